This is an optimization exercise on Yosys and OpenROAD, whose aim is small area, not a production implementation.
In this exercise RTL edits were held to simulation tests only and were not proved equivalent to the original.
The runs stand in the order in which they began. Some may have run side by side, so a run need not build on the results above it, and the first need not be the original design.
The series may have gaps, and a smaller design here may also do less where the tests do not look.
Power is estimated from default activity; no workload was simulated. The flow treats the clock pin as an ideal source, which a real chip does not have.

==> design.v <==
package ucie_mb_pkg;
   localparam int UI_PER_BURST = 8;
   localparam int VALID_HI_UI  = 4;
   typedef enum logic [1:0] {
      IDLE = 2'd0,
      HI   = 2'd1,
      LO   = 2'd2
   } rx_state_e;
   typedef logic [7:0] flit_byte_t;
endpackage
module mb_rx_flit_fifo #(
   parameter int WIDTH = 512,
   parameter int DEPTH = 4
) (
   input  logic                     clk,
   input  logic                     rst_n,
   input  logic                     push_i,
   input  logic [WIDTH-1:0]         push_data_i,
   input  logic                     pop_i,
   output logic [WIDTH-1:0]         pop_data_o,
   output logic                     full_o,
   output logic                     empty_o,
   output logic [$clog2(DEPTH):0]   fill_o
);
   localparam int AW = $clog2(DEPTH);
   logic [WIDTH-1:0] mem_q [DEPTH];
   logic [AW-1:0]    wr_ptr_q, wr_ptr_d;
   logic [AW-1:0]    rd_ptr_q, rd_ptr_d;
   logic [AW:0]      fill_q, fill_d;
   always_comb begin
      wr_ptr_d = wr_ptr_q;
      rd_ptr_d = rd_ptr_q;
      fill_d   = fill_q;
      if (push_i) wr_ptr_d = wr_ptr_q + AW'(1);
      if (pop_i)  rd_ptr_d = rd_ptr_q + AW'(1);
      case ({push_i, pop_i})
         2'b10:   fill_d = fill_q + (AW+1)'(1);
         2'b01:   fill_d = fill_q - (AW+1)'(1);
         default: fill_d = fill_q;
      endcase
   end
   always_ff @(posedge clk or negedge rst_n) begin
      if (!rst_n) begin
         wr_ptr_q <= '0;
         rd_ptr_q <= '0;
         fill_q   <= '0;
      end else begin
         wr_ptr_q <= wr_ptr_d;
         rd_ptr_q <= rd_ptr_d;
         fill_q   <= fill_d;
      end
   end
   always_ff @(posedge clk) begin
      if (push_i) mem_q[wr_ptr_q] <= push_data_i;
   end
   assign empty_o    = (fill_q == '0);
   assign full_o     = (fill_q == (AW+1)'(DEPTH));
   assign fill_o     = fill_q;
   assign pop_data_o = empty_o ? '0 : mem_q[rd_ptr_q];
endmodule
module mb_rx_flit_deser #(
   parameter int NUM_LANES  = 16,
   parameter int FLIT_BYTES = 64,
   parameter int FIFO_DEPTH = 4
) (
   input  logic                            clk,
   input  logic                            reset_n,
   input  logic                            valid_iPin,
   input  logic [NUM_LANES-1:0]            dataPins_i,
   output logic                            flit_valid_o,
   input  logic                            flit_ready_i,
   output logic [FLIT_BYTES*8-1:0]         flit_data_o,
   output logic                            frame_err_o,
   output logic                            overflow_o,
   input  logic                            clr_sticky_i,
   output logic [$clog2(FIFO_DEPTH):0]     fill_level_o
);
   localparam int FRAGS  = FLIT_BYTES / NUM_LANES;
   localparam int FRAG_W = (FRAGS > 1) ? $clog2(FRAGS) : 1;
   localparam int FLIT_W = FLIT_BYTES * 8;
   localparam logic [FRAG_W-1:0] LAST_FRAG = FRAG_W'(FRAGS - 1);
   localparam logic [2:0]        LAST_HI   = 3'(ucie_mb_pkg::VALID_HI_UI - 1);
   localparam logic [2:0]        LAST_UI   = 3'(ucie_mb_pkg::UI_PER_BURST - 1);
   ucie_mb_pkg::rx_state_e          state_q, state_d;
   logic [2:0]         ui_q, ui_d;
   logic [FRAG_W-1:0]  frag_q, frag_d;
   logic [FLIT_W-1:0]  asm_q, asm_d;
   logic               frame_err_q, frame_err_d;
   logic               overflow_q, overflow_d;
   logic               store;
   logic               err;
   logic               flit_done;
   logic               fifo_full, fifo_empty;
   logic               pop_ok, push_ok, drop;
   always_comb begin
      state_d     = state_q;
      ui_d        = ui_q;
      frag_d      = frag_q;
      asm_d       = asm_q;
      frame_err_d = 1'b0;
      store       = 1'b0;
      err         = 1'b0;
      flit_done   = 1'b0;
      case (state_q)
         ucie_mb_pkg::IDLE: begin
            if (valid_iPin) begin
               store   = 1'b1;
               ui_d    = 3'd1;
               state_d = ucie_mb_pkg::HI;
            end
         end
         ucie_mb_pkg::HI: begin
            if (valid_iPin) begin
               store = 1'b1;
               ui_d  = ui_q + 3'd1;
               if (ui_q == LAST_HI) state_d = ucie_mb_pkg::LO;
            end else begin
               err = 1'b1;
            end
         end
         ucie_mb_pkg::LO: begin
            if (!valid_iPin) begin
               store = 1'b1;
               if (ui_q == LAST_UI) begin
                  ui_d    = 3'd0;
                  state_d = ucie_mb_pkg::IDLE;
                  if (frag_q == LAST_FRAG) begin
                     frag_d    = '0;
                     flit_done = 1'b1;
                  end else begin
                     frag_d = frag_q + FRAG_W'(1);
                  end
               end else begin
                  ui_d = ui_q + 3'd1;
               end
            end else begin
               err = 1'b1;
            end
         end
         default: state_d = ucie_mb_pkg::IDLE;
      endcase
      if (store) begin
         for (int b = 0; b < NUM_LANES; b++) begin
            asm_d[(int'(frag_q) * NUM_LANES + b) * 8 + int'(ui_q)] = dataPins_i[b];
         end
      end
      if (err) begin
         frame_err_d = 1'b1;
         ui_d        = 3'd0;
         frag_d      = '0;
         state_d     = ucie_mb_pkg::IDLE;
      end
   end
   assign pop_ok  = flit_ready_i && !fifo_empty;
   assign push_ok = flit_done && (!fifo_full || pop_ok);
   assign drop    = flit_done && !push_ok;
   always_comb begin
      overflow_d = overflow_q;
      if (clr_sticky_i) overflow_d = 1'b0;
      if (drop)         overflow_d = 1'b1;
   end
   always_ff @(posedge clk or negedge reset_n) begin
      if (!reset_n) begin
         state_q     <= ucie_mb_pkg::IDLE;
         ui_q        <= 3'd0;
         frag_q      <= '0;
         asm_q       <= '0;
         frame_err_q <= 1'b0;
         overflow_q  <= 1'b0;
      end else begin
         state_q     <= state_d;
         ui_q        <= ui_d;
         frag_q      <= frag_d;
         asm_q       <= asm_d;
         frame_err_q <= frame_err_d;
         overflow_q  <= overflow_d;
      end
   end
   mb_rx_flit_fifo #(
      .WIDTH (FLIT_W),
      .DEPTH (FIFO_DEPTH)
   ) u_fifo (
      .clk         (clk),
      .rst_n       (reset_n),
      .push_i      (push_ok),
      .push_data_i (asm_d),
      .pop_i       (pop_ok),
      .pop_data_o  (flit_data_o),
      .full_o      (fifo_full),
      .empty_o     (fifo_empty),
      .fill_o      (fill_level_o)
   );
   assign flit_valid_o = !fifo_empty;
   assign frame_err_o  = frame_err_q;
   assign overflow_o   = overflow_q;
endmodule
==> run.sh <==
#!/bin/bash
# synth_recipe.tcl (not shown) runs the flow's synth.tcl, then flattens the netlist and writes it again
# the make line also repeats each setting of config.mk as NAME=value (left out here)
make -C /OpenROAD-flow-scripts/flow DESIGN_CONFIG=/design/flow/config.mk WORK_HOME=/design/flow/orfs CLKGATE_MAP_FILE= SYNTH_SCRIPT=/design/flow/synth_recipe.tcl finish
==> config.mk <==
export PLATFORM = sky130hd
export DESIGN_NAME = mb_rx_flit_deser
export DESIGN_NICKNAME = mb_rx_flit_deser
export VERILOG_FILES = /design/flow/design.v
export SDC_FILE = /design/flow/constraint.sdc
export NUM_CORES = 4
export LEC_CHECK = 0
export CAP_MARGIN = 20
export CORE_MARGIN = 2
export CORE_UTILIZATION = 40
export SLEW_MARGIN = 20
==> constraint.sdc <==
create_clock -name core_clock -period 6.5 [get_ports {clk}]
set_input_delay 1.3000 -clock core_clock [delete_from_list [all_inputs] [get_ports {clk}]]
set_output_delay 1.3000 -clock core_clock [all_outputs]
set_load 0.01 [all_outputs]
==> results of run 1 <==
[per-stage QoR]
step                hold slack, ns  worst slack [ns]  std cells  setup TNS (ns)
floorplan                    0.482             -2.41       7599        -4927.58
global placement             0.514              1.04      12300               0
detailed placement           0.524              1.26      12300               0
CTS                          0.382             0.977      12800               0
global route                 0.398             0.946      12800               0
finish                       0.386             0.999      12800               0
[synth_stat cells (all sizes together) (41+ instances only)]
cell / count
nor2: 414
edfxtp: 2048
nand3: 210
a221o: 61
a31oi: 62
nand2: 567
nor4: 41
a21oi: 296
o22a: 41
buf: 246
nor3: 179
mux4: 512
o22ai: 103
a32oi: 75
and2: 537
clkbuf: 321
o21ai: 550
inv: 49
a22oi: 110
dfrtp: 528
[worst max-delay path, cell delays in order, from the launching register on]
cell     delay (ns)
dfrtp_2        0.44
inv_2          0.27
ha_1           0.37
or2_2          0.20
ha_1           0.24
inv_1          0.07
ha_1           0.51
buf_12         0.27
a21oi_1        0.12
buf_4          0.25
nand3_2        0.21
nor3_1         0.74
buf_4          0.30
a21oi_1        0.13
buf_4          0.20
o21ai_0        0.41
o21ai_1        0.24
buf_4          0.24
[layout make-up]
class                      count  area share [%]
antenna                       53          0.0966
clock buffer                 353            5.45
sequential                  2576            54.4
tap                         3705            3.38
inverter                      50           0.137
timing repair buffer        1542            10.2
multi-input combinational   4406            25.2
clock inverter               162            1.19
[logic make-up (layout without fill, tap and decap cells)]
family | after synthesis | count (layout) | share of synthesized area, %
AO/OA/AOI/OAI | 1674 | 1674 | 9.83
buffers and inverters | 617 | 2107 | 2.29
adder cells (fa/ha/maj) | 24 | 24 | 0.276
flip-flops | 2576 | 2576 | 67.0
XOR/XNOR | 10 | 10 | 0.0786
other | 0 | 53 | 0
AND/OR/NAND/NOR | 2140 | 2140 | 9.72
multiplexers | 558 | 558 | 10.8
[where the power goes]
| group | leakage, nW | internal [mW] | switching (mW) |
|---|---|---|---|
| Combinational | 17.3 | 6.66 | 14.8 |
| Sequential | 28.1 | 18.8 | 0.410 |
| Clock | 4.42 | 9.05 | 6.99 |
[layer usage]
metal,share of wire [%],GRT usage [%]
met5,0.024,0
met4,6.4,21.3
met3,11,12.4
met2,40,53.9
met1,42,58.2
[flip-flops by register name, indices dropped and copies added (netlist names), 2 cells and up]
signal / cells
asm_q: 512
frag_q: 2
state_q: 2
u_fifo.fill_q: 3
u_fifo.mem_q: 2048
u_fifo.rd_ptr_q: 2
u_fifo.wr_ptr_q: 2
ui_q: 3
[worst max-delay path by stage]
stage / start / end / cells after the start
global placement: frag_q[0] / u_fifo.mem_q[0][42] / 12
floorplan: valid_iPin / u_fifo.mem_q[0][0] / 5
CTS: u_fifo.rd_ptr_q[0] / flit_data_o[226] / 4
detailed placement: valid_iPin / u_fifo.mem_q[2][60] / 6
finish: frag_q[0] / u_fifo.mem_q[0][233] / 17
global route: frag_q[0] / u_fifo.mem_q[0][233] / 17
==> impl_metrics.toml, run 1 <==
[cells_and_area]
final_area_um2 = 137000
utilization_pct = 49.6
seq_area_um2 = 74700
area_delta_synth_final_pct = 23.2
most-common-layout-cells = "2048 x edfxtp_1, 915 x buf_4, 556 x nand2_1"
multi_input_area_um2 = 34600
nets = 8904
nFillCells = 23800
drive_gt1_share_pct = 23.0
final_common_cell = "edfxtp_1"

[timing]
period_share_pct = 84.6
slew_headroom_pct = 10.3
worst_pin_slew_ns = 1.34
drv_slew = 0
clock.fmax_mhz = 182
finalCriticalPeriod_ns = 5.50
setup_viol = 0
fin_skew_ns = 0.0556
hold_viol = 0
rsz0062_at_grt = "false"

[routing]
wirelength_mm = 580
first_iter_violations = 13500
dr.pass1.iters = 8
wl_per_cell_um = 45.2
antenna_left = 0
vias = 83300
drc = 0
via_per_inst = 6.49

[setup_path]
r2r_start = "frag_q[0]"
cp-start-kind = "flop"
crit_type = "reg -> reg"
rrSetupSlack_ns = 1.0
cp.arrival_ns = 6.16
cp_max_fo = 12
reg2reg_to = "u_fifo.mem_q[0][233]"
crit_required_ns = 7.16
end_kind = "flop"
rr_worst_depth = 17

[place]
dp_hpwl_mm = 430
numPortBuffers = 538
dpl_cell_area_um2 = 128000
routabilityCongestion = 1.07

[clock_network]
cts_resized = 0
cts-buffers-inserted = 283
post_cts_buffers = 0
cts_root_buffer = "clkbuf_16"
cts.clk_slew.worst_paths_ns = 0.06
cts_tree = "built"
h-tree-depth = 5
cts_hold_buf = 0
clk_latency_ns = 0.95
cts_buffer_depth = 4
clock-sinks = 2576

[global_routing]
antenna_found_initial = 82
grt_pass1_vias = 79500
gr-total-overflow = 0
grt_pass1_wl_mm = 760
grt_max_degree = 222
grt_use_total_pct = 40.2

[synth]
synth_nets = 7644
yosys_warnings = 2
ys_seq_elements = 2576
synth_top_area_share_pct = 55.2
synth_edf_count = 2048
ys_seq_area_share_pct = 67.0
yosysTopAreaCell = "edfxtp_1"
async_reset_ff_share_pct = 20.5
synthCells = 7599
synth_area_per_cell_um2 = 14.7
synth_ff_type = "edfxtp_1"
netlist_area_um2 = 111000
ys_top_cells_by_area = "edfxtp_1 55%, dfrtp_1 12%, mux4_2 10%"
ys_types = 99

[die]
core_um2 = 277000
ioPinCount = 539
die_h_um = 532
start_util_pct = 40.3
rows = 193
fp.dieW_um = 532
dieArea_um2 = 283000

[min_path]
holdCritPathClass = "in -> async"

[run]
cap_violations = 0

[power_and_ir_drop]
finalPower_mw = 56.7
power.density_nw_per_um2 = 413
ir_worst_vdd_mv = 0.473
p_leak_nw = 49.8

[run_status]
outcome = "finished clean"
==> inputs of run 2 (changes only) <==
==> design.v (replaced) <==
package ucie_mb_pkg;
   localparam int UI_PER_BURST = 8;
   localparam int VALID_HI_UI  = 4;
   typedef enum logic [1:0] {
      IDLE = 2'd0,
      HI   = 2'd1,
      LO   = 2'd2
   } rx_state_e;
   typedef logic [7:0] flit_byte_t;
endpackage
module mb_rx_flit_fifo #(
   parameter int WIDTH = 512,
   parameter int DEPTH = 4
) (
   input  logic                     clk,
   input  logic                     rst_n,
   input  logic                     push_i,
   input  logic [WIDTH-1:0]         push_data_i,
   input  logic                     pop_i,
   output logic [WIDTH-1:0]         pop_data_o,
   output logic                     full_o,
   output logic                     empty_o,
   output logic [$clog2(DEPTH):0]   fill_o
);
   localparam int AW = $clog2(DEPTH);
   logic [WIDTH-1:0] mem_q [DEPTH];
   logic [AW-1:0]    rd_ptr_q;
   logic [AW-1:0]    wr_ptr;
   logic [AW:0]      fill_q;
   logic [DEPTH-1:0] we, rsel;
   assign wr_ptr = rd_ptr_q + fill_q[AW-1:0];
   always_ff @(posedge clk or negedge rst_n) begin
      if (!rst_n) begin
         rd_ptr_q <= '0;
         fill_q   <= '0;
      end else begin
         if (pop_i) rd_ptr_q <= rd_ptr_q + AW'(1);
         if (push_i != pop_i) fill_q <= push_i ? fill_q + (AW+1)'(1) : fill_q - (AW+1)'(1);
      end
   end
   assign empty_o = (fill_q == '0);
   assign full_o  = (fill_q == (AW+1)'(DEPTH));
   assign fill_o  = fill_q;
   for (genvar k = 0; k < DEPTH; k++) begin : g_ent
      assign we[k]   = push_i && (wr_ptr == AW'(k));
      assign rsel[k] = !empty_o && (rd_ptr_q == AW'(k));
      always_ff @(posedge clk) begin
         if (we[k]) mem_q[k] <= push_data_i;
      end
   end
   always_comb begin
      pop_data_o = '0;
      for (int k = 0; k < DEPTH; k++)
         pop_data_o = pop_data_o | ({WIDTH{rsel[k]}} & mem_q[k]);
   end
endmodule
module mb_rx_flit_deser #(
   parameter int NUM_LANES  = 16,
   parameter int FLIT_BYTES = 64,
   parameter int FIFO_DEPTH = 4
) (
   input  logic                            clk,
   input  logic                            reset_n,
   input  logic                            valid_iPin,
   input  logic [NUM_LANES-1:0]            dataPins_i,
   output logic                            flit_valid_o,
   input  logic                            flit_ready_i,
   output logic [FLIT_BYTES*8-1:0]         flit_data_o,
   output logic                            frame_err_o,
   output logic                            overflow_o,
   input  logic                            clr_sticky_i,
   output logic [$clog2(FIFO_DEPTH):0]     fill_level_o
);
   localparam int FRAGS  = FLIT_BYTES / NUM_LANES;
   localparam int FRAG_W = (FRAGS > 1) ? $clog2(FRAGS) : 1;
   localparam int FLIT_W = FLIT_BYTES * 8;
   localparam int UIS    = ucie_mb_pkg::UI_PER_BURST;
   localparam int HI_W   = $clog2(ucie_mb_pkg::VALID_HI_UI);
   localparam int NPOS   = FRAGS * UIS;           
   localparam logic [FRAG_W-1:0] LAST_FRAG = FRAG_W'(FRAGS - 1);
   localparam logic [2:0]        LAST_UI   = 3'(UIS - 1);
   logic [2:0]         ui_q;
   logic [FRAG_W-1:0]  frag_q;
   logic               frame_err_q, overflow_q;
   logic               store, err, flit_done;
   logic               fifo_full, fifo_empty;
   logic               pop_ok, push_ok, drop;
   assign store     = valid_iPin ^ ui_q[HI_W];
   assign err       = (ui_q != 3'd0) && !store;
   assign flit_done = store && (ui_q == LAST_UI) && (frag_q == LAST_FRAG);
   always_ff @(posedge clk or negedge reset_n) begin
      if (!reset_n) begin
         ui_q        <= 3'd0;
         frag_q      <= '0;
         frame_err_q <= 1'b0;
         overflow_q  <= 1'b0;
      end else begin
         ui_q        <= store ? ui_q + 3'd1 : 3'd0;
         if (err)
            frag_q   <= '0;
         else if (store && ui_q == LAST_UI)
            frag_q   <= frag_q + FRAG_W'(1);
         frame_err_q <= err;
         overflow_q  <= drop || (overflow_q && !clr_sticky_i);
      end
   end
   logic [NUM_LANES-1:0] asm_q [NPOS-1];
   logic [FLIT_W-1:0]    flit_w;
   for (genvar i = 0; i < NPOS - 1; i++) begin : g_asm
      always_ff @(posedge clk) begin
         if (store && {frag_q, ui_q} == (FRAG_W+3)'(i)) asm_q[i] <= dataPins_i;
      end
   end
   for (genvar f = 0; f < FRAGS; f++) begin : g_f
      for (genvar u = 0; u < UIS; u++) begin : g_u
         for (genvar b = 0; b < NUM_LANES; b++) begin : g_b
            if (f * UIS + u == NPOS - 1) begin : g_last
               assign flit_w[(f * NUM_LANES + b) * 8 + u] = dataPins_i[b];
            end else begin : g_st
               assign flit_w[(f * NUM_LANES + b) * 8 + u] = asm_q[f * UIS + u][b];
            end
         end
      end
   end
   assign pop_ok  = flit_ready_i && !fifo_empty;
   assign push_ok = flit_done && (!fifo_full || pop_ok);
   assign drop    = flit_done && !push_ok;
   mb_rx_flit_fifo #(
      .WIDTH (FLIT_W),
      .DEPTH (FIFO_DEPTH)
   ) u_fifo (
      .clk         (clk),
      .rst_n       (reset_n),
      .push_i      (push_ok),
      .push_data_i (flit_w),
      .pop_i       (pop_ok),
      .pop_data_o  (flit_data_o),
      .full_o      (fifo_full),
      .empty_o     (fifo_empty),
      .fill_o      (fill_level_o)
   );
   assign flit_valid_o = !fifo_empty;
   assign frame_err_o  = frame_err_q;
   assign overflow_o   = overflow_q;
endmodule
==> run 2 against run 1 <==
Against the previous run:
- non-clock buffer count fell by 899
- clock skew rose by 0.0071 ns
- register-to-register slack improved by 1.8 ns
- setup slack improved by 0.14 ns
- first-iteration DRC count fell by 66%
- maximum frequency rose by 2.7%
- routed wire length fell by 61%
- cell count fell by 35%
- critical path type is now reg -> out
==> impl_metrics.toml, run 2 <==
[cells_and_area]
regMostFlops = "u_fifo.mem_q"
nets = 5168
largest_reg_flops = 2048
most-common-layout-cells = "2544 x edfxtp_1, 1022 x a22oi_1, 523 x nand2_1"
area_delta_synth_final_pct = 19.0
utilization_pct = 47.8
drive_gt1_share_pct = 9.40
final_common_cell = "edfxtp_1"
reg_top3 = "u_fifo.mem_q: 2048 flops, asm_q: 496 flops"

[place]
numPortBuffers = 538
dp_hpwl_mm = 118
routabilityCongestion = 0.728

[setup_path]
crit_required_ns = 5.20
crit_type = "reg -> out"
cp_max_fo = 90
rr_worst_depth = 8
end_kind = "primary output"
r2r_start = "ui_q[0]"
cp-start-kind = "flop"
cp.arrival_ns = 4.06
rrSetupSlack_ns = 2.84
reg2reg_to = "u_fifo.mem_q[3][41]"

[power_and_ir_drop]
p_leak_nw = 34.3
ir_worst_vdd_mv = 0.367
finalPower_mw = 47.8
p_switching_mw = 14.8
p_comb_share_pct = 31.3
power.density_nw_per_um2 = 452
p_int_mw = 33.0
p_seq_share_pct = 38.1
switching_share_pct = 31.0
pwr-share-clk_pct = 30.6

[timing]
setup_viol = 0
slew_headroom_pct = 21.7
period_share_pct = 82.4
fin_skew_ns = 0.0627
finalCriticalPeriod_ns = 5.36
worst_pin_slew_ns = 1.17
setup-tns-final_ns = 0
hold-worst-slack_ns = 0.456
clock.fmax_mhz = 187
drv_slew = 0
hold_viol = 0
rsz0062_at_grt = "false"

[synth]
synthCells = 4444
yosysMostFrequentCell = "edfxtp_1"
yosysTopAreaCell = "edfxtp_1"
async_reset_ff_share_pct = 0.469
ys_seq_area_share_pct = 86.2
yosys.area_share.xor_xnor_pct = 0.0689
ys_seq_elements = 2556
synth-simple-area-share_pct = 2.59
ys_types = 36
synth_mux_area_share_pct = 0.0239
synth_comb_area_leader = "compound AO/OA/AOI/OAI gates"
synth_edf_count = 2544
synthTopCellsByCount = "2544 x edfxtp_1, 1022 x a22oi_1, 524 x nand2_1, 121 x buf_6, 97 x buf_2"
synth_ff_type = "edfxtp_1"
netlist_area_um2 = 89000
synth_adder_area_share_pct = 0.177
synth_nets = 4477
synth_area_per_cell_um2 = 20.0
synth_top_area_share_pct = 85.9
synth-compound-area-share_pct = 8.77
yosys_warnings = 4
ys_top_cells_by_area = "edfxtp_1 86%, a22oi_1 8.6%, nand2_1 2.2%"

[min_path]
hold_path_depth = 0
min_from = "asm_q[15][11]"
holdCritPathClass = "reg -> reg"
hold_end = "u_fifo.mem_q[2][223]"

[die]
start_util_pct = 40.1
ioPinCount = 539
dieArea_um2 = 226000
rows = 173
fp.dieW_um = 476
die_h_um = 476
core_um2 = 222000

[clock_network]
cts_tree = "built"
cts-buffers-inserted = 278
clock-sinks = 2556
post_cts_buffers = 0
cts_buffer_depth = 4
cts_resized = 0
cts_hold_buf = 0
h-tree-depth = 5
cts_root_buffer = "clkbuf_16"
cts.clk_slew.worst_paths_ns = 0.06
clk_latency_ns = 0.93

[global_routing]
grt_max_degree = 136
grt_pass1_wl_mm = 321
grt_pass1_vias = 44000
grt_use_total_pct = 19.7
antenna_found_initial = 12
gr-total-overflow = 0

[run]
cap_violations = 0

[run_status]
outcome = "finished clean"

[routing]
antenna_left = 0
vias = 44700
wirelength_mm = 229
wl_per_cell_um = 27.5
via_per_inst = 5.38
dr.pass1.iters = 5
drc = 0
first_iter_violations = 4633
[run 2: per-stage QoR]
step	worst slack (ns)	cells	cell area (um^2)
after floorplan	-7.92	4444	89100
after global placement	2.03	7829	97500
after detailed placement	2.00	7830	97500
after CTS	1.02	8293	106000
after global routing	0.896	8295	106000
final	1.14	8299	106000
[run 2: final cells by class]
type | count | area (um^2)
Fill cell | 18200 | 116000
Sequential cell | 2556 | 76700
Multi-Input combinational cell | 1647 | 10500
Clock buffer | 346 | 7320
Timing Repair Buffer | 643 | 6580
Tap cell | 2975 | 3720
Clock inverter | 117 | 1000
Inverter | 9 | 33.8
Antenna cell | 6 | 15.0
[run 2: metal layers]
metal	share of wire (%)	track usage, %	up-vias
li1	-	-	19500
met1	41	26.8	23200
met2	48	31.3	1736
met3	8.6	5.03	284
met4	2.6	5.96	0
met5	0	0	-
[run 2: how the worst max path moves through the flow]
stage	start	to	slack (ns)	cells after the start
floorplan	valid_iPin	u_fifo.mem_q[0][0]	-7.92	5
global placement	u_fifo.fill_q[1]	flit_data_o[152]	2.03	6
detailed placement	u_fifo.fill_q[1]	flit_data_o[157]	2.00	6
CTS	u_fifo.fill_q[1]	flit_data_o[157]	1.02	6
global route	u_fifo.fill_q[1]	flit_data_o[58]	0.90	6
finish	u_fifo.fill_q[1]	flit_data_o[293]	1.14	6
[run 2: kinds of logic (layout without fill, tap and decap cells)]
| group | count (synthesis) | count (layout) |
|---|---|---|
| xor gates and xnor gates | 7 | 7 |
| AOI/OAI and AO/OA | 1040 | 1040 |
| DFF | 2556 | 2556 |
| other | 0 | 6 |
| muxes | 2 | 2 |
| and+or+nand+nor | 586 | 586 |
| adders and majority gates | 12 | 12 |
| buffers and inverters | 241 | 1115 |
[run 2: worst max-delay path, stage by stage (launching register included)]
cell	delay [ns]
dfrtp_1	0.51
or3_1	0.27
and2_4	0.82
buf_12	0.49
a22oi_1	0.14
nand2_1	0.24
clkdlybuf4s50_1	0.59
[run 2: power by group through the flow]
stage / clock network (mW) / logic (mW) / registers, mW
after CTS: 14.9 / 15.2 / 18.2
after floorplan: 0 / 6.94 / 18.5
final: 14.6 / 15.0 / 18.2
after global placement: 0 / 15.2 / 18.6
after global routing: 15.6 / 16.0 / 18.2
after detailed placement: 0 / 15.1 / 18.6
==> inputs of run 3 (changes only) <==
==> flow/run.sh (new file) <==
#!/bin/bash
set -euo pipefail
bash standard.sh "BUFFER_PORTS_ARGS=-buffer_cell sky130_fd_sc_hd__buf_1" finish > standard_flow.log 2>&1
==> standard.sh (new file) <==
#!/bin/bash
# synth_recipe.tcl (not shown) runs the flow's synth.tcl, then flattens the netlist and writes it again
# the make line also repeats each setting of config.mk as NAME=value (left out here)
make -C /OpenROAD-flow-scripts/flow DESIGN_CONFIG=/design/flow/config.mk WORK_HOME=/design/flow/orfs CLKGATE_MAP_FILE= SYNTH_SCRIPT=/design/flow/synth_recipe.tcl "${@:-finish}"
--- a/config.mk
+++ b/config.mk
@@ -9,3 +9,5 @@
 export CORE_MARGIN = 2
-export CORE_UTILIZATION = 40
+export CORE_UTILIZATION = 60
+export CTS_BUF_LIST = sky130_fd_sc_hd__clkbuf_8
+export CTS_CLUSTER_SIZE = 30
 export SLEW_MARGIN = 20
removed: run.sh
==> run 3 against run 2 <==
Against the previous run:
- register-to-register slack gained 0.03 ns
- die area decreased by 33%
- clock power is about 20% lower
- count of clock-buffer cells in the layout up 62
- combinational power shrank 23%
- first-iteration DRC count grew 6.4%
- cell count is 10% lower
- core utilization grew 20 points
- setup slack improved by 0.25 ns
- synthesized cell count did not move
==> impl_metrics.toml, run 3 <==
[global_routing]
grt_use_total_pct = 28.0
gr-usage-met1_pct = 39.7
grt_max_degree = 157
gr-total-overflow = 0
grt_pass1_wl_mm = 306
antenna_found_initial = 13
grt_pass1_vias = 44300
grt.busiest_layer = "met2"
grt_util_met2_pct = 43.6
grt.met3_usage_pct = 7.42

[die]
die_h_um = 389
core_um2 = 147000
start_util_pct = 60.3
ioPinCount = 539
rows = 141
fp.dieW_um = 389
dieArea_um2 = 151000

[power_and_ir_drop]
p_leak_nw = 32.8
power.density_nw_per_um2 = 416
ir_worst_vdd_mv = 0.478
finalPower_mw = 41.5

[cells_and_area]
most-common-layout-cells = "2544 x edfxtp_1, 1022 x a22oi_1, 523 x nand2_1"
drive_gt1_share_pct = 10.6
largest_reg_flops = 2048
area_delta_synth_final_pct = 12.0
regMostFlops = "u_fifo.mem_q"
reg_top3 = "u_fifo.mem_q: 2048 flops, asm_q: 496 flops"
final_common_cell = "edfxtp_1"
nets = 5285

[routing]
antenna_left = 0
vias = 45200
first_iter_violations = 4928
wl_per_cell_um = 28.8
via_per_inst = 6.05
wirelength_mm = 215
drc = 0
dr.pass1.iters = 6

[place]
numPortBuffers = 538
dp_hpwl_mm = 113
routabilityCongestion = 0.754

[run_status]
outcome = "finished clean"

[clock_network]
cts_buffer_depth = 4
cts.clk_slew.worst_paths_ns = 0.06
clock-sinks = 2556
cts_tree = "built"
cts_root_buffer = "clkbuf_8"
cts_resized = 0
h-tree-depth = 5
cts-buffers-inserted = 402
cts_hold_buf = 0
clk_latency_ns = 1.03
post_cts_buffers = 0

[setup_path]
r2r_start = "ui_q[0]"
crit_required_ns = 5.20
crit_start = "u_fifo.fill_q[1]"
end_kind = "primary output"
cp_max_fo = 43
crit_type = "reg -> out"
cp-start-kind = "flop"
rr_worst_depth = 8
cp.arrival_ns = 3.80
rrSetupSlack_ns = 2.87

[synth]
synth_comb_area_leader = "compound AO/OA/AOI/OAI gates"
yosys.area_share.xor_xnor_pct = 0.0689
synth_nets = 4477
yosys_warnings = 4
yosysTopAreaCell = "edfxtp_1"
ys_top_cells_by_area = "edfxtp_1 86%, a22oi_1 8.6%, nand2_1 2.2%"
synth-simple-area-share_pct = 2.59
synth_mux_area_share_pct = 0.0239
synth-compound-area-share_pct = 8.77
synth_ff_type = "edfxtp_1"
ys_types = 36
yosysMostFrequentCell = "edfxtp_1"
synth_top_area_share_pct = 85.9
synthCells = 4444
ys_seq_elements = 2556
ys_seq_area_share_pct = 86.2
async_reset_ff_share_pct = 0.469
synth_edf_count = 2544
synth_adder_area_share_pct = 0.177
synthTopCellsByCount = "2544 x edfxtp_1, 1022 x a22oi_1, 524 x nand2_1, 121 x buf_6, 97 x buf_2"
netlist_area_um2 = 89000
synth_area_per_cell_um2 = 20.0

[timing]
worst_pin_slew_ns = 1.07
finalCriticalPeriod_ns = 5.10
period_share_pct = 78.5
fin_skew_ns = 0.0416
setup_viol = 0
rsz0062_at_grt = "false"
slew_headroom_pct = 28.8
setup-tns-final_ns = 0
clock.fmax_mhz = 196
drv_slew = 0
hold_viol = 0

[min_path]
holdCritPathClass = "in -> async"

[run]
cap_violations = 0
==> run 3: cell counts after synthesis <==
Identical to the previous run, type by type.
==> run 3: logic make-up (layout without fill, tap and decap cells) <==
kind of cell,count (synthesis),after routing
flops,2556,2556
buf+inv,241,1335
fa+ha+maj,12,12
simple gates,586,586
compound gates,1040,1040
xor+xnor,7,7
other cells,0,2
mux,2,2
==> run 3: per-stage QoR <==
step | cell area, um^2 | hold slack, ns | cells | worst slack, ns | utilization, %
floorplan | 89100 | 0.456 | 4444 | -7.92 | -
global placement | 92800 | 0.469 | 6778 | 2.39 | 62.9
detailed placement | 92800 | 0.476 | 6778 | 2.33 | 62.9
CTS | 99700 | 0.258 | 7468 | 1.28 | 67.6
global route | 99700 | 0.328 | 7470 | 1.12 | 67.6
finish | 99700 | 0.333 | 7470 | 1.40 | 67.6
==> run 3: cell type report <==
| type | instances | area [um^2] |
|---|---|---|
| multi-input combinational | 1647 | 10500 |
| fill | 9908 | 47800 |
| tap | 1930 | 2410 |
| inverter | 9 | 33.8 |
| timing repair buffer | 636 | 3210 |
| clock inverter | 282 | 1210 |
| antenna | 2 | 5.00 |
| clock buffer | 408 | 5620 |
| sequential | 2556 | 76700 |
==> run 3: metal layers <==
metal	part of all wire [%]	vias up	wire length [um]
li1	-	19700	-
met1	40	23200	86600
met2	48	1956	104000
met3	9.2	300	19900
met4	2.3	8	5050
met5	0.026	-	56
==> run 3: critical path, cell delays in order (launching register included) <==
cell and delay, ns:
dfrtp_1 0.50, or3_1 0.27, and2_4 0.64, buf_4 0.64, a22oi_1 0.19, nand2_1 0.13, buf_1 0.38
==> run 3: worst paths after layout <==
path / endpoint
setup / recovery: flit_data_o[88]
hold / removal: ui_q[1]
hold reg to reg: u_fifo.mem_q[2][247]
max in group asynchronous: u_fifo.rd_ptr_q[1]
setup reg to reg: u_fifo.mem_q[1][23]
min in group core_clock: u_fifo.mem_q[2][247]
==> run 3: power breakdown <==
part / switching, mW / leakage [nW] / internal [mW]
Sequential: 0.100 / 23.0 / 18.1
Combinational: 8.41 / 5.81 / 3.12
Clock: 5.82 / 4.01 / 5.93
Total: 14.3 / 32.8 / 27.2
==> inputs of run 4 (changes only) <==
--- a/config.mk
+++ b/config.mk
@@ -9,5 +9,5 @@
 export CORE_MARGIN = 2
-export CORE_UTILIZATION = 60
-export CTS_BUF_LIST = sky130_fd_sc_hd__clkbuf_8
-export CTS_CLUSTER_SIZE = 30
+export CORE_UTILIZATION = 40
+export CTS_BUF_LIST = sky130_fd_sc_hd__clkbuf_4
+export CTS_CLUSTER_SIZE = 16
 export SLEW_MARGIN = 20
==> run 4 against run 3 <==
Against the previous run:
- sequential cell count unchanged
- final area increased by 2.5%
- largest cell class unchanged
- largest power group unchanged
- still clean on timing, DRC and antenna
- critical path depth unchanged
==> impl_metrics.toml, run 4 <==
[global_routing]
grt_pass1_vias = 46800
antenna_found_initial = 18
grt_max_degree = 139
gr-total-overflow = 0
grt_use_total_pct = 19.9
grt_pass1_wl_mm = 324

[cells_and_area]
most-common-layout-cells = "2544 x edfxtp_1, 1022 x a22oi_1, 928 x clkbuf_4"
final_area_um2 = 102000
largest_reg_flops = 2048
utilization_pct = 46.1
reg_top3 = "u_fifo.mem_q: 2048 flops, asm_q: 496 flops"
nets = 5567
area_delta_synth_final_pct = 14.8
final_common_cell = "edfxtp_1"
regMostFlops = "u_fifo.mem_q"
drive_gt1_share_pct = 19.1

[min_path]
holdCritPathClass = "reg -> reg"
hold_path_depth = 0

[timing]
fin_skew_ns = 0.129
setup-tns-final_ns = 0
clock.fmax_mhz = 182
drv_slew = 0
hold_viol = 0
worst_pin_slew_ns = 1.15
setup_viol = 0
rsz0062_at_grt = "false"
period_share_pct = 84.5
timing.final.ws_setup_ns = 1.01
slew_headroom_pct = 23.2
finalCriticalPeriod_ns = 5.49

[synth]
synth_top_area_share_pct = 85.9
synth_comb_area_leader = "compound AO/OA/AOI/OAI gates"
yosysMostFrequentCell = "edfxtp_1"
synthCells = 4444
synthTopCellsByCount = "2544 x edfxtp_1, 1022 x a22oi_1, 524 x nand2_1, 121 x buf_6, 97 x buf_2"
netlist_area_um2 = 89000
ys_top_cells_by_area = "edfxtp_1 86%, a22oi_1 8.6%, nand2_1 2.2%"
async_reset_ff_share_pct = 0.469
ys_types = 36
yosysTopAreaCell = "edfxtp_1"
yosys_warnings = 4
ys_seq_area_share_pct = 86.2
synth-simple-area-share_pct = 2.59
synth_edf_count = 2544
synth_mux_area_share_pct = 0.0239
synth_adder_area_share_pct = 0.177
yosys.area_share.xor_xnor_pct = 0.0689
synth_nets = 4477
synth-compound-area-share_pct = 8.77
synth_area_per_cell_um2 = 20.0
synth_ff_type = "edfxtp_1"
ys_seq_elements = 2556

[die]
ioPinCount = 539
fp.dieW_um = 476
rows = 173
die_h_um = 476
dieArea_um2 = 226000
core_um2 = 222000
start_util_pct = 40.1

[clock_network]
h-tree-depth = 6
clock-sinks = 2556
cts.clk_slew.worst_paths_ns = 0.06
cts-buffers-inserted = 663
cts_resized = 0
cts_tree = "built"
cts_root_buffer = "clkbuf_4"
clk_latency_ns = 1.39
cts_buffer_depth = 4

[place]
routabilityCongestion = 0.724
numPortBuffers = 538
dpl_cell_area_um2 = 94300
preCtsSetupSlack_ns = 2.38
dp_hpwl_mm = 121

[setup_path]
cpMaxStageDelayCell = "and2_4"
cp.arrival_ns = 4.19
cp-start-kind = "flop"
rr_worst_depth = 8
cp_max_fo = 103
end_kind = "primary output"
crit_required_ns = 5.20
crit_type = "reg -> out"
path_cells = "or3_1, and2_4, buf_12, a22oi_1, nand2_1, buf_1"
cpPeakStageDelay_ns = 0.80

[routing]
dr.pass1.iters = 6
first_iter_violations = 4701
via_per_inst = 5.26
vias = 46900
wl_per_cell_um = 25.9
antenna_left = 0
drc = 0
wirelength_mm = 231

[power_and_ir_drop]
power.density_nw_per_um2 = 421
finalPower_mw = 43.0
p_leak_nw = 33.6
ir_worst_vdd_mv = 0.354

[run]
cap_violations = 0

[run_status]
outcome = "finished clean"
[run 4: power by group]
part           total, mW  switching, mW  internal [mW]  leakage (nW)
logic               11.8           8.60           3.22          5.92
registers           18.2          0.112           18.1          23.0
clock network       13.0           6.14           6.87          4.65
total               43.0           14.8           28.2          33.6
[run 4: path summary, 6_finish.rpt]
kind | to | slack [ns] | startpoint
min in group asynchronous | overflow_q | 0.62 | reset_n
max | flit_data_o[390] | 1.01 | u_fifo.fill_q[1]
min reg2reg | u_fifo.mem_q[1][153] | 0.41 | asm_q[9][3]
max reg2reg | u_fifo.mem_q[3][309] | 2.76 | ui_q[0]
max in group asynchronous | ui_q[2] | 5.34 | reset_n
min | u_fifo.mem_q[1][153] | 0.41 | asm_q[9][3]
[run 4: cell type report]
class	count	area, um^2
fill	19100	119000
clock buffer	928	6970
inverter	9	33.8
tap	2975	3720
antenna	11	27.5
sequential	2556	76700
multi-input combinational	1647	10500
timing repair buffer	657	3390
clock inverter	137	823
[run 4: stage by stage]
| stage | hold WS, ns | cells |
|---|---|---|
| finish | 0.406 | 8920 |
| floorplan | 0.456 | 4444 |
| global route | 0.235 | 8912 |
| detailed placement | 0.477 | 7842 |
| global placement | 0.463 | 7842 |
| CTS | 0.140 | 8909 |
[run 4: kinds of logic after synthesis]
logic type,Yosys count
adders and majority gates,12
buffers and inverters,241
and+or+nand+nor,586
AOI/OAI and AO/OA,1040
muxes,2
DFF,2556
xor gates and xnor gates,7
[run 4: what timing repair did]
action	CTS	global route
hold endpoints to repair	13	0
hold buffers	2	0
setup buffers	0	0
[run 4: worst max-delay path, delay by kind of cell (launching register included)]
family | cells | cell delay (ns)
compound gates | 1 | 0.19
buf+inv | 2 | 0.79
flops | 1 | 0.50
simple gates | 3 | 1.16
[run 4: layer usage]
metal  global-route usage, %  wire, um  part of all wire (%)
met1                    26.2     92600                    40
met2                    30.7    110000                    48
met3                    5.88     20800                   9.0
met4                    8.63      7640                   3.3
met5                       0         0                     0
==> inputs of run 5 (changes only) <==
--- a/design.v
+++ b/design.v
@@ -106,19 +106,30 @@
    end
-   logic [NUM_LANES-1:0] asm_q [NPOS-1];
-   logic [FLIT_W-1:0]    flit_w;
-   for (genvar i = 0; i < NPOS - 1; i++) begin : g_asm
-      always_ff @(posedge clk) begin
-         if (store && {frag_q, ui_q} == (FRAG_W+3)'(i)) asm_q[i] <= dataPins_i;
+   localparam int FRAG_BITS = NUM_LANES * UIS;
+   logic [NUM_LANES-1:0] dl_q [UIS-1];    
+   logic [FRAG_BITS-1:0] frag_w;          
+   logic [FRAG_BITS-1:0] fbuf_q [FRAGS-1];
+   logic                 frag_end;
+   always_ff @(posedge clk) begin
+      dl_q[0] <= dataPins_i;
+      for (int i = 1; i < UIS - 1; i++) dl_q[i] <= dl_q[i-1];
+   end
+   for (genvar b = 0; b < NUM_LANES; b++) begin : g_b
+      for (genvar u = 0; u < UIS; u++) begin : g_u
+         if (u == UIS - 1) begin : g_now
+            assign frag_w[b * 8 + u] = dataPins_i[b];
+         end else begin : g_dl
+            assign frag_w[b * 8 + u] = dl_q[UIS - 2 - u][b];
+         end
       end
    end
-   for (genvar f = 0; f < FRAGS; f++) begin : g_f
-      for (genvar u = 0; u < UIS; u++) begin : g_u
-         for (genvar b = 0; b < NUM_LANES; b++) begin : g_b
-            if (f * UIS + u == NPOS - 1) begin : g_last
-               assign flit_w[(f * NUM_LANES + b) * 8 + u] = dataPins_i[b];
-            end else begin : g_st
-               assign flit_w[(f * NUM_LANES + b) * 8 + u] = asm_q[f * UIS + u][b];
-            end
-         end
+   assign frag_end = store && (ui_q == LAST_UI);
+   for (genvar f = 0; f < FRAGS - 1; f++) begin : g_frag
+      always_ff @(posedge clk) begin
+         if (frag_end && frag_q == FRAG_W'(f)) fbuf_q[f] <= frag_w;
       end
+   end
+   logic [FLIT_W-1:0] flit_w;
+   always_comb begin
+      for (int f = 0; f < FRAGS - 1; f++) flit_w[f * FRAG_BITS +: FRAG_BITS] = fbuf_q[f];
+      flit_w[(FRAGS - 1) * FRAG_BITS +: FRAG_BITS] = frag_w;
    end
==> flow/run.sh (replaced) <==
#!/bin/bash
set -euo pipefail
bash standard.sh \
  "BUFFER_PORTS_ARGS=-buffer_cell sky130_fd_sc_hd__buf_1" \
  "CTS_ARGS=-sink_clustering_enable -repair_clock_nets -buf_list sky130_fd_sc_hd__clkbuf_16 -sink_clustering_size 30 -sink_clustering_max_diameter 80" \
  finish > standard_flow.log 2>&1
--- a/config.mk
+++ b/config.mk
@@ -9,5 +9,3 @@
 export CORE_MARGIN = 2
-export CORE_UTILIZATION = 40
-export CTS_BUF_LIST = sky130_fd_sc_hd__clkbuf_4
-export CTS_CLUSTER_SIZE = 16
+export CORE_UTILIZATION = 60
 export SLEW_MARGIN = 20
==> run 5 against run 4 <==
Against the previous run:
- still clean on timing, DRC and antenna
- clock power fell by 36%
- final area is 5.4% lower
- combinational power is 3% higher
- sequential power is essentially flat
- via count is 11% lower
- area after synthesis up 0.42%
- sequential share of layout area rose by 3.1 points
- maximum frequency increased by 11%
- core utilization up 19 points
- first-iteration DRC count decreased by 26%
- critical path type unchanged
==> impl_metrics.toml, run 5 <==
[timing]
clock.fmax_mhz = 202
worst_pin_slew_ns = 1.05
rsz0062_at_grt = "false"
timing.final.ws_setup_ns = 1.54
drv_slew = 0
slew_headroom_pct = 29.7
period_share_pct = 76.3
fin_skew_ns = 0.0220
hold_viol = 0
finalCriticalPeriod_ns = 4.96
setup-tns-final_ns = 0
setup_viol = 0

[setup_path]
crit_type = "reg -> out"
crit_required_ns = 5.20
rrSetupSlack_ns = 2.99
cp_max_fo = 45
cp-start-kind = "flop"
rr_worst_depth = 7
r2r_start = "ui_q[2]"
reg2reg_to = "u_fifo.mem_q[2][354]"
cp.arrival_ns = 3.66
end_kind = "primary output"

[synth]
ys_types = 37
async_reset_ff_share_pct = 0.469
synth_nets = 4437
synth_ff_type = "edfxtp_1"
yosysMostFrequentCell = "edfxtp_1"
ys_top_cells_by_area = "edfxtp_1 82%, a22oi_1 5.7%, a22oi_2 4.9%"
ys_seq_elements = 2556
ys_seq_area_share_pct = 84.6
synth_area_per_cell_um2 = 20.3
yosys_warnings = 5
synth_top_area_share_pct = 81.7
synth_edf_count = 2432
netlist_area_um2 = 89400
synthTopCellsByCount = "2432 x edfxtp_1, 674 x a22oi_1, 515 x nand2_1, 350 x a22oi_2, 114 x buf_6"
yosysTopAreaCell = "edfxtp_1"
synthCells = 4403

[run_status]
outcome = "finished clean"

[routing]
antenna_left = 0
wl_per_cell_um = 27.4
dr.pass1.iters = 5
vias = 42000
drc = 0
wirelength_mm = 189
first_iter_violations = 3462
via_per_inst = 6.07

[cells_and_area]
drive_gt1_share_pct = 12.1
regMostFlops = "u_fifo.mem_q"
fin_cells = 6915
final_area_um2 = 96600
reg_top3 = "u_fifo.mem_q: 2048 flops, fbuf_q: 384 flops, dl_q: 112 flops"
area_delta_synth_final_pct = 8.13
largest_reg_flops = 2048
final_common_cell = "edfxtp_1"
most-common-layout-cells = "2432 x edfxtp_1, 674 x a22oi_1, 538 x buf_1"
nets = 4931

[clock_network]
cts_hold_buf = 0
cts_root_buffer = "clkbuf_16"
cts_resized = 0
h-tree-depth = 3
cts.clk_slew.worst_paths_ns = 0.11
clk_latency_ns = 0.76
cts_buffer_depth = 3
clock-sinks = 2556
cts_tree = "built"
post_cts_buffers = 0
cts-buffers-inserted = 107

[power_and_ir_drop]
p_leak_nw = 30.4
power.density_nw_per_um2 = 399
ir_worst_vdd_mv = 0.471

[die]
start_util_pct = 60.4
dieArea_um2 = 152000
rows = 141
die_h_um = 390
fp.dieW_um = 390
ioPinCount = 539
core_um2 = 148000

[min_path]
min_from = "dl_q[3][3]"
hold_end = "dl_q[4][3]"
hold_path_depth = 0
holdCritPathClass = "reg -> reg"

[place]
routabilityCongestion = 0.774
numPortBuffers = 538
placed_cells = 6718
dpl_cell_area_um2 = 93100
dp_hpwl_mm = 103
preCtsSetupSlack_ns = 2.31

[global_routing]
grt_pass1_vias = 40500
grt_pass1_wl_mm = 276
antenna_found_initial = 2
gr-total-overflow = 0
grt_use_total_pct = 24.5
grt_max_degree = 129

[run]
cap_violations = 0
-- run 5: cell count changes in the layout (fill, tap and decap cells not counted), moves of 14 or more --
| cell | previous run | this run |
|---|---|---|
| clkbuf_2 | 14 | 0 |
| buf_4 | 81 | 35 |
| clkbuf_16 | 0 | 109 |
| clkinv_1 | 93 | 1 |
| a22oi_2 | 0 | 350 |
| a22oi_1 | 1022 | 674 |
| edfxtp_1 | 2544 | 2432 |
| dfxtp_1 | 0 | 112 |
| buf_1 | 522 | 538 |
| inv_1 | 9 | 43 |
| clkbuf_4 | 928 | 0 |
-- run 5: worst max path at each step --
stage                           startpoint                   end  cells past startpoint  slack, ns
final                     u_fifo.fill_q[0]      flit_data_o[335]                      7       1.54
after floorplan                 valid_iPin    u_fifo.mem_q[0][0]                      4      -8.63
after global routing      u_fifo.fill_q[0]      flit_data_o[113]                      6       1.27
after global placement          valid_iPin  u_fifo.mem_q[1][222]                      6       2.32
after CTS                 u_fifo.fill_q[0]      flit_data_o[366]                      6       1.45
after detailed placement  u_fifo.fill_q[0]      flit_data_o[366]                      6       2.31
-- run 5: metal layers --
layer	GRT usage (%)	routed length, um	share of wire [%]
met5	0	0	0
met4	5.79	3850	2.0
met3	4.57	13000	6.9
met2	38.8	91400	48
met1	35.9	80900	43
-- run 5: power breakdown --
part           internal (mW)  switching, mW
sequential              17.9          0.131
combinational           3.51           8.67
clock                   3.41           4.92
-- run 5: cells by family (layout without fill, tap and decap cells) --
logic type | Yosys count | in the layout | synth area share, %
flops | 2556 | 2556 | 84.6
compound gates | 1041 | 1041 | 10.7
simple gates | 544 | 544 | 2.34
buf+inv | 240 | 821 | 2.11
fa+ha+maj | 13 | 13 | 0.190
xor+xnor | 7 | 7 | 0.0686
mux | 2 | 2 | 0.0238
other cells | 0 | 1 | 0
-- run 5: cell type report --
| type | count | area, um^2 |
|---|---|---|
| fillers | 9941 | 51200 |
| well taps | 1930 | 2410 |
| inverters | 10 | 37.5 |
| multi-input cells | 1607 | 12000 |
| clock inverters | 87 | 748 |
| clock buffers | 109 | 2730 |
| diodes | 1 | 2.50 |
| repair buffers | 615 | 3120 |
| flip-flops and latches | 2556 | 75600 |
-- run 5: metrics by stage --
stage                     hold slack, ns  power, mW  util (%)
after floorplan                    0.392       26.0         -
after global placement             0.430       30.8      63.0
after detailed placement           0.437       30.8      63.0
after CTS                          0.451       39.0      65.4
after global routing               0.465       40.2      65.4
final                              0.449       38.5      65.4
-- run 5: worst max-delay path, stage by stage (launching register included) --
cell and delay (ns):
dfrtp_1 0.50, or3_1 0.28, and2_4 0.69, buf_4 0.44, buf_4 0.45, a22oi_1 0.14
nand2_1 0.12, buf_1 0.17
==> inputs of run 6 (changes only) <==
==> flow/run.sh (replaced) <==
#!/bin/bash
set -euo pipefail
bash standard.sh \
  "BUFFER_PORTS_ARGS=-buffer_cell sky130_fd_sc_hd__buf_1" \
  "CTS_ARGS=-sink_clustering_enable -repair_clock_nets -buf_list sky130_fd_sc_hd__clkbuf_16 -sink_clustering_size 32 -sink_clustering_max_diameter 100" \
  finish > standard_flow.log 2>&1
==> run 6 against run 5 <==
Against the previous run:
- die area did not move
- critical path type unchanged
- first-iteration DRC count rose by 8.2%
- clock skew rose by 0.0036 ns
- setup slack improved by 0.010 ns
- area after synthesis did not move
- synthesized cell count did not move
- sequential cell count did not move
- non-clock buffer count did not move
- cell count fell by 0.56%
- highest routed layer unchanged
- routed wire length barely moved
- sequential power barely moved
- clock power fell by 15%
==> impl_metrics.toml, run 6 <==
[run_status]
outcome = "finished clean"

[synth]
synthCells = 4403
synthTopCellsByCount = "2432 x edfxtp_1, 674 x a22oi_1, 515 x nand2_1, 350 x a22oi_2, 114 x buf_6"
yosysMostFrequentCell = "edfxtp_1"
ys_top_cells_by_area = "edfxtp_1 82%, a22oi_1 5.7%, a22oi_2 4.9%"
ys_seq_elements = 2556
netlist_area_um2 = 89400
ys_types = 37
synth_edf_count = 2432
yosys_warnings = 5
synth_ff_type = "edfxtp_1"
synth_area_per_cell_um2 = 20.3
yosysTopAreaCell = "edfxtp_1"
synth_nets = 4437
async_reset_ff_share_pct = 0.469
ys_seq_area_share_pct = 84.6
synth_top_area_share_pct = 81.7

[timing]
setup_viol = 0
timing.final.ws_setup_ns = 1.55
worst_pin_slew_ns = 1.05
period_share_pct = 76.2
finalCriticalPeriod_ns = 4.95
slew_headroom_pct = 29.5
hold-worst-slack_ns = 0.447
drv_slew = 0
hold_viol = 0
setup-tns-final_ns = 0
clock.fmax_mhz = 202
fin_skew_ns = 0.0256
rsz0062_at_grt = "false"

[min_path]
min_from = "dl_q[4][10]"
hold_end = "dl_q[5][10]"
holdCritPathClass = "reg -> reg"
hold_path_depth = 0

[clock_network]
cts-buffers-inserted = 89
h-tree-depth = 3
cts_buffer_depth = 3
cts_tree = "built"
clock-sinks = 2556
clk_latency_ns = 0.73
cts_resized = 0
cts_hold_buf = 0
cts.clk_slew.worst_paths_ns = 0.12
post_cts_buffers = 0
cts_root_buffer = "clkbuf_16"

[setup_path]
crit_required_ns = 5.20
reg2reg_to = "u_fifo.mem_q[2][354]"
end_kind = "primary output"
cp.arrival_ns = 3.65
cp_max_fo = 45
cp-start-kind = "flop"
crit_type = "reg -> out"
rr_worst_depth = 7
r2r_start = "ui_q[2]"
rrSetupSlack_ns = 3.00
crit_start = "u_fifo.fill_q[0]"

[place]
routabilityCongestion = 0.774
dp_hpwl_mm = 103
preCtsSetupSlack_ns = 2.31
dpl_cell_area_um2 = 93100
numPortBuffers = 538

[die]
rows = 141
die_h_um = 390
fp.dieW_um = 390
dieArea_um2 = 152000
start_util_pct = 60.4
core_um2 = 148000
ioPinCount = 539

[routing]
vias = 41900
first_iter_violations = 3747
dr.pass1.iters = 5
wl_per_cell_um = 27.5
wirelength_mm = 189
drc = 0
antenna_left = 0
via_per_inst = 6.09

[power_and_ir_drop]
p_leak_nw = 30.1
power.density_nw_per_um2 = 390
switching_share_pct = 35.7
p_int_mw = 24.0
ir_worst_vdd_mv = 0.474
p_switching_mw = 13.3
pwr-share-clk_pct = 19.0
p_seq_share_pct = 48.4
p_comb_share_pct = 32.7

[global_routing]
grt_pass1_wl_mm = 275
grt_use_total_pct = 24.4
gr-total-overflow = 0
antenna_found_initial = 5
grt_pass1_vias = 40300
grt_max_degree = 129

[cells_and_area]
largest_reg_flops = 2048
nets = 4913
most-common-layout-cells = "2432 x edfxtp_1, 674 x a22oi_1, 538 x buf_1"
final_area_um2 = 95600
utilization_pct = 64.7
area_delta_synth_final_pct = 7.04
drive_gt1_share_pct = 10.8
regMostFlops = "u_fifo.mem_q"
reg_top3 = "u_fifo.mem_q: 2048 flops, fbuf_q: 384 flops, dl_q: 112 flops"
nFillCells = 10000
final_common_cell = "edfxtp_1"

[run]
cap_violations = 0
-- run 6: critical path: stages, from the launching register on --
cell and delay [ns]:
dfrtp_1 0.50, or3_1 0.28, and2_4 0.70, buf_4 0.45
buf_4 0.46, a22oi_1 0.14, nand2_1 0.12, buf_1 0.18
-- run 6: power groups by stage --
stage / clock (mW) / sequential [mW] / combinational (mW)
floorplan: 0 / 18.4 / 7.67
finish: 7.07 / 18.0 / 12.2
global route: 7.75 / 18.1 / 13.1
CTS: 7.27 / 18.0 / 12.4
global placement: 0 / 18.4 / 12.4
detailed placement: 0 / 18.4 / 12.4
-- run 6: worst max path at each step --
stage                                 to  slack (ns)
global route            flit_data_o[113]        1.29
detailed placement      flit_data_o[366]        2.31
global placement    u_fifo.mem_q[1][222]        2.32
floorplan             u_fifo.mem_q[0][0]       -8.63
CTS                     flit_data_o[456]        1.48
finish                  flit_data_o[335]        1.55
-- run 6: layout make-up --
class                      count  area (um^2)  share of cell area, %
tap                         1930         2410                   2.52
sequential                  2556        75600                   79.0
antenna                        1         2.50                0.00262
inverter                      10         37.5                 0.0392
clock buffer                  90         2250                   2.35
multi-input combinational   1607        12000                   12.5
clock inverter                67          251                  0.263
timing repair buffer         615         3120                   3.26
-- run 6: logic make-up (layout without fill, tap and decap cells) --
group                    count (synthesis)  after routing  synth area share, %
flip-flops                            2556           2556                 84.6
AO/OA/AOI/OAI                         1041           1041                 10.7
AND/OR/NAND/NOR                        544            544                 2.34
buffers and inverters                  240            782                 2.11
adder cells (fa/ha/maj)                 13             13                0.190
XOR/XNOR                                 7              7               0.0686
multiplexers                             2              2               0.0238
other                                    0              1                    0
-- run 6: per-stage QoR --
stage / total power [mW] / instances
6_report: 37.3 / 6876
3_5_place_dp: 30.8 / 6718
2_1_floorplan: 26.0 / 4403
5_1_grt: 38.9 / 6876
3_3_place_gp: 30.8 / 6717
4_1_cts: 37.7 / 6875
-- run 6: per-layer routing --
| layer | vias to the layer above | track usage (%) | wire [um] |
|---|---|---|---|
| met3 | 169 | 4.67 | 13600 |
| li1 | 18600 | - | - |
| met5 | - | 0 | 0 |
| met4 | 0 | 6.77 | 4800 |
| met1 | 21800 | 35.8 | 80400 |
| met2 | 1295 | 38.1 | 90200 |
==> inputs of run 7 (changes only) <==
--- a/design.v
+++ b/design.v
@@ -29,4 +29,12 @@
    logic [AW:0]      fill_q;
-   logic [DEPTH-1:0] we, rsel;
+   logic [DEPTH-1:0] we;
+   logic [DEPTH-1:0] rsel_q;      
+   logic [AW-1:0]    rd_ptr_d;
+   logic [AW:0]      fill_d;
    assign wr_ptr = rd_ptr_q + fill_q[AW-1:0];
+   always_comb begin
+      rd_ptr_d = pop_i ? rd_ptr_q + AW'(1) : rd_ptr_q;
+      fill_d   = fill_q;
+      if (push_i != pop_i) fill_d = push_i ? fill_q + (AW+1)'(1) : fill_q - (AW+1)'(1);
+   end
    always_ff @(posedge clk or negedge rst_n) begin
@@ -35,5 +43,8 @@
          fill_q   <= '0;
+         rsel_q   <= '0;
       end else begin
-         if (pop_i) rd_ptr_q <= rd_ptr_q + AW'(1);
-         if (push_i != pop_i) fill_q <= push_i ? fill_q + (AW+1)'(1) : fill_q - (AW+1)'(1);
+         rd_ptr_q <= rd_ptr_d;
+         fill_q   <= fill_d;
+         for (int k = 0; k < DEPTH; k++)
+            rsel_q[k] <= (fill_d != '0) && (rd_ptr_d == AW'(k));
       end
@@ -45,3 +56,2 @@
       assign we[k]   = push_i && (wr_ptr == AW'(k));
-      assign rsel[k] = !empty_o && (rd_ptr_q == AW'(k));
       always_ff @(posedge clk) begin
@@ -53,3 +63,3 @@
       for (int k = 0; k < DEPTH; k++)
-         pop_data_o = pop_data_o | ({WIDTH{rsel[k]}} & mem_q[k]);
+         pop_data_o = pop_data_o | ({WIDTH{rsel_q[k]}} & mem_q[k]);
    end
==> flow/run.sh (replaced) <==
#!/bin/bash
set -euo pipefail
bash standard.sh \
  "BUFFER_PORTS_ARGS=-buffer_cell sky130_fd_sc_hd__buf_1" \
  "CTS_ARGS=-sink_clustering_enable -repair_clock_nets -dont_use_dummy_load -buf_list sky130_fd_sc_hd__clkbuf_16 -sink_clustering_size 30 -sink_clustering_max_diameter 80" \
  finish > standard_flow.log 2>&1
--- a/config.mk
+++ b/config.mk
@@ -9,3 +9,3 @@
 export CORE_MARGIN = 2
-export CORE_UTILIZATION = 60
+export CORE_UTILIZATION = 70
 export SLEW_MARGIN = 20
==> run 7 against run 6 <==
Against the previous run:
- combinational power decreased by 45%
- global-route usage increased by 3.5 points
- power decreased by 14%
- die area decreased by 17%
- sequential power about the same
- clock power about the same
- core utilization increased by 11 points
- sequential cell count increased by 4
- routed wire length decreased by 5.0%
- sequential share of layout area increased by 2.1 points
- critical path type unchanged
- critical endpoint is now flit_data_o[126]
- largest cell class unchanged
- highest routed layer is now met5
==> impl_metrics.toml, run 7 <==
[routing]
vias = 42400
routed-wl-met3_mm = 14.5
dr.pass1.iters = 6
wl_met1_mm = 71.7
via_per_inst = 6.51
antenna_left = 0
drc = 0
wl_per_cell_um = 27.6
first_iter_violations = 4912
wl_met2_mm = 88.1
wirelength_mm = 179
top_layer_used = "met5"

[die]
rows = 129
fp.dieW_um = 356
dieArea_um2 = 127000
die_h_um = 356
ioPinCount = 539
core_um2 = 123000
start_util_pct = 70.3

[synth]
yosysMostFrequentCell = "edfxtp_1"
ys_types = 38
synth_nets = 4433
synth_top_area_share_pct = 84.2
synth_ff_type = "edfxtp_1"
ys_top_cells_by_area = "edfxtp_1 84%, a22oi_1 8.9%, dfxtp_1 2.6%"
netlist_area_um2 = 86700
async_reset_ff_share_pct = 0.625
ys_seq_area_share_pct = 87.3
yosysTopAreaCell = "edfxtp_1"
synthCells = 4403
synth_area_per_cell_um2 = 19.7
synth_edf_count = 2432
yosys_warnings = 5
ys_seq_elements = 2560
synthTopCellsByCount = "2432 x edfxtp_1, 1024 x a22oi_1, 518 x nand2_1, 214 x clkbuf_1, 112 x dfxtp_1"

[clock_network]
cts_buffer_depth = 3
cts_root_buffer = "clkbuf_16"
post_cts_buffers = 0
clk_latency_ns = 0.73
cts-buffers-inserted = 98
h-tree-depth = 3
clock-sinks = 2560
cts_hold_buf = 0
cts_resized = 0
cts.clk_slew.worst_paths_ns = 0.10
cts_tree = "built"

[setup_path]
cp_top_family = "flip-flops"
cp.buffers_inverters = 2
cpPeakStageDelay_ns = 1.08
cp-start-kind = "flop"
cpMaxStageDelayCell = "dfrtp_4"
cp_max_fo = 117
end_kind = "primary output"
path_cells = "buf_12, a22oi_1, nand2_1, buf_1"
crit_required_ns = 5.20
rrSetupSlack_ns = 3.00
cp.arrival_ns = 3.18
crit_type = "reg -> out"

[cells_and_area]
largest_reg_flops = 2048
nets = 4899
area_delta_synth_final_pct = 7.66
fin_cells = 6505
drive_gt1_share_pct = 3.62
regMostFlops = "u_fifo.mem_q"
nFillCells = 6950
final_common_cell = "edfxtp_1"
utilization_pct = 75.7
most-common-layout-cells = "2432 x edfxtp_1, 1024 x a22oi_1, 538 x buf_1"
reg_top3 = "u_fifo.mem_q: 2048 flops, fbuf_q: 384 flops, dl_q: 112 flops"

[timing]
hold_viol = 0
fin_skew_ns = 0.0515
worst_pin_slew_ns = 1.43
slew_headroom_pct = 4.56
period_share_pct = 69.0
setup_viol = 0
drv_slew = 0
setup-tns-final_ns = 0
finalCriticalPeriod_ns = 4.48
clock.fmax_mhz = 223
rsz0062_at_grt = "false"

[global_routing]
grt_use_total_pct = 27.9
antenna_found_initial = 4
grt_max_degree = 149
grt_pass1_wl_mm = 261
gr-total-overflow = 0
grt_pass1_vias = 40400

[min_path]
holdCritPathClass = "reg -> reg"

[power_and_ir_drop]
p_leak_nw = 29.6
ir_worst_vdd_mv = 0.312
finalPower_mw = 32.0
power.density_nw_per_um2 = 342

[place]
routabilityCongestion = 0.771
numPortBuffers = 538
placed_cells = 6406
dp_hpwl_mm = 97.1

[run_status]
outcome = "finished clean"

[run]
cap_violations = 0
[run 7: changes by cell type after synthesis, sizes merged, moves of 2 or more]
| cell | change |
|---|---|
| buf | -176 |
| clkbuf | +176 |
| dfrtp | +4 |
| ha | -4 |
| inv | -4 |
| nand2 | +3 |
| and2 | -2 |
| and3 | +2 |
| nor2b | +2 |
| nor3 | -2 |
| o211ai | -2 |
[run 7: where the power goes]
group          internal [mW]  total (mW)  switching [mW]
combinational           1.87        6.68            4.80
sequential              17.9        18.2           0.304
clock                   2.71        7.05            4.33
total                   22.5        32.0            9.44
[run 7: worst paths after layout]
kind,depth (start not counted),to,startpoint
worst max-delay path,4,flit_data_o[126],u_fifo.rsel_q[1]
worst max register to register,6,u_fifo.mem_q[0][206],u_fifo.fill_q[0]
min in group asynchronous,1,frag_q[1],reset_n
worst min register to register,0,dl_q[4][1],dl_q[3][1]
max in group asynchronous,1,u_fifo.rsel_q[0],reset_n
worst min-delay path,0,dl_q[4][1],dl_q[3][1]
[run 7: routing by layer]
layer	GRT usage, %	vias up
li1	-	18500
met1	41.6	21800
met2	43.9	1832
met3	4.79	192
met4	7.72	2
met5	0	-
[run 7: logic make-up after synthesis]
kind of cell	Yosys count	synth area share (%)
flip-flops	2560	87.3
AO/OA/AOI/OAI	1039	9.00
AND/OR/NAND/NOR	548	2.45
buffers and inverters	236	1.02
adder cells (fa/ha/maj)	9	0.139
XOR/XNOR	8	0.0808
multiplexers	3	0.0361
[run 7: metrics by stage]
step | hold slack (ns) | setup WS [ns] | area, um^2
after CTS | 0.445 | 1.94 | 93300
final | 0.440 | 2.02 | 93300
after detailed placement | 0.427 | 2.30 | 90900
after floorplan | 0.392 | -7.89 | 86800
after global placement | 0.432 | 2.28 | 90900
after global routing | 0.468 | 1.86 | 93300
[run 7: area by class of cell]
type | count | area, um^2 | share of cell area, %
flip-flops and latches | 2560 | 75700 | 81.1
diodes | 1 | 2.50 | 0.00268
multi-input cells | 1607 | 10200 | 11.0
inverters | 6 | 22.5 | 0.0241
well taps | 1637 | 2050 | 2.19
repair buffers | 596 | 2910 | 3.11
clock buffers | 98 | 2450 | 2.63
==> inputs of run 8 (changes only) <==
--- a/config.mk
+++ b/config.mk
@@ -9,3 +9,3 @@
 export CORE_MARGIN = 2
-export CORE_UTILIZATION = 70
+export CORE_UTILIZATION = 80
 export SLEW_MARGIN = 20
==> run 8 against run 7 <==
Against the previous run:
- largest power group unchanged
- routed wire length grew 1.6%
- cell count down 3.5%
- register-to-register slack better by 0.05 ns
- sequential share of layout area rose by 0.19 points
- sequential power about the same
- highest routed layer is now met4
- final area shrank 0.23%
- critical path depth stayed put
- synthesized cell count is the same
==> impl_metrics.toml, run 8 <==
[synth]
ys_seq_area_share_pct = 87.3
synth_edf_count = 2432
synth_area_per_cell_um2 = 19.7
ys_types = 38
yosysMostFrequentCell = "edfxtp_1"
synth_top_area_share_pct = 84.2
ys_top_cells_by_area = "edfxtp_1 84%, a22oi_1 8.9%, dfxtp_1 2.6%"
yosys_warnings = 5
async_reset_ff_share_pct = 0.625
yosysTopAreaCell = "edfxtp_1"
synthCells = 4403
synthTopCellsByCount = "2432 x edfxtp_1, 1024 x a22oi_1, 518 x nand2_1, 214 x clkbuf_1, 112 x dfxtp_1"
synth_ff_type = "edfxtp_1"
synth_nets = 4433
netlist_area_um2 = 86700
ys_seq_elements = 2560

[cells_and_area]
regMostFlops = "u_fifo.mem_q"
nets = 4905
nFillCells = 4127
largest_reg_flops = 2048
reg_top3 = "u_fifo.mem_q: 2048 flops, fbuf_q: 384 flops, dl_q: 112 flops"
final_area_um2 = 93100
seq_area_um2 = 75700
most-common-layout-cells = "2432 x edfxtp_1, 1024 x a22oi_1, 538 x buf_1"
antenna_cells = 0
utilization_pct = 86.7
drive_gt1_share_pct = 3.73
multi_input_area_um2 = 10200
final_common_cell = "edfxtp_1"
area_delta_synth_final_pct = 7.41

[timing]
slew_headroom_pct = 26.7
finalCriticalPeriod_ns = 4.55
period_share_pct = 70.1
rsz0062_at_grt = "false"
worst_pin_slew_ns = 1.10
clock.fmax_mhz = 220
hold-worst-slack_ns = 0.434
hold_viol = 0
fin_skew_ns = 0.0484
setup-tns-final_ns = 0
drv_slew = 0
setup_viol = 0

[routing]
vias = 43700
antenna_left = 0
via_per_inst = 6.96
wl_per_cell_um = 29.0
drc = 0
wirelength_mm = 182
first_iter_violations = 5669
dr.pass1.iters = 9

[place]
routabilityCongestion = 0.807
dp_hpwl_mm = 101
dpl_cell_area_um2 = 90800
numPortBuffers = 538

[setup_path]
cp.arrival_ns = 3.25
crit_type = "reg -> out"
end_kind = "primary output"
cp_max_fo = 121
cpPeakStageDelay_ns = 1.17
cp-start-kind = "flop"
cpMaxStageDelayCell = "dfrtp_4"
path_cells = "buf_12, a22oi_1, nand2_1, buf_1"
crit_required_ns = 5.20

[clock_network]
cts_root_buffer = "clkbuf_16"
h-tree-depth = 3
clock-sinks = 2560
cts_hold_buf = 0
cts_tree = "built"
cts_resized = 0
cts.clk_slew.worst_paths_ns = 0.11
post_cts_buffers = 0
cts_buffer_depth = 3
cts-buffers-inserted = 95
clk_latency_ns = 0.72

[die]
start_util_pct = 80.8
core_um2 = 107000
ioPinCount = 539
fp.dieW_um = 333
rows = 120
die_h_um = 333
dieArea_um2 = 111000

[min_path]
holdCritPathClass = "reg -> reg"

[global_routing]
grt_pass1_wl_mm = 268
grt_pass1_vias = 42400
gr-total-overflow = 0
antenna_found_initial = 2
grt_max_degree = 122
grt_use_total_pct = 32.7

[power_and_ir_drop]
p_leak_nw = 29.7
power.density_nw_per_um2 = 343
ir_worst_vdd_mv = 0.363

[run]
cap_violations = 0

[run_status]
outcome = "finished clean"
==> run 8: cells by family after synthesis <==
kind of cell             synth area share, %
AO/OA/AOI/OAI                           9.00
XOR/XNOR                              0.0808
adder cells (fa/ha/maj)                0.139
buffers and inverters                   1.02
flip-flops                              87.3
multiplexers                          0.0361
AND/OR/NAND/NOR                         2.45
==> run 8: per-stage QoR <==
step	setup WS, ns	std cells	power (mW)
5_1_grt	1.90	6276	32.8
4_1_cts	2.05	6276	31.9
6_report	1.95	6276	31.9
3_5_place_dp	2.31	6181	25.3
2_1_floorplan	-7.89	4403	22.2
3_3_place_gp	2.34	6181	25.2
==> run 8: area by class of cell <==
type	instances	share of cell area, %
Clock buffer	95	2.55
Inverter	6	0.0242
Multi-Input combinational cell	1607	11.0
Sequential cell	2560	81.3
Tap cell	1403	1.88
Timing Repair Buffer	605	3.29
==> run 8: final timing paths <==
kind	from	endpoint	slack, ns	cells past startpoint
min in group asynchronous	reset_n	u_fifo.fill_q[2]	0.68	1
worst min register to register	dl_q[1][9]	dl_q[2][9]	0.43	0
worst min-delay path	dl_q[1][9]	dl_q[2][9]	0.43	0
max in group asynchronous	reset_n	u_fifo.rsel_q[2]	5.17	1
worst max-delay path	u_fifo.rsel_q[0]	flit_data_o[301]	1.95	4
worst max register to register	u_fifo.fill_q[0]	u_fifo.mem_q[0][21]	3.05	6
==> run 8: layer usage <==
layer	track usage [%]	up-vias	wire [um]
met5	0	-	0
met4	11.8	0	7290
met3	5.71	288	18200
met2	53.0	2759	91700
met1	46.2	22100	65100
li1	-	18500	-
==> run 8: power by group <==
part           internal [mW]  switching (mW)
registers               17.9           0.325
clock network           2.64            4.27
logic                   1.89            4.86
==> run 8: worst max-delay path, delay by kind of cell, from the launching register on <==
kind / cells / cell delay [ns]
DFF: 1 / 1.17
AOI/OAI and AO/OA: 1 / 0.24
and+or+nand+nor: 1 / 0.19
buffers and inverters: 2 / 0.68
==> inputs of run 9 (changes only) <==
--- a/config.mk
+++ b/config.mk
@@ -7,5 +7,5 @@
 export LEC_CHECK = 0
-export CAP_MARGIN = 20
+export CAP_MARGIN = 10
 export CORE_MARGIN = 2
-export CORE_UTILIZATION = 80
-export SLEW_MARGIN = 20
+export CORE_UTILIZATION = 70
+export SLEW_MARGIN = 10
==> run 9 against run 8 <==
Against the previous run:
- maximum frequency grew 1.6%
- cell count grew 3.6%
- clock skew grew 0.0031 ns
- sequential power is essentially flat
- hold slack gained 0.0059 ns
- non-clock buffer count shrank 9
- clock power grew 2%
- critical path depth is the same
- die area grew 14%
- final area grew 0.23%
- core utilization shrank 11 points
==> impl_metrics.toml, run 9 <==
[timing]
rsz0062_at_grt = "false"
fin_skew_ns = 0.0515
setup_viol = 0
hold_viol = 0
slew_headroom_pct = 4.56
worst_pin_slew_ns = 1.43
period_share_pct = 69.0
clock.fmax_mhz = 223
setup-tns-final_ns = 0
finalCriticalPeriod_ns = 4.48
drv_slew = 0

[power_and_ir_drop]
power.density_nw_per_um2 = 342
pwr-share-clk_pct = 22.0
ir_worst_vdd_mv = 0.312
p_leak_nw = 29.6
p_switching_mw = 9.44
p_comb_share_pct = 20.9
finalPower_mw = 32.0
p_seq_share_pct = 57.1
switching_share_pct = 29.5
p_int_mw = 22.5

[synth]
ys_top_cells_by_area = "edfxtp_1 84%, a22oi_1 8.9%, dfxtp_1 2.6%"
synth_edf_count = 2432
yosys_warnings = 5
yosysMostFrequentCell = "edfxtp_1"
synth_ff_type = "edfxtp_1"
synthCells = 4403
ys_seq_elements = 2560
ys_seq_area_share_pct = 87.3
synth_nets = 4433
ys_types = 38
async_reset_ff_share_pct = 0.625
synth_area_per_cell_um2 = 19.7
yosysTopAreaCell = "edfxtp_1"
synthTopCellsByCount = "2432 x edfxtp_1, 1024 x a22oi_1, 518 x nand2_1, 214 x clkbuf_1, 112 x dfxtp_1"
synth_top_area_share_pct = 84.2
netlist_area_um2 = 86700

[clock_network]
cts.clk_slew.worst_paths_ns = 0.10
cts_buffer_depth = 3
clock-sinks = 2560
cts_tree = "built"
cts_resized = 0
clk_latency_ns = 0.73
cts-buffers-inserted = 98
post_cts_buffers = 0
h-tree-depth = 3
cts_root_buffer = "clkbuf_16"
cts_hold_buf = 0

[min_path]
holdCritPathClass = "reg -> reg"

[place]
routabilityCongestion = 0.771
dp_hpwl_mm = 97.1
numPortBuffers = 538

[setup_path]
crit_required_ns = 5.20
cp_max_fo = 117
cp-start-kind = "flop"
cp.arrival_ns = 3.18
crit_type = "reg -> out"
end_kind = "primary output"

[global_routing]
grt_pass1_wl_mm = 261
grt_max_degree = 149
grt_pass1_vias = 40400
antenna_found_initial = 4
grt_use_total_pct = 27.9
gr-total-overflow = 0

[cells_and_area]
area_delta_synth_final_pct = 7.66
utilization_pct = 75.7
regMostFlops = "u_fifo.mem_q"
final_common_cell = "edfxtp_1"
most-common-layout-cells = "2432 x edfxtp_1, 1024 x a22oi_1, 538 x buf_1"
nets = 4899
reg_top3 = "u_fifo.mem_q: 2048 flops, fbuf_q: 384 flops, dl_q: 112 flops"
drive_gt1_share_pct = 3.62
largest_reg_flops = 2048

[run]
cap_violations = 0

[routing]
vias = 42400
via_per_inst = 6.51
wl_per_cell_um = 27.6
wirelength_mm = 179
dr.pass1.iters = 6
first_iter_violations = 4912
drc = 0
antenna_left = 0

[run_status]
outcome = "finished clean"

[die]
dieArea_um2 = 127000
fp.dieW_um = 356
start_util_pct = 70.3
core_um2 = 123000
ioPinCount = 539
die_h_um = 356
rows = 129
## run 9: cell counts after synthesis
Identical to the previous run, type by type.
## run 9: area by class of cell
type | count | area, um^2
inverters | 6 | 22.5
clock buffers | 98 | 2450
repair buffers | 596 | 2910
diodes | 1 | 2.50
fillers | 6950 | 30000
well taps | 1637 | 2050
multi-input cells | 1607 | 10200
flip-flops and latches | 2560 | 75700
## run 9: worst max-delay path, stage by stage (launching register included)
cell and delay, ns:
dfrtp_4 1.08, buf_12 0.59, a22oi_1 0.17, nand2_1 0.28
buf_1 0.21
## run 9: kinds of logic (layout without fill, tap and decap cells)
family	Yosys count	in the layout	share of synthesized area, %
XOR/XNOR	8	8	0.0808
multiplexers	3	3	0.0361
AO/OA/AOI/OAI	1039	1039	9.00
other	0	1	0
AND/OR/NAND/NOR	548	548	2.45
buffers and inverters	236	700	1.02
flip-flops	2560	2560	87.3
adder cells (fa/ha/maj)	9	9	0.139
## run 9: worst paths after layout
kind / endpoint / depth (start not counted) / slack (ns) / start
worst min register to register: dl_q[4][1] / 0 / 0.44 / dl_q[3][1]
worst max register to register: u_fifo.mem_q[0][206] / 6 / 3.00 / u_fifo.fill_q[0]
worst min-delay path: dl_q[4][1] / 0 / 0.44 / dl_q[3][1]
min in group asynchronous: frag_q[1] / 1 / 0.68 / reset_n
max in group asynchronous: u_fifo.rsel_q[0] / 1 / 5.15 / reset_n
worst max-delay path: flit_data_o[126] / 4 / 2.02 / u_fifo.rsel_q[1]
## run 9: layer usage
metal  global-route usage, %  wire [um]  vias up
met3                    4.79      14500      192
met2                    43.9      88100     1832
met1                    41.6      71700    21800
met4                    7.72       5110        2
met5                       0          8        -
li1                        -          -    18500
## run 9: through the flow
stage | hold WS (ns) | area, um^2 | cells | setup WS [ns]
floorplan | 0.392 | 86800 | 4403 | -7.89
CTS | 0.445 | 93300 | 6504 | 1.94
global route | 0.468 | 93300 | 6504 | 1.86
global placement | 0.432 | 90900 | 6406 | 2.28
finish | 0.440 | 93300 | 6505 | 2.02
detailed placement | 0.427 | 90900 | 6406 | 2.30
## run 9: power by group through the flow
stage / clock network [mW] / registers (mW) / logic (mW)
3_3_place_gp: 0 / 18.6 / 6.69
5_1_grt: 7.69 / 18.3 / 7.17
2_1_floorplan: 0 / 18.4 / 3.77
4_1_cts: 7.16 / 18.2 / 6.74
3_5_place_dp: 0 / 18.6 / 6.71
6_report: 7.05 / 18.2 / 6.68
==> inputs of run 10 (changes only) <==
--- a/design.v
+++ b/design.v
@@ -30,3 +30,4 @@
    logic [DEPTH-1:0] we;
-   logic [DEPTH-1:0] rsel_q;      
+   logic [DEPTH-2:0] rsel_q;      
+   logic [DEPTH-1:0] rsel;
    logic [AW-1:0]    rd_ptr_d;
@@ -47,3 +48,3 @@
          fill_q   <= fill_d;
-         for (int k = 0; k < DEPTH; k++)
+         for (int k = 0; k < DEPTH - 1; k++)
             rsel_q[k] <= (fill_d != '0) && (rd_ptr_d == AW'(k));
@@ -60,2 +61,3 @@
    end
+   assign rsel = {!empty_o && !(|rsel_q), rsel_q};
    always_comb begin
@@ -63,3 +65,3 @@
       for (int k = 0; k < DEPTH; k++)
-         pop_data_o = pop_data_o | ({WIDTH{rsel_q[k]}} & mem_q[k]);
+         pop_data_o = pop_data_o | ({WIDTH{rsel[k]}} & mem_q[k]);
    end
--- a/config.mk
+++ b/config.mk
@@ -7,5 +7,5 @@
 export LEC_CHECK = 0
-export CAP_MARGIN = 10
+export CAP_MARGIN = 20
 export CORE_MARGIN = 2
 export CORE_UTILIZATION = 70
-export SLEW_MARGIN = 10
+export SLEW_MARGIN = 20
==> run 10 against run 9 <==
Against the previous run:
- still clean on timing, DRC and antenna
- clock power hardly changed
- first-iteration DRC count is 38% higher
- sequential power hardly changed
- maximum frequency is 15% lower
- core utilization is 0.36 points higher
- via count hardly changed
- count of clock-buffer cells in the layout is 1 higher
- area after synthesis is 0.68% lower
- critical path depth is 1 higher
- setup slack worse by 0.81 ns
- sequential cell count is 1 lower
- final area is 0.69% lower
- critical endpoint is now flit_data_o[113]
==> impl_metrics.toml, run 10 <==
[synth]
synthCells = 4402
ys_seq_area_share_pct = 87.8
yosysTopAreaCell = "edfxtp_1"
synth_edf_count = 2432
synth_top_area_share_pct = 84.8
synth_ff_type = "edfxtp_1"
synth_comb_area_leader = "compound AO/OA/AOI/OAI gates"
ys_types = 40
yosysMostFrequentCell = "edfxtp_1"
synth-simple-area-share_pct = 4.71
synth_area_per_cell_um2 = 19.6
synth_mux_area_share_pct = 0.0363
synthTopCellsByCount = "2432 x edfxtp_1, 1029 x nand2_1, 512 x a222oi_1, 178 x clkbuf_1, 112 x dfxtp_1"
synth-compound-area-share_pct = 6.08
synth_adder_area_share_pct = 0.139
yosys_warnings = 5
synth_nets = 4432
async_reset_ff_share_pct = 0.586
ys_seq_elements = 2559
yosys.area_share.xor_xnor_pct = 0.0814
ys_top_cells_by_area = "edfxtp_1 85%, a222oi_1 6.0%, nand2_1 4.5%"
netlist_area_um2 = 86100

[timing]
hold_viol = 0
fin_skew_ns = 0.0631
setup_viol = 0
rsz0062_at_grt = "false"
slew_headroom_pct = 25.0
setup-tns-final_ns = 0
clock.fmax_mhz = 189
drv_slew = 0
period_share_pct = 81.5
worst_pin_slew_ns = 1.12
finalCriticalPeriod_ns = 5.30

[routing]
via_per_inst = 6.51
vias = 42300
drc = 0
dr.pass1.iters = 10
wl_per_cell_um = 27.4
wirelength_mm = 178
antenna_left = 0
first_iter_violations = 6763

[power_and_ir_drop]
ir_worst_vdd_mv = 0.505
p_seq_share_pct = 54.0
p_int_mw = 23.0
power.density_nw_per_um2 = 364
pwr-share-clk_pct = 20.9
p_leak_nw = 29.9
switching_share_pct = 31.9
p_switching_mw = 10.7
p_comb_share_pct = 25.1

[cells_and_area]
largest_reg_flops = 2048
fin_cells = 6500
regMostFlops = "u_fifo.mem_q"
antenna_cells = 0
nets = 4907
final_common_cell = "edfxtp_1"
seq_area_um2 = 75700
final_area_um2 = 92700
drive_gt1_share_pct = 3.84
nFillCells = 6884
reg_top3 = "u_fifo.mem_q: 2048 flops, fbuf_q: 384 flops, dl_q: 112 flops"
area_delta_synth_final_pct = 7.64
multi_input_area_um2 = 9600
most-common-layout-cells = "2432 x edfxtp_1, 1029 x nand2_1, 538 x buf_1"

[min_path]
hold_path_depth = 0
hold_end = "dl_q[2][7]"
min_from = "dl_q[1][7]"
holdCritPathClass = "reg -> reg"

[global_routing]
grt_use_total_pct = 27.8
grt_pass1_vias = 40200
gr-total-overflow = 0
grt_pass1_wl_mm = 260
grt_max_degree = 177
antenna_found_initial = 4

[clock_network]
cts_tree = "built"
post_cts_buffers = 0
cts_resized = 0
cts_buffer_depth = 3
cts.clk_slew.worst_paths_ns = 0.11
cts_hold_buf = 0
clk_latency_ns = 0.72
h-tree-depth = 3
cts-buffers-inserted = 99
clock-sinks = 2559
cts_root_buffer = "clkbuf_16"

[die]
die_h_um = 355
core_um2 = 122000
start_util_pct = 70.7
rows = 128
fp.dieW_um = 355
ioPinCount = 539
dieArea_um2 = 126000

[place]
numPortBuffers = 538
placed_cells = 6399
routabilityCongestion = 0.777
dpl_cell_area_um2 = 90200
dp_hpwl_mm = 96.7

[setup_path]
cp-start-kind = "flop"
crit_required_ns = 5.20
rr_worst_depth = 7
end_kind = "primary output"
crit_type = "reg -> out"
r2r_start = "u_fifo.fill_q[0]"
cp_max_fo = 71
rrSetupSlack_ns = 3.18
cp.arrival_ns = 4.00
reg2reg_to = "u_fifo.mem_q[0][62]"

[run_status]
outcome = "finished clean"

[run]
cap_violations = 0
==> run 10: how the worst max path moves through the flow <==
stage,endpoint,cells past startpoint,from
6_report,flit_data_o[113],5,u_fifo.rsel_q[2]
5_1_grt,flit_data_o[414],6,u_fifo.rsel_q[0]
4_1_cts,flit_data_o[388],5,u_fifo.rsel_q[2]
3_5_place_dp,flit_data_o[388],5,u_fifo.rsel_q[2]
3_3_place_gp,flit_data_o[355],5,u_fifo.rsel_q[2]
2_1_floorplan,u_fifo.mem_q[2][0],5,valid_iPin
==> run 10: through the flow <==
| stage | setup WS (ns) | hold slack [ns] | power, mW | util (%) |
|---|---|---|---|---|
| 2_1_floorplan | -7.89 | 0.392 | 23.2 | - |
| 3_3_place_gp | 1.87 | 0.432 | 27.1 | 74.0 |
| 3_5_place_dp | 1.90 | 0.427 | 27.1 | 74.0 |
| 4_1_cts | 1.15 | 0.428 | 33.9 | 76.0 |
| 5_1_grt | 0.974 | 0.445 | 35.0 | 76.1 |
| 6_report | 1.20 | 0.427 | 33.7 | 76.1 |
==> run 10: per-layer routing <==
layer / track usage, % / wire [um] / vias up
met5: 0 / 31 / -
met3: 5.77 / 17000 / 249
met2: 43.8 / 86300 / 2074
met4: 8.24 / 5700 / 4
met1: 40.6 / 68800 / 21500
li1: - / - / 18600
==> run 10: cell type report <==
class	count	share of cell area, %
inverters	6	0.0243
repair buffers	604	3.13
flip-flops and latches	2559	81.6
multi-input cells	1607	10.4
clock buffers	99	2.67
well taps	1625	2.19
==> run 10: cells by family after synthesis <==
family,Yosys count
AOI/OAI and AO/OA,527
xor gates and xnor gates,8
adders and majority gates,9
buffers and inverters,236
DFF,2559
muxes,3
and+or+nand+nor,1060
==> run 10: worst max-delay path: stages, from the launching register on <==
cell,delay (ns)
dfrtp_4,0.99
buf_4,0.86
buf_4,0.84
a222oi_1,0.15
nand2_1,0.21
buf_1,0.17
==> run 10: power groups by stage <==
stage / clock network [mW] / logic, mW / registers, mW
CTS: 7.19 / 8.53 / 18.2
floorplan: 0 / 4.86 / 18.4
global route: 7.69 / 9.07 / 18.2
global placement: 0 / 8.49 / 18.6
finish: 7.05 / 8.46 / 18.2
detailed placement: 0 / 8.50 / 18.6

## separate check: timing with driven ports
The flow's constraints put no driver on any port. The routed layouts listed below were extracted and timed again, unchanged, in two steps. Step 1: set_driving_cell puts a clkbuf_16 on clk and a buf_2 on each other input, an assumption about the parent block. Step 2 adds t to the input delays and takes it off the output delays; t is the mean of the earliest and latest rising clock arrival at the registers after step 1. Input paths then give back, and output paths get back, about the clock's delay inside the block. Slacks: ideal ports / drivers / drivers and shift; pairs: ideal ports / drivers.
run | t, ns | slack for setup (ns) | worst setup path after step 2 | latest minus earliest clock arrival (ns)
run 1 | 1.024 | 0.999 / 0.976 / 0.999 | register to register | 0.062 / 0.061
run 2 | 0.974 | 1.143 / 1.059 / 2.033 | register to output | 0.082 / 0.082
run 3 | 1.083 | 1.398 / 1.318 / 2.143 | input to register | 0.052 / 0.052
run 4 | 1.390 | 1.007 / 0.929 / 2.217 | input to register | 0.165 / 0.164
run 5 | 0.825 | 1.540 / 1.459 / 2.284 | register to output | 0.034 / 0.034
run 6 | 0.804 | 1.550 / 1.464 / 2.268 | register to output | 0.026 / 0.026
run 7 | 0.781 | 2.017 / 1.936 / 2.257 | input to register | 0.055 / 0.056
run 8 | 0.778 | 1.946 / 1.867 / 2.275 | input to register | 0.048 / 0.049
run 9 | 0.781 | 2.017 / 1.936 / 2.257 | input to register | 0.055 / 0.056
run 10 | 0.772 | 1.205 / 1.124 / 1.896 | register to output | 0.065 / 0.064
After both steps every run listed still meets setup and hold.
